What follows belongs to an exercise in optimizing a design on an open flow for a short achievable clock period and few clock cycles; a production flow would make more cautious choices.
Function was checked by simulation only, so behaviour that the tests miss may differ from the original.
Runs are listed by start time; runs that overlapped did not see each other's results, and the first one shown may already differ from the original design.
Not every run is shown, and edits may drop behaviour that the tests do not exercise.
No activity file was given, so power comes from the tool's default toggle rates.

===== flow/run.sh =====
#!/bin/bash
# synth_recipe.tcl (not shown) runs the flow's synth.tcl, then flattens the netlist and writes it again
# the make line also repeats each setting of config.mk as NAME=value (left out here)
make -C /OpenROAD-flow-scripts/flow DESIGN_CONFIG=/design/flow/config.mk WORK_HOME=/design/flow/orfs CLKGATE_MAP_FILE= SYNTH_SCRIPT=/design/flow/synth_recipe.tcl finish

===== flow/config.mk =====
export PLATFORM = sky130hd
export DESIGN_NAME = rv_core_top
export DESIGN_NICKNAME = rv_core_top
export VERILOG_FILES = /design/flow/design.v
export SDC_FILE = /design/flow/constraint.sdc
export NUM_CORES = 4
export LEC_CHECK = 0
export CAP_MARGIN = 20
export CORE_MARGIN = 2
export CORE_UTILIZATION = 40
export SLEW_MARGIN = 20

===== flow/constraint.sdc =====
create_clock -name core_clock -period 10.0 [get_ports {clk_i}]
set_input_delay 2.0000 -clock core_clock [delete_from_list [all_inputs] [get_ports {clk_i}]]
set_output_delay 2.0000 -clock core_clock [all_outputs]
set_load 0.01 [all_outputs]

===== flow/design.v =====
`default_nettype none
package rv_pkg;
   typedef logic [32-1:0]          word_t;
   typedef logic [$clog2(32)-1:0] reg_idx_t;
   typedef logic [2:0]                   funct3_t;
   typedef logic [32/8-1:0]        byte_mask_t;
   typedef enum logic [3:0] {
      alu_add, alu_sub, alu_sll, alu_slt, alu_sltu, alu_xor,
      alu_srl, alu_sra, alu_or, alu_and, alu_pass_b    
   } alu_op_e;
   typedef enum logic [1:0] {
      wb_alu, wb_load, wb_pc4
   } wb_sel_e;
   typedef struct packed {
      logic  valid;
      word_t instr;
      word_t pc;
   } fd_reg_t;
   typedef struct packed {
      logic    reg_write;
      logic    mem_write;
      logic    mem_read;
      logic    branch;
      logic    jump;
      logic    jump_reg;     
      logic    src_a_pc;
      logic    src_b_imm;
      alu_op_e alu_op;
      wb_sel_e wb_sel;
   } ctrl_t;
   typedef struct packed {
      logic     valid;
      logic     reg_write;
      logic     mem_write;
      logic     mem_read;
      wb_sel_e  wb_sel;
      funct3_t  funct3;       
      reg_idx_t rd;
      word_t    alu_result;   
      word_t    store_data;
      word_t    pc_plus_4;
   } em_reg_t;
endpackage
`default_nettype wire
`default_nettype none
module rv_fetch (
   input  wire logic            clk_i,
   input  wire logic            t_intr,
   input  wire logic            stall_i,
   input  wire logic            redirect_i,
   input  rv_pkg::word_t        target_i,
   output rv_pkg::word_t        imem_addr_o,
   input  rv_pkg::word_t        imem_rdata_i,
   output rv_pkg::fd_reg_t      fd_o
);
   rv_pkg::word_t   pc_q;
   rv_pkg::word_t   pc_next;
   rv_pkg::fd_reg_t fd_q;
   always_comb begin
      if (redirect_i) begin
         pc_next = target_i;
      end else if (stall_i) begin
         pc_next = pc_q;    
      end else begin
         pc_next = pc_q + 32'd4;
      end
   end
   always_ff @(posedge clk_i or posedge t_intr) begin
      if (t_intr) begin
         pc_q <= 32'h0000_0000;
      end else begin
         pc_q <= pc_next;
      end
   end
   always_ff @(posedge clk_i or posedge t_intr) begin
      if (t_intr) begin
         fd_q <= '0;
      end else if (redirect_i) begin
         fd_q <= '0;                    
      end else if (!stall_i) begin
         fd_q <= {1'b1, imem_rdata_i, pc_q};    
      end
   end
   assign imem_addr_o = pc_q;
   assign fd_o        = fd_q;
endmodule
`default_nettype wire
`default_nettype none
module rv_decoder (
   input  rv_pkg::word_t instr_i,
   output rv_pkg::ctrl_t ctrl_o,
   output rv_pkg::word_t imm_o
);
   logic [6:0] opcode;
   rv_pkg::funct3_t    funct3;
   logic       f7b5;
   logic       is_alur;
   rv_pkg::alu_op_e    alu_fn;
   rv_pkg::word_t      imm_i;
   rv_pkg::word_t      imm_s;
   rv_pkg::word_t      imm_b;
   rv_pkg::word_t      imm_u;
   rv_pkg::word_t      imm_j;
   assign opcode  = instr_i[6:0];
   assign funct3  = instr_i[14:12];
   assign f7b5    = instr_i[30];
   assign is_alur = (opcode == 7'b0110011);
   assign imm_i = {{20{instr_i[31]}}, instr_i[31:20]};
   assign imm_s = {{20{instr_i[31]}}, instr_i[31:25], instr_i[11:7]};
   assign imm_b = {{19{instr_i[31]}}, instr_i[31], instr_i[7], instr_i[30:25],
                   instr_i[11:8], 1'b0};
   assign imm_u = {instr_i[31:12], 12'b0};
   assign imm_j = {{11{instr_i[31]}}, instr_i[31], instr_i[19:12], instr_i[20],
                   instr_i[30:21], 1'b0};
   always_comb begin
      case (funct3)
         3'b000:  alu_fn = (is_alur && f7b5) ? rv_pkg::alu_sub : rv_pkg::alu_add;
         3'b001:  alu_fn = rv_pkg::alu_sll;
         3'b010:  alu_fn = rv_pkg::alu_slt;
         3'b011:  alu_fn = rv_pkg::alu_sltu;
         3'b100:  alu_fn = rv_pkg::alu_xor;
         3'b101:  alu_fn = f7b5 ? rv_pkg::alu_sra : rv_pkg::alu_srl;    
         3'b110:  alu_fn = rv_pkg::alu_or;
         default: alu_fn = rv_pkg::alu_and;
      endcase
   end
   always_comb begin
      ctrl_o        = '0;    
      ctrl_o.alu_op = rv_pkg::alu_add;
      ctrl_o.wb_sel = rv_pkg::wb_alu;
      imm_o         = imm_i;
      case (opcode)
         7'b0110111: begin
            ctrl_o.reg_write = 1'b1;
            ctrl_o.src_b_imm = 1'b1;
            ctrl_o.alu_op    = rv_pkg::alu_pass_b;
            imm_o            = imm_u;
         end
         7'b0010111: begin
            ctrl_o.reg_write = 1'b1;
            ctrl_o.src_a_pc  = 1'b1;
            ctrl_o.src_b_imm = 1'b1;
            imm_o            = imm_u;
         end
         7'b1101111: begin
            ctrl_o.reg_write = 1'b1;
            ctrl_o.jump      = 1'b1;
            ctrl_o.wb_sel    = rv_pkg::wb_pc4;
            imm_o            = imm_j;
         end
         7'b1100111: begin
            ctrl_o.reg_write = 1'b1;
            ctrl_o.jump      = 1'b1;
            ctrl_o.jump_reg  = 1'b1;
            ctrl_o.wb_sel    = rv_pkg::wb_pc4;
         end
         7'b1100011: begin
            ctrl_o.branch = 1'b1;
            imm_o         = imm_b;
         end
         7'b0000011: begin
            ctrl_o.reg_write = 1'b1;
            ctrl_o.mem_read  = 1'b1;
            ctrl_o.src_b_imm = 1'b1;
            ctrl_o.wb_sel    = rv_pkg::wb_load;
         end
         7'b0100011: begin
            ctrl_o.mem_write = 1'b1;
            ctrl_o.src_b_imm = 1'b1;
            imm_o            = imm_s;
         end
         7'b0010011: begin
            ctrl_o.reg_write = 1'b1;
            ctrl_o.src_b_imm = 1'b1;
            ctrl_o.alu_op    = alu_fn;
         end
         7'b0110011: begin
            ctrl_o.reg_write = 1'b1;
            ctrl_o.alu_op    = alu_fn;
         end
         default: ;
      endcase
   end
endmodule
`default_nettype wire
`default_nettype none
module rv_regfile (
   input  wire logic       clk_i,
   input  wire logic       t_intr,
   input  rv_pkg::reg_idx_t raddr_a_i,
   input  rv_pkg::reg_idx_t raddr_b_i,
   output rv_pkg::word_t    rdata_a_o,
   output rv_pkg::word_t    rdata_b_o,
   input  wire logic       we_i,
   input  rv_pkg::reg_idx_t waddr_i,
   input  rv_pkg::word_t    wdata_i
);
   rv_pkg::word_t regs [0:32-1];
   logic  wr_live;    
   assign wr_live = we_i && (waddr_i != '0);
   always_ff @(posedge clk_i or posedge t_intr) begin
      if (t_intr) begin
         for (int i = 0; i < 32; i++) begin
            regs[i] <= '0;
         end
      end else if (wr_live) begin
         regs[waddr_i] <= wdata_i;
      end
   end
   assign rdata_a_o = regs[raddr_a_i];
   assign rdata_b_o = regs[raddr_b_i];
endmodule
`default_nettype wire
`default_nettype none
module rv_execute (
   input  wire logic       clk_i,
   input  wire logic       t_intr,
   input  rv_pkg::fd_reg_t fd_i,
   input  rv_pkg::word_t   rs_a_i,
   input  rv_pkg::word_t   rs_b_i,
   input  rv_pkg::em_reg_t em_i,      
   output rv_pkg::em_reg_t em_o,
   output logic            stall_o,
   output logic            redirect_o,
   output rv_pkg::word_t   target_o
);
   rv_pkg::ctrl_t    ctrl;
   rv_pkg::word_t    imm;
   rv_pkg::reg_idx_t rs1;
   rv_pkg::reg_idx_t rs2;
   rv_pkg::word_t    fwd_val;
   logic     fwd_ok;
   rv_pkg::word_t    op_a;
   rv_pkg::word_t    op_b;
   rv_pkg::word_t    alu_a;
   rv_pkg::word_t    alu_b;
   rv_pkg::word_t    alu_res;
   rv_pkg::word_t    jalr_sum;
   logic     br_cond;
   rv_pkg::em_reg_t  em_q;
   rv_decoder u_decoder (
      .instr_i (fd_i.instr),
      .ctrl_o  (ctrl),
      .imm_o   (imm)
   );
   assign rs1 = fd_i.instr[19:15];
   assign rs2 = fd_i.instr[24:20];
   assign fwd_ok  = em_i.valid && em_i.reg_write && (em_i.wb_sel != rv_pkg::wb_load) && (em_i.rd != '0);
   assign fwd_val = (em_i.wb_sel == rv_pkg::wb_pc4) ? em_i.pc_plus_4 : em_i.alu_result;
   assign op_a    = (fwd_ok && em_i.rd == rs1) ? fwd_val : rs_a_i;
   assign op_b    = (fwd_ok && em_i.rd == rs2) ? fwd_val : rs_b_i;
   assign alu_a = ctrl.src_a_pc ? fd_i.pc : op_a;
   assign alu_b = ctrl.src_b_imm ? imm : op_b;
   always_comb begin
      case (ctrl.alu_op)
         rv_pkg::alu_sub:  alu_res = alu_a - alu_b;
         rv_pkg::alu_sll:  alu_res = alu_a << alu_b[4:0];
         rv_pkg::alu_slt:  alu_res = 32'($signed(alu_a) < $signed(alu_b));
         rv_pkg::alu_sltu: alu_res = 32'(alu_a < alu_b);
         rv_pkg::alu_xor:  alu_res = alu_a ^ alu_b;
         rv_pkg::alu_srl:  alu_res = alu_a >> alu_b[4:0];
         rv_pkg::alu_sra:  alu_res = 32'($signed(alu_a) >>> alu_b[4:0]);
         rv_pkg::alu_or:   alu_res = alu_a | alu_b;
         rv_pkg::alu_and:  alu_res = alu_a & alu_b;
         rv_pkg::alu_pass_b: alu_res = alu_b;
         default:  alu_res = alu_a + alu_b;
      endcase
   end
   always_comb begin
      case (fd_i.instr[14:12])
         3'b000:  br_cond = (op_a == op_b);
         3'b001:  br_cond = (op_a != op_b);
         3'b100:  br_cond = ($signed(op_a) < $signed(op_b));
         3'b101:  br_cond = ($signed(op_a) >= $signed(op_b));
         3'b110:  br_cond = (op_a < op_b);
         3'b111:  br_cond = (op_a >= op_b);
         default: br_cond = 1'b0;
      endcase
   end
   assign stall_o = em_i.valid && em_i.mem_read && (em_i.rd != '0)
                    && (em_i.rd == rs1 || em_i.rd == rs2);
   assign redirect_o = !stall_o && (ctrl.jump || (ctrl.branch && br_cond));
   assign jalr_sum = op_a + imm;
   assign target_o = ctrl.jump_reg ? {jalr_sum[32-1:1], 1'b0} : fd_i.pc + imm;
   always_ff @(posedge clk_i or posedge t_intr) begin
      if (t_intr) begin
         em_q <= '0;
      end else if (stall_o || !fd_i.valid) begin
         em_q <= '0;    
      end else begin
         em_q.valid      <= 1'b1;
         em_q.reg_write  <= ctrl.reg_write;
         em_q.mem_write  <= ctrl.mem_write;
         em_q.mem_read   <= ctrl.mem_read;
         em_q.wb_sel     <= ctrl.wb_sel;
         em_q.funct3     <= fd_i.instr[14:12];
         em_q.rd         <= fd_i.instr[11:7];
         em_q.alu_result <= alu_res;
         em_q.store_data <= op_b;
         em_q.pc_plus_4  <= fd_i.pc + 32'd4;
      end
   end
   assign em_o = em_q;
endmodule
`default_nettype wire
`default_nettype none
module rv_lsu (
   input  rv_pkg::em_reg_t    em_i,
   output rv_pkg::word_t      dmem_addr_o,
   output logic               dmem_we_o,
   output logic               dmem_re_o,
   output rv_pkg::byte_mask_t dmem_be_o,
   output rv_pkg::word_t      dmem_wdata_o,
   input  rv_pkg::word_t      dmem_rdata_i,
   output logic               rf_we_o,
   output rv_pkg::reg_idx_t   rf_waddr_o,
   output rv_pkg::word_t      rf_wdata_o
);
   logic [1:0] offs;       
   rv_pkg::byte_mask_t st_mask;
   rv_pkg::word_t      shifted;
   rv_pkg::word_t      load_val;
   assign offs        = em_i.alu_result[1:0];
   assign dmem_addr_o = {em_i.alu_result[32-1:2], 2'b00};
   assign dmem_we_o   = em_i.valid && em_i.mem_write;
   assign dmem_re_o   = em_i.valid && em_i.mem_read;
   always_comb begin
      case (em_i.funct3[1:0])
         2'b00: begin
            dmem_wdata_o = {4{em_i.store_data[7:0]}};
            st_mask      = 4'b0001 << offs;
         end
         2'b01: begin
            dmem_wdata_o = {2{em_i.store_data[15:0]}};
            st_mask      = 4'b0011 << {offs[1], 1'b0};
         end
         default: begin
            dmem_wdata_o = em_i.store_data;
            st_mask      = 4'b1111;
         end
      endcase
   end
   assign dmem_be_o = dmem_we_o ? st_mask : '0;
   assign shifted = dmem_rdata_i >> {offs, 3'b000};
   always_comb begin
      case (em_i.funct3)
         3'b000:  load_val = {{24{shifted[7]}}, shifted[7:0]};      
         3'b001:  load_val = {{16{shifted[15]}}, shifted[15:0]};    
         3'b100:  load_val = {24'b0, shifted[7:0]};                 
         3'b101:  load_val = {16'b0, shifted[15:0]};                
         default: load_val = dmem_rdata_i;
      endcase
   end
   assign rf_we_o    = em_i.valid && em_i.reg_write;
   assign rf_waddr_o = em_i.rd;
   always_comb begin
      case (em_i.wb_sel)
         rv_pkg::wb_load: rf_wdata_o = load_val;
         rv_pkg::wb_pc4:  rf_wdata_o = em_i.pc_plus_4;    
         default: rf_wdata_o = em_i.alu_result;
      endcase
   end
endmodule
`default_nettype wire
`default_nettype none
module rv_core_top (
   input  wire logic           clk_i,
   input  wire logic           t_intr,
   output rv_pkg::word_t       imem_addr_o,
   input  rv_pkg::word_t       imem_rdata_i,
   output rv_pkg::word_t       dmem_addr_o,
   output logic                dmem_we_o,
   output logic                dmem_re_o,
   output rv_pkg::byte_mask_t  dmem_be_o,
   output rv_pkg::word_t       dmem_wdata_o,
   input  rv_pkg::word_t       dmem_rdata_i
);
   rv_pkg::fd_reg_t  fd;
   rv_pkg::em_reg_t  em;
   logic     stall;
   logic     redirect;
   rv_pkg::word_t    target;
   rv_pkg::word_t    rs_a;
   rv_pkg::word_t    rs_b;
   logic     rf_we;
   rv_pkg::reg_idx_t rf_waddr;
   rv_pkg::word_t    rf_wdata;
   rv_fetch u_fetch (
      .clk_i        (clk_i),
      .t_intr       (t_intr),
      .stall_i      (stall),
      .redirect_i   (redirect),
      .target_i     (target),
      .imem_addr_o  (imem_addr_o),
      .imem_rdata_i (imem_rdata_i),
      .fd_o         (fd)
   );
   rv_regfile u_regfile (
      .clk_i     (clk_i),
      .t_intr    (t_intr),
      .raddr_a_i (fd.instr[19:15]),
      .raddr_b_i (fd.instr[24:20]),
      .rdata_a_o (rs_a),
      .rdata_b_o (rs_b),
      .we_i      (rf_we),
      .waddr_i   (rf_waddr),
      .wdata_i   (rf_wdata)
   );
   rv_execute u_execute (
      .clk_i      (clk_i),
      .t_intr     (t_intr),
      .fd_i       (fd),
      .rs_a_i     (rs_a),
      .rs_b_i     (rs_b),
      .em_i       (em),       
      .em_o       (em),
      .stall_o    (stall),
      .redirect_o (redirect),
      .target_o   (target)
   );
   rv_lsu u_lsu (
      .em_i         (em),
      .dmem_addr_o  (dmem_addr_o),
      .dmem_we_o    (dmem_we_o),
      .dmem_re_o    (dmem_re_o),
      .dmem_be_o    (dmem_be_o),
      .dmem_wdata_o (dmem_wdata_o),
      .dmem_rdata_i (dmem_rdata_i),
      .rf_we_o      (rf_we),
      .rf_waddr_o   (rf_waddr),
      .rf_wdata_o   (rf_wdata)
   );
endmodule
`default_nettype wire

==> results.py, run 1 <==
metrics = {
    "clock_network": {
        "numCtsBuffers": 142,
        "cts_resized": 0,
        "clockBufferDepth": 3,
        "post_cts_buffers": 0,
        "holdBufCountCts": 0,
        "htree_num_levels": 4,
        "clock_latency_ps": 870,
        "cts_tree": "done",
        "cts_sinks": 1230,
        "clock-root-buffer": "clkbuf_16",
        "cts.clk_slew.worst_paths_ps": 70,
    },
    "die": {
        "dieArea_sq_mm": 0.1936,
        "start_util_pct": 40.10,
        "row_count": 160,
        "fp.dieW_um": 440.0,
        "die_y_um": 440.0,
        "core_sq_mm": 0.1896,
        "io_pins": 168,
    },
    "pwr": {
        "p_leak_nw": 38.89,
        "p_int_mw": 11.22,
        "max-vdd-ir-drop_uv": 208.3,
        "switching_power_mw": 8.498,
        "powerDensity_mw_per_mm2": 230.9,
        "p_clk_share_pct": 28.6,
        "switching_share_pct": 43.09,
        "seqPwrFrac_pct": 34.5,
        "total_power_mw": 19.72,
        "p_comb_share_pct": 36.9,
    },
    "layout": {
        "layout-drive-gt1-share_pct": 9.503,
        "fill_cells": 18784,
        "final_common_cell": "nand2_1",
        "syn_to_final_growth_pct": 12.32,
        "layout.cells.non_filler": 11667,
        "seqCellArea_sq_mm": 0.03079,
        "multi_input_area_sq_mm": 0.04154,
        "final_area_sq_mm": 0.08539,
        "final_nets": 9271,
        "final_cell_mix": "nand2_1 (1596), o21ai_0 (1299), dfrtp_1 (1224), a22oi_1 (506), nand3_1 (486)",
    },
    "timing": {
        "slew_headroom_pct": 10.45,
        "worst_pin_slew_ps": 1342,
        "clock.fmax_ghz": 0.1134,
        "rsz0062_at_grt": "false",
        "tns_ps": 0,
        "fin_hold_ws_ps": 392.3,
        "finalSetupViolations": 0,
        "hold_viol": 0,
        "post-route-min-period_ps": 8819,
        "finalMaxSlewViolations": 0,
        "layout_worst_path_cycle_share_pct": 88.19,
        "fin_skew_ps": 60.48,
    },
    "global_route": {
        "grt_use_met1_pct": 57.72,
        "grt_pass1_vias": 74755,
        "grt_usage_pct": 46.33,
        "antenna_found_initial": 43,
        "busiest_layer": "met2",
        "grt_pass1_wl_um": 626900,
        "met3_usage_pct": 15.02,
        "grt_use_met2_pct": 66.68,
        "grt.overflow.total": 0,
        "grt_max_degree": 151,
    },
    "synthesis": {
        "yosys_warnings": 6,
        "ys_top_cells_by_area": "dfrtp_1 (40%), o21ai_0 (8.8%), nand2_1 (8.0%), a22oi_1 (5.0%), nand3_1 (3.3%)",
        "synth-seq-cells": 1230,
        "synth_edf_count": 0,
        "synth_cells": 9253,
        "seq_area_frac_synth_pct": 40.48,
        "synthesis.area_sq_mm": 0.07603,
        "synthFlopType": "dfrtp_1",
        "syn_avg_cell_area_sq_um": 8.217,
        "yosysTopAreaCellShare_pct": 40.48,
        "synth_cell_type_count": 126,
        "synth_top_cell_by_area": "dfrtp_1",
        "async_reset_ff_share_pct": 100.0,
    },
    "worst_setup_path": {
        "startpoint_type": "flip-flop",
        "critPathKind": "flip-flop to flip-flop",
        "critPathLaunch": "u_fetch.fd_q[54]",
        "path_buf_inv": 1,
        "worstSetupEndpoint": "u_execute.em_q[64]",
        "cp-end-kind": "flip-flop",
        "r2r_setup_slack_ps": 1180,
        "r2r-end": "u_execute.em_q[64]",
        "worstPathMaxFanout": 24,
        "crit_cells": 22,
        "crit_family": "compound AO/OA/AOI/OAI gates",
        "cp_cell_sequence": "and3b_1 -> and2_2 -> buf_4 -> a22oi_1 -> nand2_1 -> nor4_1 -> a21oi_1 -> a21oi_1 -> o21ai_0 -> ha_1 -> nor4_1 -> o211a_1 -> nor4_1 -> o31ai_1 -> a21oi_1 -> nand2_1 -> a311oi_1 -> o31ai_1 -> a221oi_1 -> nand4_1 -> nand3_1 -> o221a_1",
        "slowest_stage": "a21oi_1",
        "r2r_cells": 22,
        "crit_required_ps": 10720,
        "arrival_ps": 9540,
        "timing.rr.start": "u_fetch.fd_q[54]",
        "critPathMaxStageDelay_ps": 1000,
    },
    "detailed_routing": {
        "drt-wirelength-per-cell_um": 39.35,
        "drt_first_pass_iters": 7,
        "drtIter0Drc": 13808,
        "detail-route-antenna-nets": 0,
        "vias": 80986,
        "drc": 0,
        "vias_per_cell": 6.941,
        "wl_um": 459100,
    },
    "placed_design": {
        "gp_congestion": 1.054,
        "place_area_sq_mm": 0.08033,
        "place_inst": 11375,
        "io_buffer_count": 165,
        "dpl.hpwl_um": 320600,
    },
    "outcome": {
        "outcome": "complete, no violations",
    },
    "job": {
        "maxCapViolCount": 0,
    },
    "worst_hold_path": {
        "min_path_type": "flip-flop to flip-flop",
    },
}
-- sequential cells by signal, indices dropped and copies added, names as in the netlist --
| register | count |
|---|---|
| u_regfile.regs | 1024 |
| u_execute.em_q | 109 |
| u_fetch.fd_q | 65 |
| u_fetch.pc_q | 32 |
-- per-stage QoR --
stage | setup slack, ps | util [%]
2_1_floorplan | -8995 | -
3_3_place_gp | 1986 | 42.35
3_5_place_dp | 1896 | 42.37
4_1_cts | 1883 | 44.99
5_1_grt | 1417 | 45.01
6_report | 1181 | 45.04
-- worst reg2reg max path, stage by stage (launching register included) --
cell and delay (ps):
dfrtp_1 860, and3b_1 680, and2_2 960, buf_4 430, a22oi_1 130, nand2_1 130
nor4_1 50, a21oi_1 1000, a21oi_1 450, o21ai_0 590, ha_1 420, nor4_1 400
o211a_1 290, nor4_1 90, o31ai_1 660, a21oi_1 250, nand2_1 150, a311oi_1 140
o31ai_1 350, a221oi_1 200, nand4_1 140, nand3_1 90, o221a_1 250
-- worst min-delay path by stage --
stage | start | endpoint | slack, ps | depth (start not counted)
5_1_grt | u_regfile.regs[0][16] | u_regfile.regs[0][16] | 400 | 0
3_5_place_dp | u_regfile.regs[0][26] | u_regfile.regs[0][26] | 380 | 0
4_1_cts | u_regfile.regs[0][26] | u_regfile.regs[0][26] | 390 | 0
3_3_place_gp | u_regfile.regs[0][16] | u_regfile.regs[0][16] | 380 | 0
2_1_floorplan | u_regfile.regs[0][16] | u_regfile.regs[0][16] | 440 | 1
6_report | u_regfile.regs[0][26] | u_regfile.regs[0][26] | 390 | 0
-- kinds of logic after synthesis --
kind of cell	synth area share, %
and+or+nand+nor	21.62
AOI/OAI and AO/OA	24.17
DFF	40.48
buffers and inverters	5.995
adders and majority gates	3.282
muxes	2.658
xor gates and xnor gates	1.784
other	0.004932
-- area by class of cell --
cell class / instances / area share (%)
diodes: 33 / 0.09670
clock buffers: 190 / 4.658
clock inverters: 69 / 1.159
inverters: 156 / 0.6901
multi-input cells: 6987 / 48.64
flip-flops and latches: 1230 / 36.06
well taps: 2511 / 3.679
repair buffers: 491 / 5.018
-- Yosys cell counts, drive strengths merged (28+ instances only) --
master	n
or3	31
nor2b	42
mux2	46
o21bai	29
ha	193
o21a	31
a21oi	375
nor3	96
xor2	65
o22ai	45
dfrtp	1230
o211ai	33
a31oi	44
nand2b	35
a211oi	37
buf	293
nand3	495
nor4	78
a21o	72
o21ai	1373
a221oi	69
nor2	461
nand4	168
clkbuf	588
and3	325
nand2	1626
inv	153
and2	32
mux2i	143
a22o	28
a2111oi	91
a22oi	507
xnor2	89
-- power groups by stage --
stage | clock (mW) | sequential, mW | combinational, mW
floorplan | 0 | 6.25 | 4.19
global placement | 0 | 6.81 | 6.99
detailed placement | 0 | 6.81 | 6.99
CTS | 5.65 | 6.73 | 7.02
global route | 5.85 | 6.79 | 7.65
finish | 5.64 | 6.80 | 7.28
-- per-layer routing --
layer | vias to the layer above | wire length [um]
li1 | 32856 | -
met1 | 39517 | 169500
met2 | 6579 | 189400
met3 | 1998 | 56680
met4 | 36 | 43250
met5 | - | 260
Testbench counts, summed over its fixed seeds: cycles 231,873.
==> run 2: changes to the inputs <==
==> flow/design.v (replaced) <==
`default_nettype none
package rv_pkg;
   typedef logic [32-1:0]          word_t;
   typedef logic [$clog2(32)-1:0] reg_idx_t;
   typedef logic [2:0]                   funct3_t;
   typedef logic [32/8-1:0]        byte_mask_t;
   localparam int BTB_N = 8;
   typedef logic [$clog2(BTB_N)-1:0] btb_idx_t;
   typedef struct packed {
      logic     is_branch;
      logic     is_jal;
      logic     is_jalr;
      logic     is_load;
      logic     is_store;
      logic     reg_write;
      logic     use_a;        
      logic     use_b;        
      logic     a_pc;         
      logic     a_zero;       
      logic     b_imm;        
      logic     b_four;       
      logic     f_add;
      logic     f_sub;
      logic     f_sll;
      logic     f_slt;
      logic     f_sltu;
      logic     f_xor;
      logic     f_srl;
      logic     f_sra;
      logic     f_or;
      logic     f_and;
      word_t    imm;
   } pdec_t;
   typedef struct packed {
      logic     valid;
      pdec_t    d;
      funct3_t  funct3;
      reg_idx_t rd;
      logic     wen;          
      word_t    pc;
      word_t    pc4;
      logic     pred_taken;   
      word_t    pred_tgt;
      logic     btb_hit;
      btb_idx_t btb_idx;
      word_t    rs_a;         
      word_t    rs_b;
      word_t    a_base;       
      word_t    b_base;       
      logic     fwd_a;        
      logic     fwd_b;
      logic     fwd_aa;       
      logic     fwd_ab;
   } fx_reg_t;
   typedef struct packed {
      logic     wen;
      logic     is_load;
      reg_idx_t rd;
      funct3_t  funct3;
      word_t    result;       
   } xm_reg_t;
endpackage
`default_nettype wire
`default_nettype none
module rv_fetch (
   input  wire logic         clk_i,
   input  wire logic         t_intr,
   output rv_pkg::word_t     imem_addr_o,
   input  rv_pkg::word_t     imem_rdata_i,
   output rv_pkg::reg_idx_t  raddr_a_o,
   output rv_pkg::reg_idx_t  raddr_b_o,
   input  rv_pkg::word_t     rdata_a_i,
   input  rv_pkg::word_t     rdata_b_i,
   input  wire logic         stall_i,       
   input  rv_pkg::word_t     ld_data_i,     
   input  wire logic         mispred_i,
   input  wire logic         cond_i,
   input  wire logic         mp0_i,
   input  wire logic         mp1_i,
   input  rv_pkg::word_t     rd0_i,
   input  rv_pkg::word_t     rd1_i,
   input  wire logic         resolve_i,     
   input  wire logic         taken_i,
   input  rv_pkg::word_t     tgt_i,
   output rv_pkg::fx_reg_t   fx_o
);
   localparam int N = rv_pkg::BTB_N;
   rv_pkg::word_t   pc_q;
   rv_pkg::word_t   pc_seq;
   rv_pkg::word_t   pc_next;
   rv_pkg::fx_reg_t fx_q;
   rv_pkg::pdec_t   dec;
   logic            valid_q;
   logic            wen_q;    
   logic                 btb_v   [0:N-1];
   logic [9:0]           btb_tag [0:N-1];
   rv_pkg::word_t        btb_tgt [0:N-1];
   logic [1:0]           btb_ctr [0:N-1];
   rv_pkg::btb_idx_t     btb_rr;
   logic             hit;
   rv_pkg::btb_idx_t hit_idx;
   logic             pred_taken;
   rv_pkg::word_t    pred_tgt;
   always_comb begin
      hit        = 1'b0;
      hit_idx    = '0;
      pred_taken = 1'b0;
      pred_tgt   = '0;
      for (int i = 0; i < N; i++) begin
         if (btb_v[i] && btb_tag[i] == pc_q[11:2]) begin
            hit        = 1'b1;
            hit_idx    = hit_idx | rv_pkg::btb_idx_t'(i);
            pred_taken = pred_taken | btb_ctr[i][1];
            pred_tgt   = pred_tgt | btb_tgt[i];
         end
      end
   end
   logic             upd_q;
   logic             upd_hit_q;
   logic             upd_taken_q;
   rv_pkg::btb_idx_t upd_idx_q;
   logic [9:0]       upd_tag_q;
   rv_pkg::word_t    upd_tgt_q;
   logic             alloc;
   always_ff @(posedge clk_i or posedge t_intr) begin
      if (t_intr) upd_q <= 1'b0;
      else        upd_q <= resolve_i && (fx_q.btb_hit || taken_i);
   end
   always_ff @(posedge clk_i) begin
      upd_hit_q   <= fx_q.btb_hit;
      upd_taken_q <= taken_i;
      upd_idx_q   <= fx_q.btb_idx;
      upd_tag_q   <= fx_q.pc[11:2];
      upd_tgt_q   <= tgt_i;
   end
   assign alloc = upd_q && !upd_hit_q;
   always_ff @(posedge clk_i or posedge t_intr) begin
      if (t_intr) begin
         for (int i = 0; i < N; i++) begin
            btb_v[i] <= 1'b0;
         end
         btb_rr <= '0;
      end else if (alloc) begin
         btb_v[btb_rr] <= 1'b1;
         btb_rr        <= btb_rr + 1'b1;
      end
   end
   always_ff @(posedge clk_i) begin
      if (upd_q) begin
         if (upd_hit_q) begin
            if (upd_taken_q) begin
               if (btb_ctr[upd_idx_q] != 2'b11) btb_ctr[upd_idx_q] <= btb_ctr[upd_idx_q] + 2'b01;
               btb_tgt[upd_idx_q] <= upd_tgt_q;
            end else if (btb_ctr[upd_idx_q] != 2'b00) begin
               btb_ctr[upd_idx_q] <= btb_ctr[upd_idx_q] - 2'b01;
            end
         end else begin
            btb_tag[btb_rr] <= upd_tag_q;
            btb_tgt[btb_rr] <= upd_tgt_q;
            btb_ctr[btb_rr] <= 2'b10;
         end
      end
   end
   assign pc_seq = pc_q + 32'd4;
   rv_pkg::word_t f_next;    
   rv_pkg::word_t pc_next0;
   rv_pkg::word_t pc_next1;
   always_comb begin
      if (stall_i)         f_next = pc_q;
      else if (pred_taken) f_next = pred_tgt;
      else                 f_next = pc_seq;
   end
   assign pc_next0 = mp0_i ? rd0_i : f_next;
   assign pc_next1 = mp1_i ? rd1_i : f_next;
   assign pc_next  = cond_i ? pc_next1 : pc_next0;
   always_ff @(posedge clk_i or posedge t_intr) begin
      if (t_intr) pc_q <= 32'h0000_0000;
      else        pc_q <= pc_next;
   end
   assign imem_addr_o = pc_q;
   rv_decoder u_decoder (
      .instr_i (imem_rdata_i),
      .d_o     (dec)
   );
   assign raddr_a_o = imem_rdata_i[19:15];
   assign raddr_b_o = imem_rdata_i[24:20];
   logic fa;
   logic fb;
   assign fa = wen_q && fx_q.rd == imem_rdata_i[19:15] && dec.use_a;
   assign fb = wen_q && fx_q.rd == imem_rdata_i[24:20] && dec.use_b;
   always_ff @(posedge clk_i or posedge t_intr) begin
      if (t_intr) begin
         valid_q <= 1'b0;
         wen_q   <= 1'b0;
      end else if (mispred_i) begin
         valid_q <= 1'b0;
         wen_q   <= 1'b0;
      end else if (!stall_i) begin
         valid_q <= 1'b1;
         wen_q   <= dec.reg_write && imem_rdata_i[11:7] != '0;
      end
   end
   always_ff @(posedge clk_i) begin
      if (stall_i) begin
         if (fx_q.fwd_a) fx_q.rs_a <= ld_data_i;
         if (fx_q.fwd_b) fx_q.rs_b <= ld_data_i;
         if (fx_q.fwd_aa) fx_q.a_base <= ld_data_i;
         if (fx_q.fwd_ab) fx_q.b_base <= fx_q.d.f_sub ? ~ld_data_i : ld_data_i;
         fx_q.fwd_a  <= 1'b0;
         fx_q.fwd_b  <= 1'b0;
         fx_q.fwd_aa <= 1'b0;
         fx_q.fwd_ab <= 1'b0;
      end else begin
         fx_q.d          <= dec;
         fx_q.funct3     <= imem_rdata_i[14:12];
         fx_q.rd         <= imem_rdata_i[11:7];
         fx_q.pc         <= pc_q;
         fx_q.pc4        <= pc_seq;
         fx_q.pred_taken <= pred_taken;
         fx_q.pred_tgt   <= pred_tgt;
         fx_q.btb_hit    <= hit;
         fx_q.btb_idx    <= hit_idx;
         fx_q.rs_a       <= rdata_a_i;
         fx_q.rs_b       <= rdata_b_i;
         fx_q.a_base     <= dec.a_zero ? '0 : dec.a_pc ? pc_q : rdata_a_i;
         fx_q.b_base     <= dec.b_four ? 32'd4 : dec.b_imm ? dec.imm
                            : dec.f_sub ? ~rdata_b_i : rdata_b_i;
         fx_q.fwd_a      <= fa;
         fx_q.fwd_b      <= fb;
         fx_q.fwd_aa     <= fa && !dec.a_pc && !dec.a_zero;
         fx_q.fwd_ab     <= fb && !dec.b_imm && !dec.b_four;
      end
   end
   always_comb begin
      fx_o       = fx_q;
      fx_o.valid = valid_q;
      fx_o.wen   = wen_q;
   end
endmodule
`default_nettype wire
`default_nettype none
module rv_decoder (
   input  rv_pkg::word_t instr_i,
   output rv_pkg::pdec_t d_o
);
   logic [6:0]      opcode;
   rv_pkg::funct3_t funct3;
   logic            f7b5;
   logic            alu_op;    
   logic            alur;
   assign opcode = instr_i[6:0];
   assign funct3 = instr_i[14:12];
   assign f7b5   = instr_i[30];
   assign alur   = (opcode == 7'b0110011);
   assign alu_op = alur || (opcode == 7'b0010011);
   always_comb begin
      d_o = '0;
      d_o.is_branch = (opcode == 7'b1100011);
      d_o.is_jal    = (opcode == 7'b1101111);
      d_o.is_jalr   = (opcode == 7'b1100111);
      d_o.is_load   = (opcode == 7'b0000011);
      d_o.is_store  = (opcode == 7'b0100011);
      d_o.reg_write = alu_op || d_o.is_load || d_o.is_jal || d_o.is_jalr
                      || (opcode == 7'b0110111) || (opcode == 7'b0010111);
      d_o.use_a     = alu_op || d_o.is_load || d_o.is_store || d_o.is_branch || d_o.is_jalr;
      d_o.use_b     = alur || d_o.is_store || d_o.is_branch;
      d_o.a_pc      = (opcode == 7'b0010111) || d_o.is_jal || d_o.is_jalr;
      d_o.a_zero    = (opcode == 7'b0110111);
      d_o.b_four    = d_o.is_jal || d_o.is_jalr;
      d_o.b_imm     = !alur && !d_o.b_four;
      d_o.f_sub  = alur && funct3 == 3'b000 && f7b5;
      d_o.f_add  = !alu_op || (funct3 == 3'b000 && !d_o.f_sub);
      d_o.f_sll  = alu_op && funct3 == 3'b001;
      d_o.f_slt  = alu_op && funct3 == 3'b010;
      d_o.f_sltu = alu_op && funct3 == 3'b011;
      d_o.f_xor  = alu_op && funct3 == 3'b100;
      d_o.f_srl  = alu_op && funct3 == 3'b101 && !f7b5;
      d_o.f_sra  = alu_op && funct3 == 3'b101 && f7b5;
      d_o.f_or   = alu_op && funct3 == 3'b110;
      d_o.f_and  = alu_op && funct3 == 3'b111;
      case (opcode)
         7'b0110111, 7'b0010111:
            d_o.imm = {instr_i[31:12], 12'b0};
         7'b1101111:
            d_o.imm = {{11{instr_i[31]}}, instr_i[31], instr_i[19:12], instr_i[20],
                       instr_i[30:21], 1'b0};
         7'b1100011:
            d_o.imm = {{19{instr_i[31]}}, instr_i[31], instr_i[7], instr_i[30:25],
                       instr_i[11:8], 1'b0};
         7'b0100011:
            d_o.imm = {{20{instr_i[31]}}, instr_i[31:25], instr_i[11:7]};
         default:
            d_o.imm = {{20{instr_i[31]}}, instr_i[31:20]};
      endcase
   end
endmodule
`default_nettype wire
`default_nettype none
module rv_regfile (
   input  wire logic        clk_i,
   input  wire logic        t_intr,
   input  rv_pkg::reg_idx_t raddr_a_i,
   input  rv_pkg::reg_idx_t raddr_b_i,
   output rv_pkg::word_t    rdata_a_o,
   output rv_pkg::word_t    rdata_b_o,
   input  wire logic        we_i,       
   input  rv_pkg::reg_idx_t waddr_i,
   input  rv_pkg::word_t    wdata_i
);
   rv_pkg::word_t regs [1:32-1];
   always_ff @(posedge clk_i or posedge t_intr) begin
      if (t_intr) begin
         for (int i = 1; i < 32; i++) begin
            regs[i] <= '0;
         end
      end else if (we_i) begin
         regs[waddr_i] <= wdata_i;
      end
   end
   always_comb begin
      if (raddr_a_i == '0)                 rdata_a_o = '0;
      else if (we_i && waddr_i == raddr_a_i) rdata_a_o = wdata_i;
      else                                 rdata_a_o = regs[raddr_a_i];
      if (raddr_b_i == '0)                 rdata_b_o = '0;
      else if (we_i && waddr_i == raddr_b_i) rdata_b_o = wdata_i;
      else                                 rdata_b_o = regs[raddr_b_i];
   end
endmodule
`default_nettype wire
`default_nettype none
module rv_execute (
   input  wire logic        clk_i,
   input  wire logic        t_intr,
   input  rv_pkg::fx_reg_t  fx_i,
   input  rv_pkg::xm_reg_t  xm_i,         
   input  rv_pkg::word_t    ld_data_i,    
   output rv_pkg::xm_reg_t  xm_o,
   output logic             dmem_we_q_o,
   output logic             dmem_re_q_o,
   output rv_pkg::byte_mask_t dmem_be_q_o,
   output rv_pkg::word_t    dmem_wdata_q_o,
   output logic             stall_o,
   output logic             mispred_o,
   output rv_pkg::word_t    redirect_pc_o,
   output logic             cond_o,
   output logic             mp0_o,
   output logic             mp1_o,
   output rv_pkg::word_t    rd0_o,
   output rv_pkg::word_t    rd1_o,
   output logic             resolve_o,
   output logic             taken_o,
   output rv_pkg::word_t    tgt_o
);
   rv_pkg::word_t op_a;       
   rv_pkg::word_t op_b;
   rv_pkg::word_t alu_a;
   rv_pkg::word_t alu_b;
   rv_pkg::word_t sum;
   rv_pkg::word_t alu_res;
   logic          cond;
   rv_pkg::word_t br_tgt;
   rv_pkg::word_t jalr_sum;
   logic          tgt_ok;
   logic          go;         
   logic [1:0]    offs;
   rv_pkg::word_t st_val;     
   rv_pkg::xm_reg_t xm_q;
   logic          we_q;
   logic          re_q;
   rv_pkg::byte_mask_t be_q;
   rv_pkg::word_t wdata_q;
   function automatic logic sum_eq(input rv_pkg::word_t a, input rv_pkg::word_t b,
                                   input rv_pkg::word_t c, input logic skip0);
      logic [32:0] k;    
      logic [32:0] co;   
      logic ok;
      k  = {1'b0, a ^ b ^ c};
      co[0] = 1'b0;
      for (int i = 0; i < 32; i++) begin
         co[i+1] = (a[i] ^ b[i]) ? !c[i] : a[i];
      end
      ok = 1'b1;
      for (int i = 1; i < 32; i++) begin
         ok = ok && (k[i] == co[i]);
      end
      if (!skip0) ok = ok && !k[0];
      sum_eq = ok;
   endfunction
   function automatic logic br_cond(input rv_pkg::funct3_t f3, input rv_pkg::word_t a,
                                    input rv_pkg::word_t b);
      logic c;
      case (f3)
         3'b000:  c = (a == b);
         3'b001:  c = (a != b);
         3'b100:  c = ($signed(a) < $signed(b));
         3'b101:  c = ($signed(a) >= $signed(b));
         3'b110:  c = (a < b);
         3'b111:  c = (a >= b);
         default: c = 1'b0;
      endcase
      br_cond = c;
   endfunction
   assign op_a  = fx_i.fwd_a  ? xm_i.result : fx_i.rs_a;
   assign op_b  = fx_i.fwd_b  ? xm_i.result : fx_i.rs_b;
   assign alu_a = fx_i.fwd_aa ? xm_i.result : fx_i.a_base;
   assign alu_b = fx_i.fwd_ab ? xm_i.result : fx_i.b_base;
   rv_pkg::word_t bx_n;       
   rv_pkg::word_t sum00;
   rv_pkg::word_t sum10;
   rv_pkg::word_t sum01;
   rv_pkg::word_t sum11;
   assign bx_n  = fx_i.d.f_sub ? ~xm_i.result : xm_i.result;
   assign sum00 = fx_i.a_base + fx_i.b_base + {31'b0, fx_i.d.f_sub};
   assign sum10 = xm_i.result + fx_i.b_base + {31'b0, fx_i.d.f_sub};
   assign sum01 = fx_i.a_base + bx_n + {31'b0, fx_i.d.f_sub};
   assign sum11 = xm_i.result + bx_n + {31'b0, fx_i.d.f_sub};
   assign sum   = fx_i.fwd_aa ? (fx_i.fwd_ab ? sum11 : sum10) : (fx_i.fwd_ab ? sum01 : sum00);
   always_comb begin
      alu_res = '0;
      if (fx_i.d.f_add || fx_i.d.f_sub) alu_res = alu_res | sum;
      if (fx_i.d.f_sll)  alu_res = alu_res | (alu_a << alu_b[4:0]);
      if (fx_i.d.f_srl)  alu_res = alu_res | (alu_a >> alu_b[4:0]);
      if (fx_i.d.f_sra)  alu_res = alu_res | 32'($signed(alu_a) >>> alu_b[4:0]);
      if (fx_i.d.f_slt)  alu_res = alu_res | {31'b0, $signed(alu_a) < $signed(alu_b)};
      if (fx_i.d.f_sltu) alu_res = alu_res | {31'b0, alu_a < alu_b};
      if (fx_i.d.f_xor)  alu_res = alu_res | (alu_a ^ alu_b);
      if (fx_i.d.f_or)   alu_res = alu_res | (alu_a | alu_b);
      if (fx_i.d.f_and)  alu_res = alu_res | (alu_a & alu_b);
   end
   logic c00;
   logic c10;
   logic c01;
   logic c11;
   assign c00 = br_cond(fx_i.funct3, fx_i.rs_a, fx_i.rs_b);
   assign c10 = br_cond(fx_i.funct3, xm_i.result, fx_i.rs_b);
   assign c01 = br_cond(fx_i.funct3, fx_i.rs_a, xm_i.result);
   assign c11 = (fx_i.funct3 == 3'b000) || (fx_i.funct3 == 3'b101) || (fx_i.funct3 == 3'b111);
   assign cond = fx_i.fwd_a ? (fx_i.fwd_b ? c11 : c10) : (fx_i.fwd_b ? c01 : c00);
   assign stall_o = fx_i.valid && xm_i.is_load && (fx_i.fwd_a || (fx_i.fwd_b && !fx_i.d.is_store));
   assign st_val  = (fx_i.fwd_b && xm_i.is_load) ? ld_data_i : op_b;
   assign go      = fx_i.valid && !stall_o;
   rv_pkg::word_t jalr_sum_r;
   rv_pkg::word_t jalr_sum_x;
   logic          jalr_ok_r;
   logic          jalr_ok_x;
   logic          jalr_ok;
   logic          is_jump;
   logic          t0;
   logic          t1;
   assign br_tgt     = fx_i.pc + fx_i.d.imm;
   assign jalr_sum_r = fx_i.rs_a + fx_i.d.imm;
   assign jalr_sum_x = xm_i.result + fx_i.d.imm;
   assign jalr_sum   = fx_i.fwd_a ? jalr_sum_x : jalr_sum_r;
   assign jalr_ok_r  = sum_eq(fx_i.rs_a, fx_i.d.imm, fx_i.pred_tgt, 1'b1);
   assign jalr_ok_x  = sum_eq(xm_i.result, fx_i.d.imm, fx_i.pred_tgt, 1'b1);
   assign jalr_ok    = fx_i.fwd_a ? jalr_ok_x : jalr_ok_r;
   assign tgt_o      = fx_i.d.is_jalr ? {jalr_sum[32-1:1], 1'b0} : br_tgt;
   assign tgt_ok     = fx_i.d.is_jalr ? jalr_ok : sum_eq(fx_i.pc, fx_i.d.imm, fx_i.pred_tgt, 1'b0);
   assign taken_o    = fx_i.d.is_jal || fx_i.d.is_jalr || (fx_i.d.is_branch && cond);
   assign is_jump = fx_i.d.is_jal || fx_i.d.is_jalr;
   assign t0      = is_jump;
   assign t1      = is_jump || fx_i.d.is_branch;
   assign mp0_o   = go && (fx_i.pred_taken ? !(t0 && tgt_ok) : t0);
   assign mp1_o   = go && (fx_i.pred_taken ? !(t1 && tgt_ok) : t1);
   assign rd0_o   = t0 ? tgt_o : fx_i.pc4;
   assign rd1_o   = t1 ? tgt_o : fx_i.pc4;
   assign cond_o  = fx_i.d.is_branch && cond;
   assign resolve_o     = go;
   assign mispred_o     = cond_o ? mp1_o : mp0_o;
   assign redirect_pc_o = cond_o ? rd1_o : rd0_o;
   assign offs = sum[1:0];
   always_ff @(posedge clk_i or posedge t_intr) begin
      if (t_intr) begin
         xm_q.wen     <= 1'b0;
         xm_q.is_load <= 1'b0;
         we_q         <= 1'b0;
         re_q         <= 1'b0;
      end else begin
         xm_q.wen     <= go && fx_i.wen;
         xm_q.is_load <= go && fx_i.d.is_load;
         we_q         <= go && fx_i.d.is_store;
         re_q         <= go && fx_i.d.is_load;
      end
   end
   always_ff @(posedge clk_i) begin
      xm_q.rd     <= fx_i.rd;
      xm_q.funct3 <= fx_i.funct3;
      xm_q.result <= alu_res;
      case (fx_i.funct3[1:0])
         2'b00: begin
            wdata_q <= {4{st_val[7:0]}};
            be_q    <= 4'b0001 << offs;
         end
         2'b01: begin
            wdata_q <= {2{st_val[15:0]}};
            be_q    <= 4'b0011 << {offs[1], 1'b0};
         end
         default: begin
            wdata_q <= st_val;
            be_q    <= 4'b1111;
         end
      endcase
   end
   assign xm_o           = xm_q;
   assign dmem_we_q_o    = we_q;
   assign dmem_re_q_o    = re_q;
   assign dmem_be_q_o    = be_q;
   assign dmem_wdata_q_o = wdata_q;
endmodule
`default_nettype wire
`default_nettype none
module rv_lsu (
   input  rv_pkg::xm_reg_t  xm_i,
   input  rv_pkg::word_t    dmem_rdata_i,
   output logic             rf_we_o,
   output rv_pkg::reg_idx_t rf_waddr_o,
   output rv_pkg::word_t    rf_wdata_o,
   output rv_pkg::word_t    ld_data_o
);
   rv_pkg::word_t shifted;
   assign shifted = dmem_rdata_i >> {xm_i.result[1:0], 3'b000};
   always_comb begin
      case (xm_i.funct3)
         3'b000:  ld_data_o = {{24{shifted[7]}}, shifted[7:0]};      
         3'b001:  ld_data_o = {{16{shifted[15]}}, shifted[15:0]};    
         3'b100:  ld_data_o = {24'b0, shifted[7:0]};                 
         3'b101:  ld_data_o = {16'b0, shifted[15:0]};                
         default: ld_data_o = dmem_rdata_i;
      endcase
   end
   assign rf_we_o    = xm_i.wen;
   assign rf_waddr_o = xm_i.rd;
   assign rf_wdata_o = xm_i.is_load ? ld_data_o : xm_i.result;
endmodule
`default_nettype wire
`default_nettype none
module rv_core_top (
   input  wire logic           clk_i,
   input  wire logic           t_intr,
   output rv_pkg::word_t       imem_addr_o,
   input  rv_pkg::word_t       imem_rdata_i,
   output rv_pkg::word_t       dmem_addr_o,
   output logic                dmem_we_o,
   output logic                dmem_re_o,
   output rv_pkg::byte_mask_t  dmem_be_o,
   output rv_pkg::word_t       dmem_wdata_o,
   input  rv_pkg::word_t       dmem_rdata_i
);
   rv_pkg::fx_reg_t  fx;
   rv_pkg::xm_reg_t  xm;
   rv_pkg::reg_idx_t raddr_a;
   rv_pkg::reg_idx_t raddr_b;
   rv_pkg::word_t    rdata_a;
   rv_pkg::word_t    rdata_b;
   logic             stall;
   logic             mispred;
   rv_pkg::word_t    redirect_pc;
   logic             cond;
   logic             mp0;
   logic             mp1;
   rv_pkg::word_t    rd0;
   rv_pkg::word_t    rd1;
   logic             resolve;
   logic             taken;
   rv_pkg::word_t    tgt;
   logic             rf_we;
   rv_pkg::reg_idx_t rf_waddr;
   rv_pkg::word_t    rf_wdata;
   rv_pkg::word_t    ld_data;
   rv_fetch u_fetch (
      .clk_i         (clk_i),
      .t_intr        (t_intr),
      .imem_addr_o   (imem_addr_o),
      .imem_rdata_i  (imem_rdata_i),
      .raddr_a_o     (raddr_a),
      .raddr_b_o     (raddr_b),
      .rdata_a_i     (rdata_a),
      .rdata_b_i     (rdata_b),
      .stall_i       (stall),
      .ld_data_i     (ld_data),
      .mispred_i     (mispred),
      .cond_i        (cond),
      .mp0_i         (mp0),
      .mp1_i         (mp1),
      .rd0_i         (rd0),
      .rd1_i         (rd1),
      .resolve_i     (resolve),
      .taken_i       (taken),
      .tgt_i         (tgt),
      .fx_o          (fx)
   );
   rv_regfile u_regfile (
      .clk_i     (clk_i),
      .t_intr    (t_intr),
      .raddr_a_i (raddr_a),
      .raddr_b_i (raddr_b),
      .rdata_a_o (rdata_a),
      .rdata_b_o (rdata_b),
      .we_i      (rf_we),
      .waddr_i   (rf_waddr),
      .wdata_i   (rf_wdata)
   );
   rv_execute u_execute (
      .clk_i          (clk_i),
      .t_intr         (t_intr),
      .fx_i           (fx),
      .xm_i           (xm),
      .ld_data_i      (ld_data),
      .xm_o           (xm),
      .dmem_we_q_o    (dmem_we_o),
      .dmem_re_q_o    (dmem_re_o),
      .dmem_be_q_o    (dmem_be_o),
      .dmem_wdata_q_o (dmem_wdata_o),
      .stall_o        (stall),
      .mispred_o      (mispred),
      .redirect_pc_o  (redirect_pc),
      .cond_o         (cond),
      .mp0_o          (mp0),
      .mp1_o          (mp1),
      .rd0_o          (rd0),
      .rd1_o          (rd1),
      .resolve_o      (resolve),
      .taken_o        (taken),
      .tgt_o          (tgt)
   );
   rv_lsu u_lsu (
      .xm_i         (xm),
      .dmem_rdata_i (dmem_rdata_i),
      .rf_we_o      (rf_we),
      .rf_waddr_o   (rf_waddr),
      .rf_wdata_o   (rf_wdata),
      .ld_data_o    (ld_data)
   );
   assign dmem_addr_o = {xm.result[32-1:2], 2'b00};
endmodule
`default_nettype wire
==> flow/flow/run.sh (new file) <==
#!/bin/bash
# The standard layout (standard.sh: standard synthesis, floorplan, place, cts, route, finish)
# with a tighter setup-repair target for ORFS's repair_timing steps and repair focused on the
# worst endpoints. The clock, constraints and everything else are the standard flow's.
set -euo pipefail
bash standard.sh SETUP_SLACK_MARGIN=6.5 TNS_END_PERCENT=20 finish > standard_finish.log 2>&1
==> flow/standard.sh (new file) <==
#!/bin/bash
# synth_recipe.tcl (not shown) runs the flow's synth.tcl, then flattens the netlist and writes it again
# the make line also repeats each setting of config.mk as NAME=value (left out here)
make -C /OpenROAD-flow-scripts/flow DESIGN_CONFIG=/design/flow/config.mk WORK_HOME=/design/flow/orfs CLKGATE_MAP_FILE= SYNTH_SCRIPT=/design/flow/synth_recipe.tcl "${@:-finish}"
--- a/flow/config.mk
+++ b/flow/config.mk
@@ -7,5 +7,6 @@
 export LEC_CHECK = 0
+export ABC_CLOCK_PERIOD_IN_PS = 3000
 export CAP_MARGIN = 20
 export CORE_MARGIN = 2
-export CORE_UTILIZATION = 40
+export CORE_UTILIZATION = 35
 export SLEW_MARGIN = 20
removed: flow/run.sh
==> run 2 against run 1 <==
  * The run now fails in 5_1_grt
  * Area after synthesis is 38% higher
  * Synthesized cell count is 22% higher
==> results.py, run 2 <==
metrics = {
    "outcome": {
        "outcome": "did not finish",
        "lastStage": "5_1_grt",
        "firstError": "[ERROR GRT-0232] Routing congestion too high. Check the congestion heatmap in the GUI.",
    },
    "placed_design": {
        "gp_congestion": 1.050,
        "dpl.hpwl_um": 328200,
        "place_area_sq_mm": 0.1113,
        "place_inst": 14771,
        "pre_cts_ws_ps": 3630,
        "io_buffer_count": 165,
    },
    "global_route": {
        "grt_usage_pct": 36.71,
        "grt.overflow.total": 3,
        "grt_max_degree": 180,
    },
    "synthesis": {
        "synthesis.area_sq_mm": 0.1049,
        "synth.most_common_cell": "nand2_1",
        "seq_area_frac_synth_pct": 45.41,
        "yosysTopAreaCellShare_pct": 24.84,
        "synth_cell_type_count": 98,
        "async_reset_ff_share_pct": 57.77,
        "synth-seq-cells": 1802,
        "synthTopCellsByCount": "nand2_1 (1621), o21ai_0 (1440), dfrtp_1 (1041)",
        "synth_edf_count": 634,
        "syn_avg_cell_area_sq_um": 9.287,
        "synthFlopType": "dfrtp_1",
        "ys_top_cells_by_area": "dfrtp_1 (25%), edfxtp_1 (18%), o21ai_0 (6.9%), a22oi_1 (6.6%), nand2_1 (5.8%)",
        "synth_cells": 11294,
        "synth_top_cell_by_area": "dfrtp_1",
        "yosys_warnings": 7,
    },
    "clock_network": {
        "numCtsBuffers": 201,
        "clockBufferDepth": 4,
        "cts_sinks": 1802,
        "htree_num_levels": 4,
        "clock-root-buffer": "clkbuf_16",
    },
    "die": {
        "row_count": 200,
        "die_y_um": 551.4,
        "io_pins": 168,
        "start_util_pct": 35.25,
        "fp.dieW_um": 551.4,
    },
}
[run 2: cell types whose count changed after synthesis, sizes merged, moves of 189 or more]
cell,change
edfxtp,+634
dfrtp,-189
a22oi,+418
nand3,-275
and3,-228
xnor2,+263
[run 2: repair_timing]
item                                   4_1_cts
endpoints found under the hold margin        0
hold buffers                                 0
setup endpoints to repair                 1414
gates cloned                               125
resized for setup                         1631
setup buffers                              576
pin swaps                                  382
[run 2: cell families after synthesis]
kind of cell	count (synthesis)	share of synthesized area [%]
AOI/OAI and AO/OA	3742	22.85
xor gates and xnor gates	562	4.706
adders and majority gates	439	5.149
buffers and inverters	1222	4.601
DFF	1802	45.41
muxes	360	3.779
other	1	0.003575
and+or+nand+nor	3166	13.50
[run 2: power by group through the flow]
stage,Sequential (mW),Combinational (mW),Clock [mW]
after floorplan,9.14,5.55,0
after global placement,9.61,8.53,0
after detailed placement,9.61,8.62,0
after CTS,9.42,10.8,7.97
[run 2: how the worst max path moves through the flow]
| stage | start | to | slack [ps] | cells after the start |
|---|---|---|---|---|
| 4_1_cts | u_fetch.pc_q[25] | imem_addr_o[25] | 6160 | 1 |
| 3_5_place_dp | imem_rdata_i[22] | u_fetch.fx_q[30] | 3630 | 12 |
| 3_3_place_gp | imem_rdata_i[21] | u_fetch.fx_q[24] | 3630 | 12 |
| 2_1_floorplan | t_intr | u_execute.we_q | -6350 | 1 |
[run 2: layer usage]
metal / GRT overflow / GRT usage, %
met4: 2 / 27.13
met5: 0 / 7.958
met1: 1 / 42.29
met3: 0 / 19.19
met2: 0 / 50.71
Testbench counts for the RTL of run 2, summed over its fixed seeds: cycles 209,135.
==> run 3: changes to the inputs <==
--- a/flow/design.v
+++ b/flow/design.v
@@ -48,3 +48,3 @@
       word_t    a_base;       
-      word_t    b_base;       
+      word_t    b_base;
       logic     fwd_a;        
@@ -207,3 +207,3 @@
          if (fx_q.fwd_aa) fx_q.a_base <= ld_data_i;
-         if (fx_q.fwd_ab) fx_q.b_base <= fx_q.d.f_sub ? ~ld_data_i : ld_data_i;
+         if (fx_q.fwd_ab) fx_q.b_base <= ld_data_i;
          fx_q.fwd_a  <= 1'b0;
@@ -225,4 +225,3 @@
          fx_q.a_base     <= dec.a_zero ? '0 : dec.a_pc ? pc_q : rdata_a_i;
-         fx_q.b_base     <= dec.b_four ? 32'd4 : dec.b_imm ? dec.imm
-                            : dec.f_sub ? ~rdata_b_i : rdata_b_i;
+         fx_q.b_base     <= dec.b_four ? 32'd4 : dec.b_imm ? dec.imm : rdata_b_i;
          fx_q.fwd_a      <= fa;
@@ -381,2 +380,3 @@
       end
+      if (skip0) co[1] = a[0] && b[0];    
       ok = 1'b1;
@@ -406,13 +406,27 @@
    assign alu_b = fx_i.fwd_ab ? xm_i.result : fx_i.b_base;
-   rv_pkg::word_t bx_n;       
-   rv_pkg::word_t sum00;
-   rv_pkg::word_t sum10;
-   rv_pkg::word_t sum01;
-   rv_pkg::word_t sum11;
-   assign bx_n  = fx_i.d.f_sub ? ~xm_i.result : xm_i.result;
-   assign sum00 = fx_i.a_base + fx_i.b_base + {31'b0, fx_i.d.f_sub};
-   assign sum10 = xm_i.result + fx_i.b_base + {31'b0, fx_i.d.f_sub};
-   assign sum01 = fx_i.a_base + bx_n + {31'b0, fx_i.d.f_sub};
-   assign sum11 = xm_i.result + bx_n + {31'b0, fx_i.d.f_sub};
-   assign sum   = fx_i.fwd_aa ? (fx_i.fwd_ab ? sum11 : sum10) : (fx_i.fwd_ab ? sum01 : sum00);
+   rv_pkg::word_t add00;
+   rv_pkg::word_t add10;
+   rv_pkg::word_t add01;
+   rv_pkg::word_t add11;
+   rv_pkg::word_t sub00;
+   rv_pkg::word_t sub10;
+   rv_pkg::word_t sub01;
+   logic [6:0]    pick;
+   assign add00 = fx_i.a_base + fx_i.b_base;
+   assign add10 = xm_i.result + fx_i.b_base;
+   assign add01 = fx_i.a_base + xm_i.result;
+   assign add11 = xm_i.result + xm_i.result;
+   assign sub00 = fx_i.a_base - fx_i.b_base;
+   assign sub10 = xm_i.result - fx_i.b_base;
+   assign sub01 = fx_i.a_base - xm_i.result;    
+   assign pick[0] = !fx_i.d.f_sub && !fx_i.fwd_aa && !fx_i.fwd_ab;
+   assign pick[1] = !fx_i.d.f_sub &&  fx_i.fwd_aa && !fx_i.fwd_ab;
+   assign pick[2] = !fx_i.d.f_sub && !fx_i.fwd_aa &&  fx_i.fwd_ab;
+   assign pick[3] = !fx_i.d.f_sub &&  fx_i.fwd_aa &&  fx_i.fwd_ab;
+   assign pick[4] =  fx_i.d.f_sub && !fx_i.fwd_aa && !fx_i.fwd_ab;
+   assign pick[5] =  fx_i.d.f_sub &&  fx_i.fwd_aa && !fx_i.fwd_ab;
+   assign pick[6] =  fx_i.d.f_sub && !fx_i.fwd_aa &&  fx_i.fwd_ab;
+   assign sum = (add00 & {32{pick[0]}}) | (add10 & {32{pick[1]}}) | (add01 & {32{pick[2]}})
+              | (add11 & {32{pick[3]}}) | (sub00 & {32{pick[4]}}) | (sub10 & {32{pick[5]}})
+              | (sub01 & {32{pick[6]}});
    always_comb begin
--- a/flow/config.mk
+++ b/flow/config.mk
@@ -9,4 +9,6 @@
 export CAP_MARGIN = 20
+export CELL_PAD_IN_SITES_DETAIL_PLACEMENT = 1
+export CELL_PAD_IN_SITES_GLOBAL_PLACEMENT = 2
 export CORE_MARGIN = 2
-export CORE_UTILIZATION = 35
+export CORE_UTILIZATION = 30
 export SLEW_MARGIN = 20
==> run 3 against run 2 <==
  * Now clean on timing, DRC and antenna
  * Area after synthesis rose by 2.4%
  * Synthesized cell count up 2.9%
==> results.py, run 3 <==
metrics = {
    "clock_network": {
        "cts.clk_slew.worst_paths_ps": 60,
        "clock_latency_ps": 1000,
        "clock-root-buffer": "clkbuf_16",
        "htree_num_levels": 4,
        "clockBufferDepth": 4,
        "cts_tree": "done",
        "cts_sinks": 1802,
        "numCtsBuffers": 216,
    },
    "global_route": {
        "antenna_found_initial": 92,
        "grt_max_degree": 163,
        "grt.overflow.total": 0,
        "grt_pass1_vias": 109808,
        "grt_pass1_wl_um": 980500,
        "grt_usage_pct": 39.22,
    },
    "job": {
        "maxCapViolCount": 0,
    },
    "detailed_routing": {
        "drt_first_pass_iters": 13,
        "vias_per_cell": 6.321,
        "drc": 0,
        "detail-route-antenna-nets": 0,
        "wl_um": 738400,
        "drtIter0Drc": 14762,
        "drt-wirelength-per-cell_um": 41.85,
        "vias": 111526,
    },
    "synthesis": {
        "async_reset_ff_share_pct": 57.77,
        "synth_edf_count": 634,
        "synth_cell_type_count": 122,
        "synth_top_cell_by_area": "dfrtp_1",
        "yosysTopAreaCellShare_pct": 24.26,
        "synthTopCellsByCount": "nand2_1 (1528), o21ai_0 (1511), dfrtp_1 (1041)",
        "syn_avg_cell_area_sq_um": 9.238,
        "yosys_warnings": 7,
        "seq_area_frac_synth_pct": 44.36,
        "synth_cells": 11624,
        "synth-seq-cells": 1802,
        "ys_top_cells_by_area": "dfrtp_1 (24%), edfxtp_1 (18%), o21ai_0 (7.0%), nand2_1 (5.3%), ha_1 (5.2%)",
        "synth.most_common_cell": "nand2_1",
        "synthFlopType": "dfrtp_1",
        "synthesis.area_sq_mm": 0.1074,
    },
    "die": {
        "die_y_um": 602.3,
        "core_sq_mm": 0.3559,
        "start_util_pct": 30.17,
        "row_count": 219,
        "fp.dieW_um": 602.3,
        "dieArea_sq_mm": 0.3627,
        "io_pins": 168,
    },
    "worst_setup_path": {
        "worstPathMaxFanout": 7,
        "crit_required_ps": 10650,
        "critPathKind": "input pin to flip-flop",
        "arrival_ps": 4740,
        "startpoint_type": "input pin",
        "cp-end-kind": "flip-flop",
    },
    "timing": {
        "hold_viol": 0,
        "fin_skew_ps": 96.80,
        "layout_worst_path_cycle_share_pct": 40.99,
        "slew_headroom_pct": 14.00,
        "clock.fmax_ghz": 0.2440,
        "finalMaxSlewViolations": 0,
        "rsz0062_at_grt": "true",
        "worst_pin_slew_ps": 1276,
        "finalSetupViolations": 0,
        "post-route-min-period_ps": 4099,
    },
    "pwr": {
        "p_comb_share_pct": 46.3,
        "p_clk_share_pct": 24.7,
        "switching_share_pct": 42.16,
        "switching_power_mw": 14.31,
        "powerDensity_mw_per_mm2": 231.5,
        "p_leak_nw": 59.86,
        "seqPwrFrac_pct": 29.0,
        "max-vdd-ir-drop_uv": 146.5,
        "p_int_mw": 19.62,
        "total_power_mw": 33.93,
    },
    "layout": {
        "final_cell_mix": "nand2_1 (1475), o21ai_0 (1356), dfrtp_1 (1021), buf_4 (945), edfxtp_1 (634)",
        "syn_to_final_growth_pct": 36.51,
        "reg_top3": "u_regfile.regs: 992 flops, u_fetch.fx_q: 286 flops, u_fetch.btb_tgt: 256 flops",
        "layout.cells.non_filler": 17643,
        "largest_register_ffs": 992,
        "final_nets": 13189,
        "final_common_cell": "nand2_1",
        "layout-drive-gt1-share_pct": 25.78,
        "top_register": "u_regfile.regs",
    },
    "outcome": {
        "outcome": "complete, no violations",
    },
    "placed_design": {
        "place_inst": 15922,
        "io_buffer_count": 165,
        "dpl.hpwl_um": 452500,
        "gp_congestion": 0.9667,
    },
    "worst_hold_path": {
        "min_path_type": "flip-flop to flip-flop",
    },
}
## run 3: cell types whose count changed after synthesis, sizes merged, moves of 46 or more
cell,previous run,this run
a221oi,40,257
a22oi,925,521
nand2,1621,1529
clkbuf,751,705
nor2,530,605
a21oi,458,599
inv,333,404
xor2,209,111
buf,135,244
ha,374,447
a22o,46,247
o21ai,1457,1536
## run 3: worst paths after layout
path,start,to,slack [ps],cells after the start
max,imem_rdata_i[15],u_fetch.fx_q[44],5900,16
min,u_fetch.fx_q[134],u_fetch.upd_idx_q[2],340,0
max reg2reg,u_execute.xm_q[3],u_fetch.pc_q[28],5980,18
min reg2reg,u_fetch.fx_q[134],u_fetch.upd_idx_q[2],340,0
max in group asynchronous,t_intr,u_regfile.regs[3][12],6370,4
min in group asynchronous,t_intr,u_regfile.regs[15][2],1750,3
## run 3: worst max-delay path: stages
cell      delay [ps]
buf_16           120
buf_12           150
nand3b_1         210
buf_6            170
nor2_4            80
buf_6            130
buf_12           150
buf_12           150
buf_4            140
a222oi_1         340
nand4_1          240
nor3_4           320
a221o_1          240
nor2_1            60
a21oi_1          150
o21ai_1           90
## run 3: final cells by class
class | count | area, sq um
clock inverters | 106 | 1160
fillers | 38845 | 209400
well taps | 4751 | 5944
multi-input cells | 8488 | 62400
repair buffers | 1751 | 21380
repair inverters | 2 | 17.52
diodes | 44 | 110.1
inverters | 407 | 1698
flip-flops and latches | 1802 | 47760
clock buffers | 292 | 6120
## run 3: per-layer routing
metal  track usage (%)  up-vias  share of wire [%]
met5            0.5153        -              0.064
met4             26.31       38                8.4
met3             11.07     2409                9.9
met2             59.67     6895                 43
met1             48.20    56917                 39
li1                  -    45267                  -
## run 3: logic make-up after synthesis
family                   after synthesis  share of synthesized area [%]
adder cells (fa/ha/maj)              506                          5.833
flip-flops                          1802                          44.36
multiplexers                         293                          2.922
other                                  1                       0.003492
buffers and inverters               1356                          5.058
AND/OR/NAND/NOR                     3166                          13.32
XOR/XNOR                             441                          3.711
AO/OA/AOI/OAI                       4059                          24.80
## run 3: per-stage QoR
| stage | hold WS [ps] | setup WS (ps) | TNS (ps) | util (%) | area, sq um |
|---|---|---|---|---|---|
| 2_1_floorplan | 323.3 | -6352 | -6612140 | - | 107400 |
| 3_3_place_gp | 333.8 | 3202 | 0 | 32.24 | 114800 |
| 3_5_place_dp | 330.1 | 3125 | 0 | 32.27 | 114900 |
| 4_1_cts | 344.2 | 5971 | 0 | 39.94 | 142200 |
| 5_1_grt | 362.8 | 5865 | 0 | 41.16 | 146500 |
| 6_report | 342.5 | 5901 | 0 | 41.18 | 146600 |
## run 3: what timing repair did
action,4_1_cts,5_1_grt
hold buffers,0,0
pin swaps,533,362
endpoints found under the setup margin,1502,810
cloned,123,11
setup buffers,905,240
gates resized for setup,2111,575
## run 3: power by group through the flow
stage	combinational [mW]	clock, mW	sequential [mW]
after floorplan	6.34	0	9.40
after global placement	10.6	0	10.1
after detailed placement	10.7	0	10.2
after global routing	16.3	8.75	9.86
final	15.7	8.39	9.84
after CTS	14.6	8.48	9.78
Testbench counts for the RTL of run 3, summed over its fixed seeds: cycles 209,135.
==> run 4: changes to the inputs <==
==> flow/run.sh (new file) <==
#!/bin/bash
# synth_recipe.tcl (not shown) runs the flow's synth.tcl, then flattens the netlist and writes it again
# the make line also repeats each setting of config.mk as NAME=value (left out here)
make -C /OpenROAD-flow-scripts/flow DESIGN_CONFIG=/design/flow/config.mk WORK_HOME=/design/flow/orfs CLKGATE_MAP_FILE= SYNTH_SCRIPT=/design/flow/synth_recipe.tcl finish
--- a/flow/config.mk
+++ b/flow/config.mk
@@ -12,3 +12,6 @@
 export CORE_MARGIN = 2
-export CORE_UTILIZATION = 30
+export CORE_UTILIZATION = 25
+export PLACE_DENSITY = 0.4
+export SETUP_SLACK_MARGIN = 5
 export SLEW_MARGIN = 20
+export TNS_END_PERCENT = 20
removed: flow/flow/run.sh
removed: flow/standard.sh
==> run 4 against run 3 <==
  * Still clean
  * Hold slack hardly changed
  * Clock-buffer cell count grew 54
  * Routed wire length down 3.1%
  * Clock power is 4.1% higher
  * Design area decreased by 14%
  * Power down 11%
  * Sequential power barely moved
  * Worst setup slack lost 1100 ps
  * Highest routed layer unchanged
==> results.py, run 4 <==
metrics = {
    "worst_hold_path": {
        "min_path_type": "flip-flop to flip-flop",
    },
    "clock_network": {
        "numCtsBuffers": 230,
        "cts_sinks": 1802,
        "clock-root-buffer": "clkbuf_16",
        "cts.clk_slew.worst_paths_ps": 60,
        "clock_latency_ps": 1020,
        "holdBufCountCts": 0,
        "clockBufferDepth": 4,
        "cts_tree": "done",
        "htree_num_levels": 4,
    },
    "layout": {
        "final_cell_mix": "o21ai_0 (1505), nand2_1 (1500), dfrtp_1 (1037), edfxtp_1 (634), a21oi_1 (580)",
        "syn_to_final_growth_pct": 17.10,
        "seqCellArea_sq_mm": 0.04766,
        "multi_input_area_sq_mm": 0.05588,
        "layout-drive-gt1-share_pct": 10.54,
        "fill_cells": 48382,
        "final_common_cell": "o21ai_0",
        "largest_register_ffs": 992,
        "top_register": "u_regfile.regs",
        "final_nets": 12043,
        "layout.cells.non_filler": 17472,
        "reg_top3": "u_regfile.regs: 992 flops, u_fetch.fx_q: 286 flops, u_fetch.btb_tgt: 256 flops",
    },
    "timing": {
        "layout_setup_ws_ps": 4849,
        "rsz0062_at_grt": "true",
        "slew_headroom_pct": 17.27,
        "fin_hold_ws_ps": 342.7,
        "fin_skew_ps": 83.77,
        "clock.fmax_ghz": 0.1941,
        "hold_viol": 0,
        "finalSetupViolations": 0,
        "layout_worst_path_cycle_share_pct": 51.51,
        "tns_ps": 0,
        "worst_pin_slew_ps": 1232,
        "finalMaxSlewViolations": 0,
        "post-route-min-period_ps": 5151,
    },
    "pwr": {
        "p_leak_nw": 50.60,
        "max-vdd-ir-drop_uv": 153.5,
        "powerDensity_mw_per_mm2": 241.2,
    },
    "synthesis": {
        "syn_avg_cell_area_sq_um": 9.238,
        "async_reset_ff_share_pct": 57.77,
        "ys_top_cells_by_area": "dfrtp_1 (24%), edfxtp_1 (18%), o21ai_0 (7.0%), nand2_1 (5.3%), ha_1 (5.2%)",
        "synth_edf_count": 634,
        "yosysTopAreaCellShare_pct": 24.26,
        "synth_cells": 11624,
        "synth_cell_type_count": 122,
        "synth-seq-cells": 1802,
        "synthFlopType": "dfrtp_1",
        "seq_area_frac_synth_pct": 44.36,
        "synth.most_common_cell": "nand2_1",
        "synthesis.area_sq_mm": 0.1074,
        "synth_top_cell_by_area": "dfrtp_1",
        "synthTopCellsByCount": "nand2_1 (1528), o21ai_0 (1511), dfrtp_1 (1041)",
        "yosys_warnings": 7,
    },
    "worst_setup_path": {
        "worstPathMaxFanout": 23,
        "critPathKind": "input pin to flip-flop",
        "startpoint_type": "input pin",
        "arrival_ps": 5900,
        "crit_required_ps": 10750,
        "cp-end-kind": "flip-flop",
    },
    "global_route": {
        "antenna_found_initial": 68,
        "grt_usage_pct": 32.09,
        "grt_pass1_wl_um": 957400,
        "grt_pass1_vias": 101482,
        "grt_max_degree": 136,
        "grt.overflow.total": 0,
    },
    "detailed_routing": {
        "wl_um": 715800,
        "vias_per_cell": 5.781,
        "drt-wirelength-per-cell_um": 40.97,
        "drc": 0,
        "detail-route-antenna-nets": 0,
        "drtIter0Drc": 10270,
        "vias": 101012,
        "drt_first_pass_iters": 9,
    },
    "placed_design": {
        "dpl.hpwl_um": 509200,
        "io_buffer_count": 165,
        "gp_congestion": 0.9228,
        "pre_cts_ws_ps": 3187,
        "place_inst": 16907,
    },
    "die": {
        "die_y_um": 659.4,
        "core_sq_mm": 0.4276,
        "row_count": 240,
        "start_util_pct": 25.11,
        "io_pins": 168,
        "dieArea_sq_mm": 0.4348,
        "fp.dieW_um": 659.4,
    },
    "job": {
        "maxCapViolCount": 0,
    },
    "outcome": {
        "outcome": "complete, no violations",
    },
}
[run 4: cell count changes in the layout (fill, tap and decap cells not counted), sizes merged, moves of 5 or more]
cell           before  now
buf              1578  450
clkdlybuf4s50      69  159
bufbuf             41    0
clkbuf            320  349
clkinvlp           39   15
dlygate4sd2        21    1
diode              44   63
inv               388  405
bufinv             20   11
dlymetal6s2s        9    0
clkinv             68   62
a21oi             604  599
[run 4: timing repair]
action                                 4_1_cts  5_1_grt
cloned                                       0        0
gates resized for setup                     72       57
setup buffers                               56       13
setup endpoints to repair                  184       91
pin swaps                                   15        3
endpoints found under the hold margin        0        0
[run 4: where the power goes]
part,internal [mW],switching (mW),leakage [nW]
clock network,5.07,3.66,3.84
logic,3.67,7.85,29.7
registers,8.65,1.43,17.1
[run 4: metrics by stage]
step	cell area (sq um)	power (mW)	util, %
after detailed placement	116600	21.48	27.26
after CTS	125200	30.43	29.29
final	125700	30.32	29.41
after floorplan	107400	15.74	-
after global placement	116500	21.37	27.24
after global routing	125700	31.62	29.39
[run 4: final cells by class]
type,count,area share [%]
sequential,1802,37.90
clock inverter,86,0.7413
timing repair buffer,614,4.404
multi-input combinational,8467,44.44
clock buffer,346,5.503
tap,5687,5.659
antenna,63,0.1254
inverter,407,1.232
[run 4: kinds of logic (layout without fill, tap and decap cells)]
group	count (synthesis)	after routing	share of synthesized area [%]
xor gates and xnor gates	441	441	3.711
other	1	65	0.003492
muxes	293	293	2.922
and+or+nand+nor	3166	3166	13.32
AOI/OAI and AO/OA	4059	4059	24.80
adders and majority gates	506	506	5.833
buffers and inverters	1356	1453	5.058
DFF	1802	1802	44.36
[run 4: routing by layer]
metal  GRT usage, %  wire [um]  share of wire (%)
met3          4.080      35790                5.0
met1          41.77     307700                 43
met2          53.43     336900                 47
met4          13.67      35280                4.9
met5              0        105              0.015
[run 4: worst paths after layout]
| check | start | to | slack (ps) | cells after the start |
|---|---|---|---|---|
| max in group asynchronous | t_intr | u_fetch.pc_q[17] | 6540 | 4 |
| setup / recovery | imem_rdata_i[17] | u_fetch.fx_q[57] | 4850 | 13 |
| hold / removal | u_fetch.fx_q[133] | u_fetch.upd_idx_q[1] | 340 | 0 |
| setup reg to reg | u_fetch.fx_q[0] | u_execute.xm_q[29] | 4910 | 14 |
| min in group asynchronous | t_intr | u_regfile.regs[6][2] | 1360 | 2 |
| hold reg to reg | u_fetch.fx_q[133] | u_fetch.upd_idx_q[1] | 340 | 0 |
[run 4: worst max-delay path: stages]
cell	delay [ps]
clkdlybuf4s50_1	500
buf_6	260
or3b_2	610
nor2_4	610
buf_12	340
a21oi_1	130
nand4_1	130
or4_1	350
nor2_1	100
a221o_1	320
nor2_1	130
a21oi_1	50
o21ai_0	200

## static timing again, ports no longer ideal
Ports are ideal in the flow. The routed layouts listed here were re-timed in OpenROAD. Step 1 (the two cells are an assumption about what drives the block):
set clk [get_ports {clk_i}]
set_driving_cell -lib_cell sky130_fd_sc_hd__clkbuf_16 $clk
set_driving_cell -lib_cell sky130_fd_sc_hd__buf_2 [delete_from_list [all_inputs] $clk]
Step 2 also shifts input and output timing later by t, the mid clock arrival at the registers, as if the neighbouring blocks saw the same clock. Three values: no drivers, after step 1, after step 2; two values: the first two.
run	t, ns	setup WS [ns]	clock arrival spread, ns	worst slew at a driven data input, ns
run 1	0.944	1.181 / 1.181 / 1.181	0.061 / 0.061	0.12
run 3	1.062	5.901 / 5.855 / 4.792	0.101 / 0.101	0.30
run 4	1.070	4.849 / 4.880 / 3.810	0.087 / 0.087	0.22
After both steps every run listed still meets setup and hold. For run 3, which loses most, drivers alone change the setup slack by -0.046 ns; drivers and shift together by -1.109 ns.
